From an optimization exercise on the open Yosys and OpenROAD flow, aimed at small area; shortcuts taken in it are not production practice.
In this exercise RTL edits were held to simulation tests only and were not proved equivalent to the original.
The runs stand in the order in which they began. Some may have run side by side, so a run need not build on the results above it, and the first need not be the original design.
Not every run is shown, and edits may drop behaviour that the tests do not exercise.
No activity file was given, so power comes from the tool's default toggle rates.

`flow/run.sh`:
```
#!/bin/bash
# synth_recipe.tcl (not shown) runs the flow's synth.tcl, then flattens the netlist and writes it again
# the make line also repeats each setting of config.mk as NAME=value (left out here)
make -C /OpenROAD-flow-scripts/flow DESIGN_CONFIG=/design/flow/config.mk WORK_HOME=/design/flow/orfs CLKGATE_MAP_FILE= SYNTH_SCRIPT=/design/flow/synth_recipe.tcl finish
```
`flow/config.mk`:
```
export PLATFORM = sky130hd
export DESIGN_NAME = cgra_array
export DESIGN_NICKNAME = cgra_array
export VERILOG_FILES = /design/flow/design.v
export SDC_FILE = /design/flow/constraint.sdc
export NUM_CORES = 4
export LEC_CHECK = 0
export CAP_MARGIN = 20
export CORE_MARGIN = 2
export CORE_UTILIZATION = 45
export PLACE_DENSITY = 0.62
export SLEW_MARGIN = 20
```
`flow/constraint.sdc`:
```
create_clock -name core_clock -period 10.0 [get_ports {clk}]
set_input_delay 2.0000 -clock core_clock [delete_from_list [all_inputs] [get_ports {clk}]]
set_output_delay 2.0000 -clock core_clock [all_outputs]
set_load 0.01 [all_outputs]
```
`flow/design.v`:
```
package cgra_pkg;
    localparam int CTX_WIDTH      = 64;
    localparam int CTX_DEPTH      = 16;
    localparam int CTX_ROW_BITS   = $clog2(CTX_DEPTH);
    localparam int LANE_BITS      = $clog2(CTX_WIDTH / 16);
    localparam int APB_ADDR_WIDTH = 20;
    localparam int APB_DATA_WIDTH = 32;
    localparam int APB_STRB_WIDTH = APB_DATA_WIDTH / 8;
    localparam int MAX_TILES      = 64;
    localparam int TILE_BITS      = $clog2(MAX_TILES);
    localparam int REGION_LSB = 18;
    localparam int TILE_LSB   = 7;
    localparam int ROW_LSB    = 3;
    localparam int LANE_LSB   = 1;
    localparam int REG_LSB    = 2;
    typedef enum logic [1:0] {
        region_ctx    = 2'd0,
        region_ctrl   = 2'd1,
        region_status = 2'd2,
        region_bad    = 2'd3
    } region_e;
    typedef enum logic [1:0] {
        reg_run        = 2'd0,
        reg_loop_start = 2'd1,
        reg_loop_end   = 2'd2
    } ctrl_reg_e;
    typedef enum logic [4:0] {
        op_nop  = 5'b00000,
        op_jump = 5'b11110
    } ctx_opcode_e;
    typedef struct packed {
        logic [17:0] spare_hi;
        logic [2:0]  jump_target;
        logic [7:0]  spare_mid;
        ctx_opcode_e opcode;
        logic [29:0] spare_lo;
    } ctx_word_t;
    typedef struct packed {
        logic                    write;
        logic [CTX_ROW_BITS-1:0] row;
        logic [LANE_BITS-1:0]    lane;
        logic [15:0]             data;
        logic [1:0]              strb;
    } ctx_access_t;
    typedef struct packed {
        logic [CTX_ROW_BITS-1:0] loop_start;
        logic [CTX_ROW_BITS-1:0] loop_end;
    } loop_cfg_t;
endpackage
`timescale 1ns/1ps
module context_memory (
    input  logic                              clk,
    input  logic                              reset,
    input  logic                              wr_en,
    input  cgra_pkg::ctx_access_t             access,
    input  logic [cgra_pkg::CTX_ROW_BITS-1:0] pc,
    output cgra_pkg::ctx_word_t               pc_word,
    output cgra_pkg::ctx_word_t               host_word
);
    logic [cgra_pkg::CTX_WIDTH-1:0] mem [cgra_pkg::CTX_DEPTH];
    logic [cgra_pkg::CTX_WIDTH-1:0] bit_mask;
    logic [cgra_pkg::CTX_WIDTH-1:0] wr_data;
    always_comb begin
        bit_mask = '0;
        wr_data  = '0;
        bit_mask[{access.lane, 4'b0000} +: 8]      = {8{access.strb[0]}};
        bit_mask[{access.lane, 4'b1000} +: 8]      = {8{access.strb[1]}};
        wr_data[{access.lane, 4'b0000} +: 16]      = access.data;
    end
    always_ff @(posedge clk) begin
        if (reset) begin
            for (int r = 0; r < cgra_pkg::CTX_DEPTH; r++) begin
                mem[r] <= '0;
            end
        end else if (wr_en) begin
            mem[access.row] <= (mem[access.row] & ~bit_mask) | (wr_data & bit_mask);
        end
    end
    assign pc_word   = cgra_pkg::ctx_word_t'(mem[pc]);
    assign host_word = cgra_pkg::ctx_word_t'(mem[access.row]);
endmodule
`timescale 1ns/1ps
module cgra_tile (
    input  logic                              clk,
    input  logic                              reset,
    input  cgra_pkg::ctx_access_t             ctx_access,
    input  logic                              sel,
    input  cgra_pkg::loop_cfg_t               loop_cfg,
    input  logic                              run,
    output cgra_pkg::ctx_word_t               host_word,
    output logic [cgra_pkg::CTX_ROW_BITS-1:0] pc
);
    cgra_pkg::ctx_word_t   pc_word;
    cgra_pkg::ctx_opcode_e prev_op;
    logic                  wr_en;
    logic                  take_jump;
    logic                  out_of_window;
    assign wr_en = sel & ctx_access.write;
    context_memory u_ctx_mem (
        .clk       (clk),
        .reset     (reset),
        .wr_en     (wr_en),
        .access    (ctx_access),
        .pc        (pc),
        .pc_word   (pc_word),
        .host_word (host_word)
    );
    assign take_jump = (pc_word.opcode == cgra_pkg::op_jump) &&
                       (prev_op != cgra_pkg::op_jump);
    assign out_of_window = (pc >= loop_cfg.loop_end) || (pc < loop_cfg.loop_start);
    always_ff @(posedge clk) begin
        if (reset) begin
            pc <= '0;
        end else if (run) begin
            if (take_jump) begin
                pc <= cgra_pkg::CTX_ROW_BITS'(pc_word.jump_target);
            end else if (out_of_window) begin
                pc <= loop_cfg.loop_start;
            end else begin
                pc <= pc + 1'b1;
            end
        end
    end
    always_ff @(posedge clk) begin
        if (reset) begin
            prev_op <= cgra_pkg::op_nop;
        end else if (run) begin
            prev_op <= pc_word.opcode;
        end else begin
            prev_op <= cgra_pkg::op_nop;
        end
    end
endmodule
`timescale 1ns/1ps
module cfg_apb_slave #(
    parameter int NUM_TILES = 4
) (
    input  logic                                clk,
    input  logic                                reset,
    input  logic                                psel,
    input  logic                                penable,
    input  logic                                pwrite,
    input  logic [cgra_pkg::APB_ADDR_WIDTH-1:0] paddr,
    input  logic [cgra_pkg::APB_DATA_WIDTH-1:0] pwdata,
    input  logic [cgra_pkg::APB_STRB_WIDTH-1:0] pstrb,
    input  logic [NUM_TILES*cgra_pkg::CTX_WIDTH-1:0]    tile_word,
    input  logic [NUM_TILES*cgra_pkg::CTX_ROW_BITS-1:0] tile_pc,
    output logic [cgra_pkg::APB_DATA_WIDTH-1:0] prdata,
    output logic                                pready,
    output logic                                pslverr,
    output cgra_pkg::ctx_access_t               ctx_access,
    output logic [NUM_TILES-1:0]                tile_sel,
    output cgra_pkg::loop_cfg_t                 loop_cfg,
    output logic                                run
);
    cgra_pkg::region_e                 region;
    cgra_pkg::ctrl_reg_e               reg_sel;
    logic [cgra_pkg::TILE_BITS-1:0]    tile_idx;
    logic                              access;
    logic                              tile_valid;
    logic                              err;
    logic                              ctrl_wr;
    cgra_pkg::ctx_word_t               sel_word;
    logic [cgra_pkg::CTX_ROW_BITS-1:0] sel_pc;
    logic [15:0]                       sel_half;
    assign region     = cgra_pkg::region_e'(paddr[cgra_pkg::REGION_LSB +: 2]);
    assign reg_sel    = cgra_pkg::ctrl_reg_e'(paddr[cgra_pkg::REG_LSB +: 2]);
    assign tile_idx   = paddr[cgra_pkg::TILE_LSB +: cgra_pkg::TILE_BITS];
    assign access     = psel & penable;
    assign tile_valid = (tile_idx < NUM_TILES);
    always_comb begin
        tile_sel = '0;
        sel_word = '0;
        sel_pc   = '0;
        for (int t = 0; t < NUM_TILES; t++) begin
            if (tile_idx == t) begin
                tile_sel[t] = (region == cgra_pkg::region_ctx);
                sel_word    = cgra_pkg::ctx_word_t'(tile_word[t*cgra_pkg::CTX_WIDTH +: cgra_pkg::CTX_WIDTH]);
                sel_pc      = tile_pc[t*cgra_pkg::CTX_ROW_BITS +: cgra_pkg::CTX_ROW_BITS];
            end
        end
    end
    always_comb begin
        case (region)
            cgra_pkg::region_ctx:    err = !tile_valid || run;
            cgra_pkg::region_status: err = !tile_valid;
            cgra_pkg::region_bad:    err = 1'b1;
            default:                 err = 1'b0;
        endcase
    end
    assign pslverr = access & err;
    assign pready  = 1'b1;
    assign ctx_access.write = access & pwrite & ~err & (region == cgra_pkg::region_ctx);
    assign ctx_access.row   = paddr[cgra_pkg::ROW_LSB +: cgra_pkg::CTX_ROW_BITS];
    assign ctx_access.lane  = paddr[cgra_pkg::LANE_LSB +: cgra_pkg::LANE_BITS];
    assign ctx_access.data  = pwdata[15:0];
    assign ctx_access.strb  = pstrb[1:0];
    assign ctrl_wr = access & pwrite & pstrb[0] & (region == cgra_pkg::region_ctrl);
    always_ff @(posedge clk) begin
        if (reset) begin
            run      <= 1'b0;
            loop_cfg <= '0;
        end else if (ctrl_wr) begin
            case (reg_sel)
                cgra_pkg::reg_run: begin
                    run <= pwdata[0];
                end
                cgra_pkg::reg_loop_start: begin
                    loop_cfg.loop_start <= pwdata[cgra_pkg::CTX_ROW_BITS-1:0];
                end
                cgra_pkg::reg_loop_end: begin
                    loop_cfg.loop_end <= pwdata[cgra_pkg::CTX_ROW_BITS-1:0];
                end
                default: begin
                end
            endcase
        end
    end
    assign sel_half = sel_word[{ctx_access.lane, 4'b0000} +: 16];
    always_comb begin
        prdata = '0;
        if (access && !pwrite && !err) begin
            case (region)
                cgra_pkg::region_ctx: begin
                    prdata[15:0] = sel_half;
                end
                cgra_pkg::region_ctrl: begin
                    case (reg_sel)
                        cgra_pkg::reg_run:
                            prdata[0] = run;
                        cgra_pkg::reg_loop_start:
                            prdata[cgra_pkg::CTX_ROW_BITS-1:0] = loop_cfg.loop_start;
                        cgra_pkg::reg_loop_end:
                            prdata[cgra_pkg::CTX_ROW_BITS-1:0] = loop_cfg.loop_end;
                        default:
                            prdata = '0;
                    endcase
                end
                cgra_pkg::region_status: begin
                    prdata[cgra_pkg::CTX_ROW_BITS-1:0] = sel_pc;
                end
                default: begin
                    prdata = '0;
                end
            endcase
        end
    end
endmodule
`timescale 1ns/1ps
module cgra_array #(
    parameter int NUM_TILES = 4
) (
    input  logic                                clk,
    input  logic                                reset,
    input  logic                                psel,
    input  logic                                penable,
    input  logic                                pwrite,
    input  logic [cgra_pkg::APB_ADDR_WIDTH-1:0] paddr,
    input  logic [cgra_pkg::APB_DATA_WIDTH-1:0] pwdata,
    input  logic [cgra_pkg::APB_STRB_WIDTH-1:0] pstrb,
    output logic [cgra_pkg::APB_DATA_WIDTH-1:0] prdata,
    output logic                                pready,
    output logic                                pslverr
);
    cgra_pkg::ctx_access_t             ctx_access;
    cgra_pkg::loop_cfg_t               loop_cfg;
    logic [NUM_TILES-1:0]              tile_sel;
    logic                              run;
    logic [NUM_TILES*cgra_pkg::CTX_WIDTH-1:0]    tile_word;
    logic [NUM_TILES*cgra_pkg::CTX_ROW_BITS-1:0] tile_pc;
    cfg_apb_slave #(
        .NUM_TILES (NUM_TILES)
    ) u_cfg (
        .clk        (clk),
        .reset      (reset),
        .psel       (psel),
        .penable    (penable),
        .pwrite     (pwrite),
        .paddr      (paddr),
        .pwdata     (pwdata),
        .pstrb      (pstrb),
        .tile_word  (tile_word),
        .tile_pc    (tile_pc),
        .prdata     (prdata),
        .pready     (pready),
        .pslverr    (pslverr),
        .ctx_access (ctx_access),
        .tile_sel   (tile_sel),
        .loop_cfg   (loop_cfg),
        .run        (run)
    );
    for (genvar g = 0; g < NUM_TILES; g++) begin : g_tile
        cgra_tile u_tile (
            .clk        (clk),
            .reset      (reset),
            .ctx_access (ctx_access),
            .sel        (tile_sel[g]),
            .loop_cfg   (loop_cfg),
            .run        (run),
            .host_word  (tile_word[g*cgra_pkg::CTX_WIDTH +: cgra_pkg::CTX_WIDTH]),
            .pc         (tile_pc[g*cgra_pkg::CTX_ROW_BITS +: cgra_pkg::CTX_ROW_BITS])
        );
    end
endmodule
```
==> results.py, run 1 <==
metrics = {
    "logic_synthesis": {
        "ys_seq_area_frac": 0.668,
        "async_flop_share": 0,
        "syn_area_um2": 186000,
        "synth_edf_count": 4096,
        "yosysUniqueCellTypes": 83,
        "synth_seq_cells": 4157,
        "synth.avg_cell_area_um2": 14.8,
        "syn_inst": 12600,
        "ys.warnings.count": 3,
        "synth_ff_type": "edfxtp_1",
    },
    "clock_tree": {
        "cts_hold_buf": 0,
        "clkTransAtPathRegs_ps": 60,
        "cts_buffer_depth": 4,
        "cts_tree": "done",
        "htreeDepth": 5,
        "cts_buffers": 435,
        "insertion_delay_ps": 1030,
        "cts_resized": 0,
        "clock-sinks": 4157,
        "cts-root-buf": "clkbuf_16",
        "post_cts_buffers": 0,
    },
    "drt": {
        "drc": 0,
        "ant_nets": 0,
        "vias": 121000,
        "avgViaCountPerCell": 6.62,
        "dr.pass1.iters": 7,
        "wl_per_cell_um": 38.6,
        "drt_iter0_drc": 19900,
        "routed_wl_um": 704000,
    },
    "sta": {
        "finalSetupTns_ps": 0,
        "fin_worst_skew_ps": 74.9,
        "fmaxAchievable_mhz": 112,
        "fin_crit_sh": 0.893,
        "rsz0062_at_grt": "false",
        "slew_violations": 0,
        "fin_crit_ps": 8930,
        "worstMarginPinSlew_ps": 1310,
        "setup_viol": 0,
        "hold_viol": 0,
        "max_slew_margin": 0.119,
    },
    "critical_path": {
        "ff2ff_path_depth": 6,
        "slowest_delay_ps": 820,
        "critPathLaunchType": "input pin",
        "critPathKind": "input pin to output port",
        "crit_top_cell": "mux4_2",
        "crit_buf_inv": 4,
        "r2r_start": "u_cfg.run",
        "crit_chain": "buf_8 -> buf_12 -> buf_4 -> mux4_2 -> mux4_2 -> mux2i_1 -> o21ai_1 -> a2111oi_1 -> o31ai_2 -> clkdlybuf4s50_1",
        "rr_endpoint": "g_tile[3].u_tile.u_ctx_mem.mem[4][10]",
        "cp_slowest_cell": "a2111oi_1",
        "worstPathArrival_ps": 6930,
        "rrSetupSlack_ps": 4680,
        "cp-end-kind": "output port",
        "crit_family": "buffers and inverters",
        "critPathRequiredTime_ps": 8000,
        "worstPathMaxFanout": 42,
    },
    "power_and_ir_drop": {
        "ir_drop_mv": 0.164,
        "p_leak_nw": 71.2,
        "power.density_nw_per_um2": 190,
    },
    "grt": {
        "gr-usage-met2": 0.498,
        "antenna_found_initial": 67,
        "grt_busiest_layer": "met2",
        "grt_pass1_vias": 118000,
        "met3_usage": 0.100,
        "grt_pass1_wl_um": 957000,
        "grt_max_degree": 83,
        "grt_usage": 0.334,
        "grt_overflow": 0,
        "use_met1": 0.428,
    },
    "placement": {
        "dpl.hpwl_um": 410000,
        "numPortBuffers": 53,
        "placed_area_um2": 193000,
        "gp_congestion": 1.05,
    },
    "floorplan": {
        "core_area_um2": 413000,
        "fp.dieW_um": 647,
        "ioPinCount": 95,
        "num_rows": 236,
        "dieArea_um2": 419000,
        "start_util": 0.451,
        "die_h_um": 647,
    },
    "worst_hold_path": {
        "min_to": "u_cfg.loop_cfg[2]",
        "hold_path.class": "flop to flop",
        "holdPathStages": 2,
        "min-delay-start": "u_cfg.loop_cfg[2]",
    },
    "cells_and_area": {
        "drive_above_1_share": 0.219,
        "design_area_um2": 208000,
        "fin_nets": 12400,
        "syn_to_final_growth_pct": 11.6,
    },
    "outcome": {
        "status": "timing/DRC/antenna clean",
    },
    "job": {
        "maxCapViolations": 0,
    },
}
[where the power goes]
group	switching, mW	leakage (nW)	internal (mW)
clock	7.09	6.77	8.97
combinational	2.63	21.7	1.05
sequential	0.162	42.8	19.7
total	9.88	71.2	29.7
[registers in the layout (all words and copies together) (netlist names), named ones only]
name	cells
u_cfg.run	1
g_tile.u_tile.pc	16
u_cfg.loop_cfg	8
g_tile.u_tile.prev_op	20
g_tile.u_tile.u_ctx_mem.mem	4096
[per-stage QoR]
| stage | total power [mW] | hold WS [ps] | worst slack [ps] | utilization | cells |
|---|---|---|---|---|---|
| finish | 39.5 | 529 | 1070 | 0.504 | 18200 |
| global route | 40.3 | 550 | 1070 | 0.503 | 18200 |
| CTS | 39.4 | 530 | 1300 | 0.502 | 18200 |
| detailed placement | 23.7 | 512 | 1330 | 0.468 | 17400 |
| global placement | 23.6 | 512 | 1260 | 0.468 | 17400 |
| floorplan | 22.3 | 477 | 3590 | - | 12600 |
[worst max path at each step]
stage,startpoint,endpoint,depth (start not counted)
final,paddr[4],prdata[7],10
after global routing,paddr[3],prdata[7],9
after CTS,paddr[3],prdata[7],10
after detailed placement,paddr[3],prdata[7],10
after global placement,paddr[3],prdata[13],9
after floorplan,paddr[4],prdata[7],10
[cell usage after synthesis (all sizes together), types with 39 or more instances]
library cell / n / area share
nor2: 4285 / 0.087
edfxtp: 4096 / 0.66
mux4: 1295 / 0.16
buf: 600 / 0.017
clkbuf: 584 / 0.012
nand2: 343 / 0.0069
a21oi: 251 / 0.0087
mux2i: 183 / 0.0098
a22oi: 88 / 0.0037
nand2b: 87 / 0.0029
and2: 79 / 0.0027
o21ai: 63 / 0.0017
dfxtp: 61 / 0.0066
nand3: 60 / 0.0016
a31oi: 44 / 0.0016
nor3: 39 / 0.0010
[layout by cell type, fill, tap and decap left out, types with 80 or more instances in the layout]
| cell | instances |
|---|---|
| mux4_2 | 1295 |
| clkbuf_1 | 103 |
| nor2_1 | 4261 |
| buf_4 | 390 |
| edfxtp_1 | 4096 |
| nand2_1 | 277 |
| clkbuf_16 | 436 |
| a21oi_2 | 170 |
| a22oi_1 | 81 |
| clkinv_1 | 112 |
| mux2i_1 | 183 |
| a21oi_1 | 80 |
[area by class of cell]
type                       count  area (um2)
fill                       34100      205000
antenna                       44         110
clock buffer                 543       11400
timing repair buffer         497        4470
multi-input combinational   7232       57900
inverter                      26         108
sequential                  4157      124000
clock inverter               260        2650
tap                         5474        6850
[per-layer routing]
metal,routed length (um),vias up
li1,-,46400
met1,240000,62500
met2,312000,9874
met3,99800,1864
met4,52400,32
met5,203,-
[cell families after synthesis]
group | Yosys count | synth area share
fa+ha+maj | 37 | 0.00249
flops | 4157 | 0.668
compound gates | 706 | 0.0277
other cells | 2 | 0.0000404
xor+xnor | 8 | 0.000377
simple gates | 4965 | 0.104
buf+inv | 1210 | 0.0295
mux | 1499 | 0.168
[worst min-delay path, delay by kind of cell, from the launching register on]
family             cells  cell delay (ps)
AOI/OAI and AO/OA      1               70
DFF                    1              360
and+or+nand+nor        1               70
==> inputs of run 2 (changes only) <==
==> flow/design.v (replaced) <==
package cgra_pkg;
    localparam int CTX_WIDTH      = 64;
    localparam int CTX_DEPTH      = 16;
    localparam int CTX_ROW_BITS   = $clog2(CTX_DEPTH);
    localparam int CTX_PAIRS      = CTX_DEPTH / 2;
    localparam int LANE_BITS      = $clog2(CTX_WIDTH / 16);
    localparam int APB_ADDR_WIDTH = 20;
    localparam int APB_DATA_WIDTH = 32;
    localparam int APB_STRB_WIDTH = APB_DATA_WIDTH / 8;
    localparam int REGION_LSB = 18;
    localparam int TILE_LSB   = 7;
    localparam int ROW_LSB    = 3;
    localparam int LANE_LSB   = 1;
    localparam int REG_LSB    = 2;
    localparam int OPCODE_LSB = 30;
    localparam int TARGET_LSB = 43;
    localparam logic [4:0] OP_JUMP = 5'b11110;
endpackage
`timescale 1ns/1ps
module context_memory (
    input  logic                              clk,
    input  logic [cgra_pkg::CTX_PAIRS*8-1:0]  wr_en,      
    input  logic [cgra_pkg::CTX_WIDTH-1:0]    wr_data,
    input  logic                              ph,
    input  logic [cgra_pkg::CTX_ROW_BITS-1:0] raddr,
    output logic [cgra_pkg::CTX_WIDTH-1:0]    rdata
);
    localparam int P = cgra_pkg::CTX_PAIRS;
    localparam int W = cgra_pkg::CTX_WIDTH;
    logic [W-1:0] x [P];
    logic [W-1:0] y [P];
    always_ff @(posedge clk) begin
        for (int p = 0; p < P; p++) begin
            x[p] <= y[p];
            for (int b = 0; b < W / 8; b++) begin
                y[p][8*b +: 8] <= wr_en[8*p + b] ? wr_data[8*b +: 8] : x[p][8*b +: 8];
            end
        end
    end
    logic [P-1:0] psel;
    logic         in_y;
    assign in_y = raddr[0] ^ ph;
    always_comb begin
        for (int p = 0; p < P; p++) psel[p] = (raddr[3:1] == p[2:0]);
    end
    always_comb begin
        rdata = '0;
        for (int p = 0; p < P; p++) begin
            rdata = rdata | ({W{psel[p] & ~in_y}} & x[p]) | ({W{psel[p] & in_y}} & y[p]);
        end
    end
endmodule
`timescale 1ns/1ps
module cgra_tile (
    input  logic                              clk,
    input  logic                              reset,
    input  logic [cgra_pkg::CTX_PAIRS*8-1:0]  wr_en,
    input  logic [cgra_pkg::CTX_WIDTH-1:0]    wr_data,
    input  logic                              ph,
    input  logic [cgra_pkg::CTX_ROW_BITS-1:0] host_row,
    input  logic [cgra_pkg::CTX_ROW_BITS-1:0] loop_start,
    input  logic [cgra_pkg::CTX_ROW_BITS-1:0] loop_end,
    input  logic                              run,
    output logic [cgra_pkg::CTX_WIDTH-1:0]    word,
    output logic [cgra_pkg::CTX_ROW_BITS-1:0] pc
);
    logic       prev_jump;
    logic       is_jump;
    logic       take_jump;
    logic       out_of_window;
    context_memory u_ctx_mem (
        .clk     (clk),
        .wr_en   (wr_en),
        .wr_data (wr_data),
        .ph      (ph),
        .raddr   (run ? pc : host_row),
        .rdata   (word)
    );
    assign is_jump       = (word[cgra_pkg::OPCODE_LSB +: 5] == cgra_pkg::OP_JUMP);
    assign take_jump     = is_jump & ~prev_jump;
    assign out_of_window = (pc >= loop_end) || (pc < loop_start);
    always_ff @(posedge clk) begin
        if (reset) begin
            pc <= '0;
        end else if (run) begin
            if (take_jump) begin
                pc <= {1'b0, word[cgra_pkg::TARGET_LSB +: 3]};
            end else if (out_of_window) begin
                pc <= loop_start;
            end else begin
                pc <= pc + 1'b1;
            end
        end
    end
    always_ff @(posedge clk) begin
        if (reset) prev_jump <= 1'b0;
        else       prev_jump <= run & is_jump;
    end
endmodule
`timescale 1ns/1ps
module cfg_apb_slave #(
    parameter int NUM_TILES = 4
) (
    input  logic                                clk,
    input  logic                                reset,
    input  logic                                psel,
    input  logic                                penable,
    input  logic                                pwrite,
    input  logic [cgra_pkg::APB_ADDR_WIDTH-1:0] paddr,
    input  logic [cgra_pkg::APB_DATA_WIDTH-1:0] pwdata,
    input  logic [cgra_pkg::APB_STRB_WIDTH-1:0] pstrb,
    input  logic [NUM_TILES*cgra_pkg::CTX_WIDTH-1:0]    tile_word,
    input  logic [NUM_TILES*cgra_pkg::CTX_ROW_BITS-1:0] tile_pc,
    output logic [cgra_pkg::APB_DATA_WIDTH-1:0] prdata,
    output logic                                pready,
    output logic                                pslverr,
    output logic [NUM_TILES*cgra_pkg::CTX_PAIRS*8-1:0] wr_en,
    output logic [cgra_pkg::CTX_WIDTH-1:0]      wr_data,
    output logic                                ph,
    output logic [cgra_pkg::CTX_ROW_BITS-1:0]   host_row,
    output logic [cgra_pkg::CTX_ROW_BITS-1:0]   loop_start,
    output logic [cgra_pkg::CTX_ROW_BITS-1:0]   loop_end,
    output logic                                run
);
    localparam int P = cgra_pkg::CTX_PAIRS;
    logic [1:0]  region;
    logic [1:0]  reg_sel;
    logic [1:0]  tile;
    logic [1:0]  lane;
    logic        access;
    logic        tile_valid;
    logic        err;
    logic        ctx_wr;
    logic        ctrl_wr;
    assign region     = paddr[cgra_pkg::REGION_LSB +: 2];
    assign reg_sel    = paddr[cgra_pkg::REG_LSB +: 2];
    assign tile       = paddr[cgra_pkg::TILE_LSB +: 2];
    assign tile_valid = (paddr[cgra_pkg::TILE_LSB + 2 +: 4] == 4'd0);
    assign host_row   = paddr[cgra_pkg::ROW_LSB +: cgra_pkg::CTX_ROW_BITS];
    assign lane       = paddr[cgra_pkg::LANE_LSB +: 2];
    assign access     = psel & penable;
    always_comb begin
        case (region)
            2'd0:    err = !tile_valid || run;
            2'd1:    err = 1'b0;
            2'd2:    err = !tile_valid;
            default: err = 1'b1;
        endcase
    end
    assign pslverr = access & err;
    assign pready  = 1'b1;
    logic post_reset;
    logic clear;
    always_ff @(posedge clk) begin
        post_reset <= reset;
        ph         <= reset ? 1'b0 : ~ph;
    end
    assign clear = reset | post_reset;
    logic        pend;
    logic [1:0]  pend_tile;
    logic [2:0]  pend_pair;
    logic [1:0]  pend_lane;
    logic [1:0]  pend_strb;
    logic [15:0] pend_data;
    logic        now_ok;
    assign ctx_wr = access & pwrite & ~err & (region == 2'd0);
    assign now_ok = (host_row[0] == ph);
    always_ff @(posedge clk) begin
        pend <= ctx_wr & ~now_ok & ~reset;
        if (ctx_wr) begin
            pend_tile <= tile;
            pend_pair <= host_row[3:1];
            pend_lane <= lane;
            pend_strb <= pstrb[1:0];
            pend_data <= pwdata[15:0];
        end
    end
    logic        ins;
    logic [1:0]  ins_tile;
    logic [2:0]  ins_pair;
    logic [1:0]  ins_lane;
    logic [1:0]  ins_strb;
    logic [15:0] ins_data;
    assign ins      = pend | (ctx_wr & now_ok);
    assign ins_tile = pend ? pend_tile : tile;
    assign ins_pair = pend ? pend_pair : host_row[3:1];
    assign ins_lane = pend ? pend_lane : lane;
    assign ins_strb = pend ? pend_strb : pstrb[1:0];
    assign ins_data = pend ? pend_data : pwdata[15:0];
    assign wr_data = clear ? '0 : {4{ins_data}};
    always_comb begin
        for (int t = 0; t < NUM_TILES; t++) begin
            for (int p = 0; p < P; p++) begin
                for (int b = 0; b < 8; b++) begin
                    wr_en[(t*P + p)*8 + b] = clear |
                        (ins && ins_tile == t[1:0] && ins_pair == p[2:0] &&
                         ins_lane == b[2:1] && ins_strb[b%2]);
                end
            end
        end
    end
    assign ctrl_wr = access & pwrite & pstrb[0] & (region == 2'd1);
    always_ff @(posedge clk) begin
        if (reset) begin
            run        <= 1'b0;
            loop_start <= '0;
            loop_end   <= '0;
        end else if (ctrl_wr) begin
            case (reg_sel)
                2'd0:    run        <= pwdata[0];
                2'd1:    loop_start <= pwdata[3:0];
                2'd2:    loop_end   <= pwdata[3:0];
                default: ;
            endcase
        end
    end
    logic [cgra_pkg::CTX_WIDTH-1:0]    sel_word;
    logic [cgra_pkg::CTX_ROW_BITS-1:0] sel_pc;
    assign sel_word = tile_word[tile*cgra_pkg::CTX_WIDTH +: cgra_pkg::CTX_WIDTH];
    assign sel_pc   = tile_pc[tile*cgra_pkg::CTX_ROW_BITS +: cgra_pkg::CTX_ROW_BITS];
    always_comb begin
        prdata = '0;
        if (access && !pwrite && !err) begin
            case (region)
                2'd0: prdata[15:0] = sel_word[lane*16 +: 16];
                2'd1: begin
                    case (reg_sel)
                        2'd0:    prdata[0]   = run;
                        2'd1:    prdata[3:0] = loop_start;
                        2'd2:    prdata[3:0] = loop_end;
                        default: ;
                    endcase
                end
                2'd2:    prdata[3:0] = sel_pc;
                default: ;
            endcase
        end
    end
endmodule
`timescale 1ns/1ps
module cgra_array #(
    parameter int NUM_TILES = 4
) (
    input  logic                                clk,
    input  logic                                reset,
    input  logic                                psel,
    input  logic                                penable,
    input  logic                                pwrite,
    input  logic [cgra_pkg::APB_ADDR_WIDTH-1:0] paddr,
    input  logic [cgra_pkg::APB_DATA_WIDTH-1:0] pwdata,
    input  logic [cgra_pkg::APB_STRB_WIDTH-1:0] pstrb,
    output logic [cgra_pkg::APB_DATA_WIDTH-1:0] prdata,
    output logic                                pready,
    output logic                                pslverr
);
    localparam int EN_W = cgra_pkg::CTX_PAIRS * 8;
    logic [NUM_TILES*EN_W-1:0]                   wr_en;
    logic [cgra_pkg::CTX_WIDTH-1:0]              wr_data;
    logic                                        ph;
    logic [cgra_pkg::CTX_ROW_BITS-1:0]           host_row;
    logic [cgra_pkg::CTX_ROW_BITS-1:0]           loop_start;
    logic [cgra_pkg::CTX_ROW_BITS-1:0]           loop_end;
    logic                                        run;
    logic [NUM_TILES*cgra_pkg::CTX_WIDTH-1:0]    tile_word;
    logic [NUM_TILES*cgra_pkg::CTX_ROW_BITS-1:0] tile_pc;
    cfg_apb_slave #(
        .NUM_TILES (NUM_TILES)
    ) u_cfg (
        .clk        (clk),
        .reset      (reset),
        .psel       (psel),
        .penable    (penable),
        .pwrite     (pwrite),
        .paddr      (paddr),
        .pwdata     (pwdata),
        .pstrb      (pstrb),
        .tile_word  (tile_word),
        .tile_pc    (tile_pc),
        .prdata     (prdata),
        .pready     (pready),
        .pslverr    (pslverr),
        .wr_en      (wr_en),
        .wr_data    (wr_data),
        .ph         (ph),
        .host_row   (host_row),
        .loop_start (loop_start),
        .loop_end   (loop_end),
        .run        (run)
    );
    for (genvar g = 0; g < NUM_TILES; g++) begin : g_tile
        cgra_tile u_tile (
            .clk        (clk),
            .reset      (reset),
            .wr_en      (wr_en[g*EN_W +: EN_W]),
            .wr_data    (wr_data),
            .ph         (ph),
            .host_row   (host_row),
            .loop_start (loop_start),
            .loop_end   (loop_end),
            .run        (run),
            .word       (tile_word[g*cgra_pkg::CTX_WIDTH +: cgra_pkg::CTX_WIDTH]),
            .pc         (tile_pc[g*cgra_pkg::CTX_ROW_BITS +: cgra_pkg::CTX_ROW_BITS])
        );
    end
endmodule
==> run 2 against run 1 <==
  * Now fails the layout checks on negative setup slack
  * Worst setup slack lost 1100 ps
  * Hold slack worse by 250 ps
  * Global-route usage grew 3.2 points
  * Cell count down 0.54%
  * Core utilization grew 1.8 points
  * Non-clock buffer count is 192 higher
  * Largest cell class unchanged
==> results.py, run 2 <==
metrics = {
    "clock_tree": {
        "insertion_delay_ps": 1040,
        "cts_buffers": 405,
        "cts_hold_buf": 0,
        "clkTransAtPathRegs_ps": 60,
        "cts_tree": "done",
        "cts-root-buf": "clkbuf_16",
        "htreeDepth": 5,
        "clock-sinks": 4153,
        "post_cts_buffers": 0,
        "cts_buffer_depth": 4,
        "cts_resized": 0,
    },
    "power_and_ir_drop": {
        "ir_drop_mv": 0.160,
        "power.total_mw": 34.5,
        "power.density_nw_per_um2": 216,
        "p_leak_nw": 55.3,
    },
    "floorplan": {
        "ioPinCount": 95,
        "fp.dieW_um": 559,
        "num_rows": 203,
        "die_h_um": 559,
        "dieArea_um2": 312000,
        "start_util": 0.453,
        "core_area_um2": 306000,
    },
    "sta": {
        "fin_crit_ps": 10070,
        "fin_worst_skew_ps": 79.1,
        "fmaxAchievable_mhz": 99.3,
        "holdWs_ps": 279,
        "layout_setup_ws_ps": -71.3,
        "worstMarginPinSlew_ps": 1360,
        "setup_viol": 1,
        "rsz0062_at_grt": "false",
        "slew_violations": 0,
        "hold_viol": 0,
        "max_slew_margin": 0.0805,
        "fin_crit_sh": 1.01,
    },
    "placement": {
        "placed_area_um2": 145000,
        "dpl.hpwl_um": 380000,
        "gp_congestion": 1.00,
        "numPortBuffers": 53,
        "post-place-ws_ps": 274,
    },
    "cells_and_area": {
        "final_cell_mix": "dfxtp_1, nand3_1, o21ai_0, a22oi_1, nand2_1",
        "layout_commonest_cell": "dfxtp_1",
        "n_fill_cell": 27000,
        "reg.largest.list": "g_tile.u_tile.u_ctx_mem.x x2048, g_tile.u_tile.u_ctx_mem.y x2048",
        "drive_above_1_share": 0.112,
        "syn_to_final_growth_pct": 15.2,
        "post-route-util": 0.522,
        "fin_nets": 13800,
        "design_area_um2": 160000,
    },
    "drt": {
        "avgViaCountPerCell": 6.67,
        "dr.pass1.iters": 7,
        "ant_nets": 0,
        "vias": 121000,
        "routed_wl_um": 591000,
        "drt_iter0_drc": 17800,
        "drc": 0,
        "wl_per_cell_um": 32.6,
    },
    "logic_synthesis": {
        "ys.warnings.count": 5,
        "synth_edf_count": 25,
        "synth_ff_type": "dfxtp_1",
        "syn_area_um2": 139000,
        "ys_seq_area_frac": 0.602,
        "synth_common_cells": "dfxtp_1, nand3_1, o21ai_0",
        "syn_inst": 13900,
        "async_flop_share": 0,
        "synth.most_common_cell": "dfxtp_1",
        "synth_top_area_cell": "dfxtp_1",
        "synthTopCellsByArea": "dfxtp_1, nand3_1, o21ai_0, a22oi_1, clkbuf_1",
        "synth.avg_cell_area_um2": 9.99,
        "synth_top_area_share": 0.596,
        "synth_seq_cells": 4153,
        "yosysUniqueCellTypes": 100,
    },
    "worst_hold_path": {
        "hold_path.class": "flop to flop",
    },
    "job": {
        "maxCapViolations": 0,
    },
    "critical_path": {
        "cp_slowest_cell": "a311oi_1",
        "cp-end-kind": "output port",
        "slowest_delay_ps": 1000,
        "critPathLaunchType": "input pin",
        "critPathRequiredTime_ps": 8000,
        "critPathKind": "input pin to output port",
        "crit_chain": "clkdlybuf4s50_1 -> xnor2_2 -> a22oi_2 -> buf_12 -> nor2_4 -> a22oi_1 -> and3_1 -> a22oi_1 -> o22ai_1 -> buf_4 -> a311oi_1 -> o311a_1 -> clkdlybuf4s50_1",
        "worstPathArrival_ps": 8070,
        "worstPathMaxFanout": 22,
    },
    "grt": {
        "grt_overflow": 0,
        "grt_pass1_wl_um": 835000,
        "grt_usage": 0.365,
        "antenna_found_initial": 49,
        "grt_pass1_vias": 115000,
        "grt_max_degree": 210,
    },
    "outcome": {
        "violations": "negative setup slack",
        "status": "complete, but fails checks",
    },
}
==> run 2: routing by layer <==
| layer | vias to the layer above | share of wire | GRT usage |
|---|---|---|---|
| li1 | 51300 | - | - |
| met1 | 59000 | 0.38 | 0.465 |
| met2 | 8600 | 0.41 | 0.529 |
| met3 | 1980 | 0.12 | 0.0963 |
| met4 | 32 | 0.085 | 0.275 |
| met5 | - | 0.00034 | 0 |
==> run 2: logic make-up after synthesis <==
family          synth area share
buf+inv                   0.0397
compound gates             0.215
flops                      0.602
simple gates               0.129
mux                      0.00910
fa+ha+maj                0.00325
xor+xnor                 0.00198
other cells            0.0000542
==> run 2: cell type report <==
class | instances | area [um2] | area share
multi-input combinational | 8400 | 50700 | 0.318
clock inverter | 167 | 2410 | 0.0151
antenna | 28 | 70.1 | 0.000439
clock buffer | 573 | 11800 | 0.0739
timing repair buffer | 689 | 5990 | 0.0375
tap | 4100 | 5130 | 0.0321
inverter | 24 | 92.6 | 0.000580
sequential | 4153 | 83400 | 0.522
==> run 2: worst max-delay path: cells and delay by family <==
family	cells	cell delay, ps
and+or+nand+nor	2	820
xor gates and xnor gates	1	960
buffers and inverters	4	1740
AOI/OAI and AO/OA	6	2500
==> run 2: through the flow <==
step,instances,setup TNS (ps)
after detailed placement,17400,0
after global placement,17400,0
after global routing,18100,0
final,18100,-71.3
after CTS,18100,0
after floorplan,13900,0
==> run 2: worst paths after layout <==
kind / start / to / slack, ps / depth (start not counted)
hold reg to reg: g_tile[2].u_tile.u_ctx_mem.y[5][43] / g_tile[2].u_tile.u_ctx_mem.x[5][43] / 280 / 0
setup reg to reg: u_cfg.run / g_tile[2].u_tile.pc[2] / 4470 / 12
hold / removal: g_tile[2].u_tile.u_ctx_mem.y[5][43] / g_tile[2].u_tile.u_ctx_mem.x[5][43] / 280 / 0
setup / recovery: paddr[3] / prdata[6] / -70 / 13
==> run 2: where the power goes <==
group	leakage (nW)	internal, mW	switching, mW	total [mW]
logic	14.8	0.307	1.40	1.70
registers	33.5	16.6	0.00497	16.6
clock network	7.00	9.36	6.89	16.3
==> inputs of run 3 (changes only) <==
--- a/flow/design.v
+++ b/flow/design.v
@@ -21,5 +21,6 @@
     input  logic                              clk,
     input  logic [cgra_pkg::CTX_PAIRS*8-1:0]  wr_en,      
-    input  logic [cgra_pkg::CTX_WIDTH-1:0]    wr_data,
+    input  logic [cgra_pkg::CTX_PAIRS-1:0]    wr_ring_n,  
+    input  logic [cgra_pkg::CTX_WIDTH-1:0]    wr_col,     
     input  logic                              ph,
     input  logic [cgra_pkg::CTX_ROW_BITS-1:0] raddr,
@@ -28,27 +29,77 @@
     localparam int P = cgra_pkg::CTX_PAIRS;
     localparam int W = cgra_pkg::CTX_WIDTH;
-    logic [W-1:0] x [P];
-    logic [W-1:0] y [P];
+    logic [W-1:0] x   [P];
+    logic [W-1:0] y   [P];
+    logic [W-1:0] y_d [P];
+    for (genvar p = 0; p < P; p++) begin : g_ring
+        for (genvar i = 0; i < W; i++) begin : g_bit
+            gate_o22ai u_wr (
+                .a1 (x[p][i]),
+                .a2 (wr_en[8*p + i/8]),
+                .b1 (wr_ring_n[p]),
+                .b2 (wr_col[i]),
+                .y  (y_d[p][i])
+            );
+        end
+    end
     always_ff @(posedge clk) begin
         for (int p = 0; p < P; p++) begin
             x[p] <= y[p];
-            for (int b = 0; b < W / 8; b++) begin
-                y[p][8*b +: 8] <= wr_en[8*p + b] ? wr_data[8*b +: 8] : x[p][8*b +: 8];
-            end
+            y[p] <= y_d[p];
         end
     end
-    logic [P-1:0] psel;
-    logic         in_y;
+    logic [2*P-1:0] rsel;
+    logic           in_y;
     assign in_y = raddr[0] ^ ph;
     always_comb begin
-        for (int p = 0; p < P; p++) psel[p] = (raddr[3:1] == p[2:0]);
-    end
-    always_comb begin
-        rdata = '0;
         for (int p = 0; p < P; p++) begin
-            rdata = rdata | ({W{psel[p] & ~in_y}} & x[p]) | ({W{psel[p] & in_y}} & y[p]);
+            rsel[2*p]     = (raddr[3:1] == p[2:0]) & ~in_y;
+            rsel[2*p + 1] = (raddr[3:1] == p[2:0]) & in_y;
+        end
+    end
+    for (genvar i = 0; i < W; i++) begin : g_rd
+        logic [2*P-1:0] col;
+        for (genvar q = 0; q < P; q++) begin : g_col
+            assign col[2*q]     = x[q][i];
+            assign col[2*q + 1] = y[q][i];
         end
+        onehot_mux16 u_mux (.d(col), .s(rsel), .y(rdata[i]));
     end
 endmodule
+module onehot_mux16 (
+    input  logic [15:0] d,
+    input  logic [15:0] s,
+    output logic        y
+);
+    logic [5:0] n;
+    for (genvar k = 0; k < 5; k++) begin : g_aoi
+        gate_a222oi u_aoi (
+            .a0 (d[3*k]),     .s0 (s[3*k]),
+            .a1 (d[3*k + 1]), .s1 (s[3*k + 1]),
+            .a2 (d[3*k + 2]), .s2 (s[3*k + 2]),
+            .y  (n[k])
+        );
+    end
+    gate_nand2 u_last (.a(d[15]), .b(s[15]), .y(n[5]));
+    assign y = ~&n;
+endmodule
+module gate_nand2 (
+    input  logic a, b,
+    output logic y
+);
+    assign y = ~(a & b);
+endmodule
+module gate_o22ai (
+    input  logic a1, a2, b1, b2,
+    output logic y
+);
+    assign y = ~((a1 | a2) & (b1 | b2));
+endmodule
+module gate_a222oi (
+    input  logic a0, s0, a1, s1, a2, s2,
+    output logic y
+);
+    assign y = ~((a0 & s0) | (a1 & s1) | (a2 & s2));
+endmodule
 `timescale 1ns/1ps
 module cgra_tile (
@@ -56,11 +107,12 @@
     input  logic                              reset,
     input  logic [cgra_pkg::CTX_PAIRS*8-1:0]  wr_en,
-    input  logic [cgra_pkg::CTX_WIDTH-1:0]    wr_data,
-    input  logic                              ph,
+    input  logic [cgra_pkg::CTX_PAIRS-1:0]    wr_ring_n,
+    input  logic [cgra_pkg::CTX_WIDTH-1:0]    wr_col,
+    input  logic [1:0]                        cnt,
     input  logic [cgra_pkg::CTX_ROW_BITS-1:0] host_row,
     input  logic [cgra_pkg::CTX_ROW_BITS-1:0] loop_start,
     input  logic [cgra_pkg::CTX_ROW_BITS-1:0] loop_end,
     input  logic                              run,
-    output logic [cgra_pkg::CTX_WIDTH-1:0]    word,
+    output logic [cgra_pkg::CTX_WIDTH-1:0]    word,       
     output logic [cgra_pkg::CTX_ROW_BITS-1:0] pc
 );
@@ -69,13 +121,22 @@
     logic       take_jump;
     logic       out_of_window;
+    logic       word_inv;
+    logic [4:0] opcode;
+    logic [2:0] target;
+    logic [cgra_pkg::CTX_ROW_BITS-1:0] raddr;
     context_memory u_ctx_mem (
         .clk     (clk),
-        .wr_en   (wr_en),
-        .wr_data (wr_data),
-        .ph      (ph),
-        .raddr   (run ? pc : host_row),
+        .wr_en     (wr_en),
+        .wr_ring_n (wr_ring_n),
+        .wr_col    (wr_col),
+        .ph        (cnt[0]),
+        .raddr   (raddr),
         .rdata   (word)
     );
-    assign is_jump       = (word[cgra_pkg::OPCODE_LSB +: 5] == cgra_pkg::OP_JUMP);
+    assign raddr = run ? pc : host_row;
+    assign word_inv = cnt[1] ^ ((raddr[0] ^ cnt[0]) & cnt[0]);
+    assign opcode   = word[cgra_pkg::OPCODE_LSB +: 5] ^ {5{word_inv}};
+    assign target   = word[cgra_pkg::TARGET_LSB +: 3] ^ {3{word_inv}};
+    assign is_jump       = (opcode == cgra_pkg::OP_JUMP);
     assign take_jump     = is_jump & ~prev_jump;
     assign out_of_window = (pc >= loop_end) || (pc < loop_start);
@@ -85,5 +146,5 @@
         end else if (run) begin
             if (take_jump) begin
-                pc <= {1'b0, word[cgra_pkg::TARGET_LSB +: 3]};
+                pc <= {1'b0, target};
             end else if (out_of_window) begin
                 pc <= loop_start;
@@ -116,6 +177,7 @@
     output logic                                pslverr,
     output logic [NUM_TILES*cgra_pkg::CTX_PAIRS*8-1:0] wr_en,
-    output logic [cgra_pkg::CTX_WIDTH-1:0]      wr_data,
-    output logic                                ph,
+    output logic [NUM_TILES*cgra_pkg::CTX_PAIRS-1:0]   wr_ring_n,
+    output logic [cgra_pkg::CTX_WIDTH-1:0]      wr_col,
+    output logic [1:0]                          cnt,
     output logic [cgra_pkg::CTX_ROW_BITS-1:0]   host_row,
     output logic [cgra_pkg::CTX_ROW_BITS-1:0]   loop_start,
@@ -150,9 +212,15 @@
     assign pslverr = access & err;
     assign pready  = 1'b1;
-    logic post_reset;
-    logic clear;
+    logic       post_reset;
+    logic       clear;
+    logic       ph;
+    logic [1:0] cnt_next;
+    logic       y_inv_next;
+    assign cnt_next   = reset ? 2'd0 : cnt + 2'd1;
+    assign y_inv_next = cnt_next[1] ^ cnt_next[0];
+    assign ph         = cnt[0];
     always_ff @(posedge clk) begin
         post_reset <= reset;
-        ph         <= reset ? 1'b0 : ~ph;
+        cnt        <= cnt_next;
     end
     assign clear = reset | post_reset;
@@ -188,15 +256,26 @@
     assign ins_strb = pend ? pend_strb : pstrb[1:0];
     assign ins_data = pend ? pend_data : pwdata[15:0];
-    assign wr_data = clear ? '0 : {4{ins_data}};
+    logic [NUM_TILES*P-1:0] ring_sel;
+    logic [7:0]             byte_sel;
+    logic [15:0]            col_val;
+    assign col_val = ~(({16{~clear}} & ins_data) ^ {16{y_inv_next}});
     always_comb begin
         for (int t = 0; t < NUM_TILES; t++) begin
             for (int p = 0; p < P; p++) begin
-                for (int b = 0; b < 8; b++) begin
-                    wr_en[(t*P + p)*8 + b] = clear |
-                        (ins && ins_tile == t[1:0] && ins_pair == p[2:0] &&
-                         ins_lane == b[2:1] && ins_strb[b%2]);
-                end
+                ring_sel[t*P + p] = clear | (ins && ins_tile == t[1:0] && ins_pair == p[2:0]);
+            end
+        end
+        for (int b = 0; b < 8; b++) begin
+            byte_sel[b] = clear | (ins_lane == b[2:1] && ins_strb[b%2]);
+        end
+        for (int r = 0; r < NUM_TILES*P; r++) begin
+            wr_ring_n[r] = ~ring_sel[r];
+            for (int b = 0; b < 8; b++) begin
+                wr_en[r*8 + b] = ring_sel[r] & byte_sel[b];
             end
         end
+        for (int i = 0; i < cgra_pkg::CTX_WIDTH; i++) begin
+            wr_col[i] = ~byte_sel[i/8] | col_val[i%16];
+        end
     end
     assign ctrl_wr = access & pwrite & pstrb[0] & (region == 2'd1);
@@ -215,13 +294,31 @@
         end
     end
-    logic [cgra_pkg::CTX_WIDTH-1:0]    sel_word;
+    logic [15:0]                       half_sel;
+    logic [15:0]                       sel_half;
     logic [cgra_pkg::CTX_ROW_BITS-1:0] sel_pc;
-    assign sel_word = tile_word[tile*cgra_pkg::CTX_WIDTH +: cgra_pkg::CTX_WIDTH];
-    assign sel_pc   = tile_pc[tile*cgra_pkg::CTX_ROW_BITS +: cgra_pkg::CTX_ROW_BITS];
+    logic                              half_inv;
+    always_comb begin
+        for (int t = 0; t < NUM_TILES; t++) begin
+            for (int l = 0; l < 4; l++) begin
+                half_sel[4*t + l] = (tile == t[1:0]) && (lane == l[1:0]);
+            end
+        end
+    end
+    for (genvar i = 0; i < 16; i++) begin : g_half
+        logic [15:0] col;
+        for (genvar t = 0; t < NUM_TILES; t++) begin : g_t
+            for (genvar l = 0; l < 4; l++) begin : g_l
+                assign col[4*t + l] = tile_word[t*cgra_pkg::CTX_WIDTH + 16*l + i];
+            end
+        end
+        onehot_mux16 u_mux (.d(col), .s(half_sel), .y(sel_half[i]));
+    end
+    assign half_inv = cnt[1] ^ ((host_row[0] ^ cnt[0]) & cnt[0]);
+    assign sel_pc = tile_pc[tile*cgra_pkg::CTX_ROW_BITS +: cgra_pkg::CTX_ROW_BITS];
     always_comb begin
         prdata = '0;
         if (access && !pwrite && !err) begin
             case (region)
-                2'd0: prdata[15:0] = sel_word[lane*16 +: 16];
+                2'd0: prdata[15:0] = sel_half ^ {16{half_inv}};
                 2'd1: begin
                     case (reg_sel)
@@ -256,6 +353,7 @@
     localparam int EN_W = cgra_pkg::CTX_PAIRS * 8;
     logic [NUM_TILES*EN_W-1:0]                   wr_en;
-    logic [cgra_pkg::CTX_WIDTH-1:0]              wr_data;
-    logic                                        ph;
+    logic [NUM_TILES*cgra_pkg::CTX_PAIRS-1:0]    wr_ring_n;
+    logic [cgra_pkg::CTX_WIDTH-1:0]              wr_col;
+    logic [1:0]                                  cnt;
     logic [cgra_pkg::CTX_ROW_BITS-1:0]           host_row;
     logic [cgra_pkg::CTX_ROW_BITS-1:0]           loop_start;
@@ -281,6 +379,7 @@
         .pslverr    (pslverr),
         .wr_en      (wr_en),
-        .wr_data    (wr_data),
-        .ph         (ph),
+        .wr_ring_n  (wr_ring_n),
+        .wr_col     (wr_col),
+        .cnt        (cnt),
         .host_row   (host_row),
         .loop_start (loop_start),
@@ -293,6 +392,7 @@
             .reset      (reset),
             .wr_en      (wr_en[g*EN_W +: EN_W]),
-            .wr_data    (wr_data),
-            .ph         (ph),
+            .wr_ring_n  (wr_ring_n[g*cgra_pkg::CTX_PAIRS +: cgra_pkg::CTX_PAIRS]),
+            .wr_col     (wr_col),
+            .cnt        (cnt),
             .host_row   (host_row),
             .loop_start (loop_start),
--- a/flow/config.mk
+++ b/flow/config.mk
@@ -11,2 +11,4 @@
 export PLACE_DENSITY = 0.62
 export SLEW_MARGIN = 20
+export SYNTH_HIERARCHICAL = 1
+export SYNTH_MINIMUM_KEEP_SIZE = 0
==> run 3 against run 2 <==
  * Now clean on timing, DRC and antenna
  * First-iteration DRC count rose by 3.7%
  * Sequential cell count grew 1
  * Register-to-register slack got worse by 660 ps
  * Total power increased by 16%
  * Sequential share of layout area grew 4.2 points
  * Die area down 11%
  * Critical endpoint is now prdata[1]
  * Largest cell class unchanged
  * Largest power group unchanged
==> results.py, run 3 <==
metrics = {
    "outcome": {
        "status": "timing/DRC/antenna clean",
    },
    "logic_synthesis": {
        "synth_ff_type": "dfxtp_1",
        "syn_area_um2": 123000,
        "synth_common_cells": "dfxtp_1, o22ai_1, a222oi_1",
        "synth_top_area_cell": "dfxtp_1",
        "async_flop_share": 0,
        "synth.avg_cell_area_um2": 12.7,
        "synthTopCellsByArea": "dfxtp_1, a222oi_1, o22ai_1, and4_1, o31ai_1",
        "synth-compound-area-share": 0.240,
        "synth_seq_cells": 4154,
        "ys_seq_area_frac": 0.679,
        "synth_edf_count": 25,
        "ys.warnings.count": 14,
        "synth_fa_ha_area_frac": 0.00377,
        "yosysUniqueCellTypes": 64,
        "synth-xor-area-share": 0.00398,
        "synth_top_area_share": 0.673,
        "synth.most_common_cell": "dfxtp_1",
        "synth.mux.area_fraction": 0.00561,
        "yosys.area_share.simple": 0.0586,
        "synth_comb_area_leader": "compound AO/OA/AOI/OAI gates",
        "syn_inst": 9644,
    },
    "floorplan": {
        "dieArea_um2": 277000,
        "start_util": 0.453,
        "core_area_um2": 271000,
        "fp.dieW_um": 527,
        "die_h_um": 527,
        "ioPinCount": 95,
        "num_rows": 191,
    },
    "grt": {
        "grt_pass1_wl_um": 714000,
        "grt_overflow": 0,
        "grt_max_degree": 152,
        "grt_usage": 0.346,
        "grt_pass1_vias": 102000,
        "antenna_found_initial": 20,
    },
    "sta": {
        "fin_crit_ps": 9910,
        "slew_violations": 0,
        "setup_viol": 0,
        "fin_worst_skew_ps": 67.6,
        "hold_viol": 0,
        "rsz0062_at_grt": "false",
        "fmaxAchievable_mhz": 101,
        "fin_crit_sh": 0.991,
        "max_slew_margin": 0.135,
        "finalSetupTns_ps": 0,
        "worstMarginPinSlew_ps": 1300,
    },
    "drt": {
        "drt_iter0_drc": 18500,
        "routed_wl_um": 502000,
        "vias": 103000,
        "dr.pass1.iters": 13,
        "ant_nets": 0,
        "drc": 0,
        "wl_per_cell_um": 34.7,
        "avgViaCountPerCell": 7.13,
    },
    "clock_tree": {
        "cts-root-buf": "clkbuf_16",
        "cts_buffer_depth": 4,
        "insertion_delay_ps": 930,
        "cts_hold_buf": 0,
        "cts_tree": "done",
        "cts_buffers": 402,
        "post_cts_buffers": 0,
        "clkTransAtPathRegs_ps": 60,
        "htreeDepth": 5,
        "cts_resized": 0,
        "clock-sinks": 4154,
    },
    "cells_and_area": {
        "syn_to_final_growth_pct": 20.2,
        "layout_commonest_cell": "dfxtp_1",
        "fin_nets": 10700,
        "final_cell_mix": "dfxtp_1, o22ai_1, a222oi_1, buf_4, clkbuf_16",
        "drive_above_1_share": 0.146,
        "reg.largest.list": "g_tile.u_tile.u_ctx_mem.x x2048, g_tile.u_tile.u_ctx_mem.y x2048",
        "design_area_um2": 148000,
    },
    "worst_hold_path": {
        "hold_path.class": "flop to flop",
    },
    "placement": {
        "gp_congestion": 0.945,
        "numPortBuffers": 53,
        "dpl.hpwl_um": 310000,
        "placed_area_um2": 134000,
    },
    "power_and_ir_drop": {
        "clkPwrFrac": 0.389,
        "p_leak_nw": 54.6,
        "ir_drop_mv": 0.174,
        "p_int_mw": 29.4,
        "switchingPower_mw": 10.7,
        "power_frac_comb": 0.102,
        "p_sw_frac": 0.266,
        "power.density_nw_per_um2": 271,
        "share_seq_of_total_power": 0.509,
    },
    "critical_path": {
        "worstPathMaxFanout": 19,
        "critPathLaunchType": "input pin",
        "cp-end-kind": "output port",
        "worstPathArrival_ps": 7910,
        "critPathKind": "input pin to output port",
        "critPathRequiredTime_ps": 8000,
    },
    "job": {
        "maxCapViolations": 0,
    },
}
[run 3: worst max-delay path, cell delays in order]
cell and delay [ps]:
clkdlybuf4s50_1 410, buf_4 210, mux2i_1 260, inv_1 170, xnor2_2 460, buf_4 240
nor2_4 200, buf_4 290, a222oi_1 250, and4_1 350, nand3_1 300, a222oi_1 620
and4_1 270, buf_4 170, nand3_1 340, buf_4 280, xnor2_1 250, nor3_1 80
o31a_1 240, clkdlybuf4s50_1 470
[run 3: logic make-up (layout without fill, tap and decap cells)]
logic type	after synthesis	in the layout
compound gates	3813	3813
flops	4154	4154
simple gates	1307	1307
other cells	2	30
xor+xnor	49	49
buf+inv	216	1457
fa+ha+maj	37	37
mux	66	66
[run 3: metrics by stage]
step           setup WS, ps  hold slack, ps  instances   util  power, mW
6_report               86.2             295      14500  0.545       40.1
5_1_grt                23.7             312      14500  0.545       41.1
4_1_cts                 185             301      14500  0.544       39.9
3_5_place_dp            239             335      13700  0.494       24.5
3_3_place_gp            248             332      13700  0.492       24.3
2_1_floorplan           533             330       9659      -       22.3
[run 3: per-layer routing]
layer  wire [um]  part of all wire  vias up  global-route usage
met5         275           0.00055        -             0.00589
met4       39900             0.079       10               0.244
met3       66800              0.13     1483               0.107
met2      210000              0.42     7528               0.503
met1      186000              0.37    51400               0.437
li1            -                 -    42900                   -
[run 3: path summary, 6_finish.rpt]
kind | start | to | slack [ps] | depth (start not counted)
hold reg to reg | g_tile[3].u_tile.u_ctx_mem.y[0][38] | g_tile[3].u_tile.u_ctx_mem.x[0][38] | 290 | 0
setup / recovery | paddr[3] | prdata[1] | 90 | 20
hold / removal | g_tile[3].u_tile.u_ctx_mem.y[0][38] | g_tile[3].u_tile.u_ctx_mem.x[0][38] | 290 | 0
setup reg to reg | u_cfg.run | g_tile[1].u_tile.pc[2] | 3810 | 14
[run 3: modules after synthesis (local to each module, per instance), excerpt]
module          cells inside  flops+latches  times used
cgra_tile                 89              5           4
gate_nand2                 1              0         272
context_memory          1052           1024           4
gate_a222oi                1              0        1360
gate_o22ai                 1              0        2048
onehot_mux16               2              0         272
[run 3: area by class of cell]
type | count | area, um2
inverter | 56 | 210
timing repair buffer | 675 | 5920
tap | 3570 | 4470
multi-input combinational | 5289 | 40000
clock buffer | 582 | 12000
antenna | 13 | 32.5
fill | 22200 | 124000
clock inverter | 144 | 1680
sequential | 4154 | 83400
[run 3: power groups by stage]
stage | combinational, mW | clock [mW] | sequential (mW)
global placement | 3.75 | 0 | 20.5
detailed placement | 3.84 | 0 | 20.7
finish | 4.08 | 15.6 | 20.4
global route | 4.13 | 16.3 | 20.6
floorplan | 1.96 | 0 | 20.3
CTS | 3.86 | 15.6 | 20.4
==> inputs of run 4 (changes only) <==
--- a/flow/design.v
+++ b/flow/design.v
@@ -23,6 +23,5 @@
     input  logic [cgra_pkg::CTX_PAIRS-1:0]    wr_ring_n,  
     input  logic [cgra_pkg::CTX_WIDTH-1:0]    wr_col,     
-    input  logic                              ph,
-    input  logic [cgra_pkg::CTX_ROW_BITS-1:0] raddr,
+    input  logic [2*cgra_pkg::CTX_PAIRS-1:0]  rsel,       
     output logic [cgra_pkg::CTX_WIDTH-1:0]    rdata
 );
@@ -49,13 +48,4 @@
         end
     end
-    logic [2*P-1:0] rsel;
-    logic           in_y;
-    assign in_y = raddr[0] ^ ph;
-    always_comb begin
-        for (int p = 0; p < P; p++) begin
-            rsel[2*p]     = (raddr[3:1] == p[2:0]) & ~in_y;
-            rsel[2*p + 1] = (raddr[3:1] == p[2:0]) & in_y;
-        end
-    end
     for (genvar i = 0; i < W; i++) begin : g_rd
         logic [2*P-1:0] col;
@@ -110,5 +100,5 @@
     input  logic [cgra_pkg::CTX_WIDTH-1:0]    wr_col,
     input  logic [1:0]                        cnt,
-    input  logic [cgra_pkg::CTX_ROW_BITS-1:0] host_row,
+    input  logic [2*cgra_pkg::CTX_PAIRS-1:0]  host_sel,   
     input  logic [cgra_pkg::CTX_ROW_BITS-1:0] loop_start,
     input  logic [cgra_pkg::CTX_ROW_BITS-1:0] loop_end,
@@ -124,5 +114,6 @@
     logic [4:0] opcode;
     logic [2:0] target;
-    logic [cgra_pkg::CTX_ROW_BITS-1:0] raddr;
+    logic       pc_in_y;
+    logic [2*cgra_pkg::CTX_PAIRS-1:0] rsel;
     context_memory u_ctx_mem (
         .clk     (clk),
@@ -130,10 +121,15 @@
         .wr_ring_n (wr_ring_n),
         .wr_col    (wr_col),
-        .ph        (cnt[0]),
-        .raddr   (raddr),
+        .rsel      (rsel),
         .rdata   (word)
     );
-    assign raddr = run ? pc : host_row;
-    assign word_inv = cnt[1] ^ ((raddr[0] ^ cnt[0]) & cnt[0]);
+    assign pc_in_y = pc[0] ^ cnt[0];
+    always_comb begin
+        for (int p = 0; p < cgra_pkg::CTX_PAIRS; p++) begin
+            rsel[2*p]     = host_sel[2*p]     | (run && pc[3:1] == p[2:0] && !pc_in_y);
+            rsel[2*p + 1] = host_sel[2*p + 1] | (run && pc[3:1] == p[2:0] && pc_in_y);
+        end
+    end
+    assign word_inv = cnt[1] ^ (pc_in_y & cnt[0]);
     assign opcode   = word[cgra_pkg::OPCODE_LSB +: 5] ^ {5{word_inv}};
     assign target   = word[cgra_pkg::TARGET_LSB +: 3] ^ {3{word_inv}};
@@ -180,5 +176,5 @@
     output logic [cgra_pkg::CTX_WIDTH-1:0]      wr_col,
     output logic [1:0]                          cnt,
-    output logic [cgra_pkg::CTX_ROW_BITS-1:0]   host_row,
+    output logic [2*cgra_pkg::CTX_PAIRS-1:0]    host_sel,
     output logic [cgra_pkg::CTX_ROW_BITS-1:0]   loop_start,
     output logic [cgra_pkg::CTX_ROW_BITS-1:0]   loop_end,
@@ -195,4 +191,5 @@
     logic        ctx_wr;
     logic        ctrl_wr;
+    logic [cgra_pkg::CTX_ROW_BITS-1:0] host_row;
     assign region     = paddr[cgra_pkg::REGION_LSB +: 2];
     assign reg_sel    = paddr[cgra_pkg::REG_LSB +: 2];
@@ -314,4 +311,10 @@
         onehot_mux16 u_mux (.d(col), .s(half_sel), .y(sel_half[i]));
     end
+    always_comb begin
+        for (int p = 0; p < P; p++) begin
+            host_sel[2*p]     = !run && host_row[3:1] == p[2:0] && host_row[0] == ph;
+            host_sel[2*p + 1] = !run && host_row[3:1] == p[2:0] && host_row[0] != ph;
+        end
+    end
     assign half_inv = cnt[1] ^ ((host_row[0] ^ cnt[0]) & cnt[0]);
     assign sel_pc = tile_pc[tile*cgra_pkg::CTX_ROW_BITS +: cgra_pkg::CTX_ROW_BITS];
@@ -356,5 +359,5 @@
     logic [cgra_pkg::CTX_WIDTH-1:0]              wr_col;
     logic [1:0]                                  cnt;
-    logic [cgra_pkg::CTX_ROW_BITS-1:0]           host_row;
+    logic [2*cgra_pkg::CTX_PAIRS-1:0]            host_sel;
     logic [cgra_pkg::CTX_ROW_BITS-1:0]           loop_start;
     logic [cgra_pkg::CTX_ROW_BITS-1:0]           loop_end;
@@ -382,5 +385,5 @@
         .wr_col     (wr_col),
         .cnt        (cnt),
-        .host_row   (host_row),
+        .host_sel   (host_sel),
         .loop_start (loop_start),
         .loop_end   (loop_end),
@@ -395,5 +398,5 @@
             .wr_col     (wr_col),
             .cnt        (cnt),
-            .host_row   (host_row),
+            .host_sel   (host_sel),
             .loop_start (loop_start),
             .loop_end   (loop_end),
==> run 4 against run 3 <==
  * Now fails the layout checks on negative setup slack
  * Critical path type unchanged
  * Largest cell class unchanged
  * Wire length fell by 2.1%
  * First-iteration DRC count shrank 5.1%
  * Clock skew up 6.5 ps
  * Worst setup slack got worse by 280 ps
  * Hold slack got worse by 7.5 ps
  * Area after synthesis shrank 0.50%
  * Critical path depth unchanged
  * Sequential cell count unchanged
  * Count of clock-buffer cells in the layout is 24 lower
  * Die area decreased by 0.50%
  * Fmax down 2.7%
==> results.py, run 4 <==
metrics = {
    "grt": {
        "grt_pass1_wl_um": 697000,
        "grt_max_degree": 140,
        "grt_overflow": 0,
        "grt_usage": 0.338,
        "antenna_found_initial": 28,
        "grt_pass1_vias": 100000,
    },
    "job": {
        "maxCapViolations": 0,
    },
    "critical_path": {
        "critPathKind": "input pin to output port",
        "r2r_start": "u_cfg.cnt[0]",
        "rrSetupSlack_ps": 4290,
        "worstPathMaxFanout": 19,
        "crit_end": "prdata[2]",
        "critPathRequiredTime_ps": 8000,
        "worstPathArrival_ps": 8190,
        "cp-end-kind": "output port",
        "ff2ff_path_depth": 14,
        "critPathLaunchType": "input pin",
        "cp-startpoint": "paddr[3]",
        "rr_endpoint": "g_tile[1].u_tile.pc[2]",
    },
    "placement": {
        "gp_congestion": 1.00,
        "dpl.hpwl_um": 305000,
        "placed_cells": 13600,
        "numPortBuffers": 53,
    },
    "floorplan": {
        "num_rows": 191,
        "ioPinCount": 95,
        "core_area_um2": 271000,
        "die_h_um": 525,
        "start_util": 0.452,
        "fp.dieW_um": 525,
        "dieArea_um2": 276000,
    },
    "clock_tree": {
        "insertion_delay_ps": 940,
        "htreeDepth": 5,
        "clock-sinks": 4154,
        "cts_buffer_depth": 4,
        "cts_buffers": 396,
        "cts_tree": "done",
        "cts-root-buf": "clkbuf_16",
        "clkTransAtPathRegs_ps": 60,
        "cts_hold_buf": 0,
    },
    "logic_synthesis": {
        "syn_inst": 9597,
        "synth_ff_type": "dfxtp_1",
        "synth_common_cells": "dfxtp_1, o22ai_1, a222oi_1",
        "ys.warnings.count": 14,
        "ys_seq_area_frac": 0.682,
        "synth_top_area_share": 0.676,
        "synth_seq_cells": 4154,
        "yosysUniqueCellTypes": 68,
        "syn_area_um2": 122000,
        "synth.avg_cell_area_um2": 12.7,
        "synthTopCellsByArea": "dfxtp_1, a222oi_1, o22ai_1, and4_1, nand2_1",
        "synth_top_area_cell": "dfxtp_1",
        "synth_edf_count": 25,
        "async_flop_share": 0,
        "synth.most_common_cell": "dfxtp_1",
    },
    "drt": {
        "drc": 0,
        "ant_nets": 0,
        "wl_per_cell_um": 34.2,
        "dr.pass1.iters": 14,
        "avgViaCountPerCell": 7.06,
        "drt_iter0_drc": 17500,
        "routed_wl_um": 492000,
        "vias": 102000,
    },
    "cells_and_area": {
        "layout.cells.non_filler": 14400,
        "seq_area_um2": 83400,
        "syn_to_final_growth_pct": 20.2,
        "n_fill_cell": 22300,
        "drive_above_1_share": 0.145,
        "final_cell_mix": "dfxtp_1, o22ai_1, a222oi_1, buf_4, clkbuf_16",
        "layout_commonest_cell": "dfxtp_1",
        "fin_nets": 10600,
        "multi_input_area_um2": 40000,
        "reg.largest.list": "g_tile.u_tile.u_ctx_mem.x x2048, g_tile.u_tile.u_ctx_mem.y x2048",
    },
    "sta": {
        "max_slew_margin": 0.132,
        "setup_viol": 5,
        "finalSetupTns_ps": -499,
        "fin_crit_sh": 1.02,
        "rsz0062_at_grt": "false",
        "worstMarginPinSlew_ps": 1290,
        "layout_setup_ws_ps": -189,
        "fmaxAchievable_mhz": 98.1,
        "fin_worst_skew_ps": 74.1,
        "fin_crit_ps": 10190,
        "hold_viol": 0,
        "slew_violations": 0,
    },
    "power_and_ir_drop": {
        "power.density_nw_per_um2": 285,
        "ir_drop_mv": 0.183,
        "p_leak_nw": 54.5,
    },
    "outcome": {
        "status": "complete, but fails checks",
        "violations": "negative setup slack",
    },
    "worst_hold_path": {
        "hold_path.class": "flop to flop",
    },
}
[run 4: cell types whose count changed after synthesis, sizes merged, moves of 20 or more]
| cell | before | now |
|---|---|---|
| a21oi | 4 | 31 |
| buf | 84 | 54 |
| nand2 | 447 | 396 |
| nor3 | 27 | 200 |
| o21ai | 45 | 10 |
| o21bai | 8 | 36 |
| o31ai | 240 | 88 |
| or2 | 9 | 29 |
[run 4: kinds of logic (layout without fill, tap and decap cells)]
kind of cell / Yosys count / in the layout / synth area share
DFF: 4154 / 4154 / 0.682
muxes: 45 / 45 / 0.00390
adders and majority gates: 41 / 41 / 0.00420
buffers and inverters: 176 / 1357 / 0.00635
xor gates and xnor gates: 45 / 45 / 0.00322
other: 2 / 30 / 0.0000614
AOI/OAI and AO/OA: 3715 / 3718 / 0.236
and+or+nand+nor: 1419 / 1419 / 0.0636
[run 4: repair_timing]
| item | CTS | global route |
|---|---|---|
| setup buffers | 0 | 7 |
| pin swaps | 2 | 11 |
| gates cloned | 0 | 3 |
| setup endpoints to repair | 4 | 8 |
| gates resized for setup | 7 | 14 |
[run 4: power by group]
group	leakage, nW	internal [mW]	total (mW)	switching, mW
Combinational	12.8	1.51	4.59	3.08
Sequential	35.0	19.8	21.5	1.71
Clock	6.77	9.21	15.7	6.53
Total	54.5	30.6	41.9	11.3
[run 4: critical path, stage by stage]
cell and delay (ps):
clkdlybuf4s50_1 570, inv_1 120, ha_1 370, buf_4 170
nor2_1 60, nand2_1 160, nor2_2 130, o21bai_4 380
buf_4 330, a222oi_1 250, and4_1 310, nand3_1 230
a222oi_1 820, and4_4 480, nand3_1 150, xnor2_1 220
o21a_1 230, nor3_4 440, buf_4 190, clkdlybuf4s50_1 520
[run 4: metal layers]
metal  global-route usage  vias up  share of wire
met5                    0        -        0.00034
met4                0.240       26          0.078
met3                0.109     1385           0.13
met2                0.490     7040           0.42
met1                0.424    50500           0.37
li1                     -    42600              -
[run 4: how the worst min path moves through the flow]
stage | start | endpoint | slack, ps | cells past startpoint
final | g_tile[3].u_tile.u_ctx_mem.y[7][51] | g_tile[3].u_tile.u_ctx_mem.x[7][51] | 290 | 0
after global routing | g_tile[3].u_tile.u_ctx_mem.y[7][51] | g_tile[3].u_tile.u_ctx_mem.x[7][51] | 290 | 0
after CTS | g_tile[3].u_tile.u_ctx_mem.y[7][51] | g_tile[3].u_tile.u_ctx_mem.x[7][51] | 290 | 0
after detailed placement | g_tile[2].u_tile.u_ctx_mem.y[1][23] | g_tile[2].u_tile.u_ctx_mem.x[1][23] | 330 | 0
after global placement | g_tile[0].u_tile.u_ctx_mem.y[6][49] | g_tile[0].u_tile.u_ctx_mem.x[6][49] | 330 | 0
after floorplan | g_tile[0].u_tile.u_ctx_mem.y[1][0] | g_tile[0].u_tile.u_ctx_mem.x[1][0] | 330 | 0
[run 4: area by class of cell]
class                           count  share of cell area
Clock buffer                      558              0.0783
Sequential cell                  4154               0.568
Clock inverter                    158              0.0153
Antenna cell                       13            0.000221
Tap cell                         3570              0.0304
Timing Repair Buffer              593              0.0345
Multi-Input combinational cell   5285               0.272
Inverter                           48             0.00123
[run 4: Yosys stat by module, one instance, submodules excluded, excerpt]
| module | copies in the design | area (um2) |
|---|---|---|
| onehot_mux16 | 272 | 13.8 |
| gate_a222oi | 1360 | 10.0 |
| gate_nand2 | 272 | 3.75 |
| context_memory | 4 | 20500 |
| gate_o22ai | 2048 | 6.26 |
| cgra_tile | 4 | 838 |
[run 4: per-stage QoR]
step / setup WS, ps / hold slack (ps) / area [um2] / utilization / power, mW
after CTS: 38.2 / 292 / 146000 / 0.541 / 41.6
after detailed placement: -542 / 334 / 133000 / 0.490 / 26.1
after global routing: 0.198 / 292 / 147000 / 0.543 / 43.0
final: -189 / 287 / 147000 / 0.543 / 41.9
after floorplan: 1930 / 330 / 122000 / - / 23.6
after global placement: -522 / 333 / 132000 / 0.489 / 25.8
==> inputs of run 5 (changes only) <==
--- a/flow/design.v
+++ b/flow/design.v
@@ -291,24 +291,8 @@
         end
     end
-    logic [15:0]                       half_sel;
     logic [15:0]                       sel_half;
     logic [cgra_pkg::CTX_ROW_BITS-1:0] sel_pc;
     logic                              half_inv;
-    always_comb begin
-        for (int t = 0; t < NUM_TILES; t++) begin
-            for (int l = 0; l < 4; l++) begin
-                half_sel[4*t + l] = (tile == t[1:0]) && (lane == l[1:0]);
-            end
-        end
-    end
-    for (genvar i = 0; i < 16; i++) begin : g_half
-        logic [15:0] col;
-        for (genvar t = 0; t < NUM_TILES; t++) begin : g_t
-            for (genvar l = 0; l < 4; l++) begin : g_l
-                assign col[4*t + l] = tile_word[t*cgra_pkg::CTX_WIDTH + 16*l + i];
-            end
-        end
-        onehot_mux16 u_mux (.d(col), .s(half_sel), .y(sel_half[i]));
-    end
+    assign sel_half = tile_word[{tile, lane, 4'b0000} +: 16];
     always_comb begin
         for (int p = 0; p < P; p++) begin
--- a/flow/config.mk
+++ b/flow/config.mk
@@ -9,5 +9,9 @@
 export CORE_MARGIN = 2
 export CORE_UTILIZATION = 45
+export CTS_BUF_LIST = sky130_fd_sc_hd__clkbuf_8
+export CTS_CLUSTER_DIAMETER = 60
+export CTS_CLUSTER_SIZE = 15
 export PLACE_DENSITY = 0.62
+export SETUP_SLACK_MARGIN = 0.15
 export SLEW_MARGIN = 20
 export SYNTH_HIERARCHICAL = 1
==> run 5 against run 4 <==
  * Design area fell by 7.4%
  * Hold slack improved by 19 ps
  * Critical path depth fell by 1
  * Area after synthesis fell by 0.35%
  * Count of clock-buffer cells in the layout fell by 220
  * Global-route usage fell by 6.5 points
  * Critical path type unchanged
  * Core utilization fell by 3.9 points
  * First-iteration DRC count fell by 20%
  * Sequential cell count did not move
  * The run now finishes clean
  * Non-clock buffer count fell by 179
==> results.py, run 5 <==
metrics = {
    "outcome": {
        "status": "timing/DRC/antenna clean",
    },
    "job": {
        "maxCapViolations": 0,
    },
    "sta": {
        "fin_crit_sh": 0.973,
        "fin_crit_ps": 9730,
        "setup_viol": 0,
        "max_slew_margin": 0.193,
        "fin_worst_skew_ps": 57.1,
        "rsz0062_at_grt": "false",
        "hold_viol": 0,
        "holdWs_ps": 307,
        "fmaxAchievable_mhz": 103,
        "worstMarginPinSlew_ps": 1210,
        "finalSetupTns_ps": 0,
        "slew_violations": 0,
    },
    "cells_and_area": {
        "layout.cells.non_filler": 13700,
        "design_area_um2": 136000,
        "syn_to_final_growth_pct": 11.7,
        "layout_commonest_cell": "dfxtp_1",
        "fin_nets": 10200,
        "reg.largest.list": "g_tile.u_tile.u_ctx_mem.x x2048, g_tile.u_tile.u_ctx_mem.y x2048",
        "n_fill_cell": 23100,
        "final_cell_mix": "dfxtp_1, o22ai_1, a222oi_1, nor2_1, nand2_1",
        "drive_above_1_share": 0.0982,
    },
    "drt": {
        "avgViaCountPerCell": 6.81,
        "drt_iter0_drc": 14000,
        "drc": 0,
        "routed_wl_um": 391000,
        "wl_per_cell_um": 28.6,
        "vias": 93200,
        "dr.pass1.iters": 13,
        "ant_nets": 0,
    },
    "logic_synthesis": {
        "synth_top_area_cell": "dfxtp_1",
        "synth_top_area_share": 0.679,
        "synth_ff_type": "dfxtp_1",
        "yosysUniqueCellTypes": 62,
        "synthTopCellsByArea": "dfxtp_1, a222oi_1, o22ai_1, and4_1, mux4_2",
        "synth_edf_count": 25,
        "synth.avg_cell_area_um2": 13.0,
        "synth.most_common_cell": "dfxtp_1",
        "synth_seq_cells": 4154,
        "synth_common_cells": "dfxtp_1, o22ai_1, a222oi_1",
        "syn_area_um2": 122000,
        "async_flop_share": 0,
        "ys.warnings.count": 14,
        "ys_seq_area_frac": 0.685,
        "syn_inst": 9402,
    },
    "floorplan": {
        "die_h_um": 524,
        "num_rows": 191,
        "start_util": 0.451,
        "fp.dieW_um": 524,
        "core_area_um2": 270000,
        "ioPinCount": 95,
        "dieArea_um2": 275000,
    },
    "critical_path": {
        "worstPathMaxFanout": 20,
        "critPathKind": "input pin to output port",
        "worstPathArrival_ps": 7730,
        "cp-end-kind": "output port",
        "critPathLaunchType": "input pin",
        "critPathRequiredTime_ps": 8000,
    },
    "grt": {
        "grt_usage": 0.273,
        "grt_max_degree": 73,
        "grt_pass1_vias": 92800,
        "antenna_found_initial": 24,
        "grt_overflow": 0,
        "grt_pass1_wl_um": 584000,
    },
    "power_and_ir_drop": {
        "ir_drop_mv": 0.112,
        "p_leak_nw": 49.6,
        "power.density_nw_per_um2": 247,
        "power.total_mw": 33.6,
    },
    "clock_tree": {
        "htreeDepth": 5,
        "cts_buffers": 326,
        "cts-root-buf": "clkbuf_8",
        "clkTransAtPathRegs_ps": 90,
        "cts_buffer_depth": 4,
        "post_cts_buffers": 0,
        "cts_resized": 0,
        "cts_tree": "done",
        "clock-sinks": 4154,
        "cts_hold_buf": 0,
        "insertion_delay_ps": 1020,
    },
    "placement": {
        "numPortBuffers": 53,
        "dpl.hpwl_um": 265000,
        "gp_congestion": 0.989,
        "placed_area_um2": 131000,
        "placed_cells": 13300,
    },
    "worst_hold_path": {
        "hold_path.class": "flop to flop",
    },
}
==> run 5: cell families (layout without fill, tap and decap cells) <==
group,after synthesis,count (layout),share of synthesized area
simple gates,1356,1356,0.0582
xor+xnor,32,32,0.00230
other cells,2,24,0.0000616
buf+inv,145,836,0.00555
fa+ha+maj,41,41,0.00421
mux,129,129,0.0189
flops,4154,4154,0.685
compound gates,3543,3543,0.226
==> run 5: final cells by class <==
class | instances | area, um2 | share of cell area
Sequential cell | 4154 | 83400 | 0.613
Multi-Input combinational cell | 5118 | 38900 | 0.286
Clock buffer | 338 | 4650 | 0.0342
Tap cell | 3570 | 4470 | 0.0328
Timing Repair Buffer | 414 | 4050 | 0.0298
Clock inverter | 34 | 323 | 0.00237
Inverter | 50 | 188 | 0.00138
Antenna cell | 7 | 17.5 | 0.000129
==> run 5: final timing paths <==
kind / startpoint / to / slack (ps) / cells past startpoint
max: paddr[3] / prdata[0] / 270 / 19
min: g_tile[1].u_tile.u_ctx_mem.y[3][48] / g_tile[1].u_tile.u_ctx_mem.x[3][48] / 310 / 0
max reg2reg: u_cfg.cnt[0] / g_tile[3].u_tile.pc[2] / 4640 / 16
min reg2reg: g_tile[1].u_tile.u_ctx_mem.y[3][48] / g_tile[1].u_tile.u_ctx_mem.x[3][48] / 310 / 0
==> run 5: power breakdown <==
part           leakage [nW]  total (mW)  internal [mW]  switching [mW]
clock network          2.59        8.34           3.13            5.21
registers              35.0        21.1           19.6            1.54
logic                  12.0        4.12           1.46            2.66
==> run 5: per-stage QoR <==
step                utilization  setup WS (ps)
floorplan                     -           2140
global placement          0.485            212
detailed placement        0.485            215
CTS                       0.503            197
global route              0.504            154
finish                    0.504            266
==> run 5: critical path, cell delays in order <==
cell	delay, ps
clkdlybuf4s50_1	570
inv_1	150
ha_1	390
inv_1	230
or3_1	250
nor2_2	160
o21bai_4	410
buf_12	280
a222oi_1	350
and4_1	340
nand3_1	360
mux4_2	580
a22oi_1	190
buf_4	160
a21oi_1	60
nand3b_1	230
a21oi_1	290
buf_4	150
clkdlybuf4s50_1	530
==> run 5: modules after synthesis, one instance, submodules excluded, a selection <==
module | cell area, um2 | cells
cgra_tile | 838 | 102
context_memory | 20500 | 1024
gate_a222oi | 10.0 | 1
gate_nand2 | 3.75 | 1
gate_o22ai | 6.26 | 1
onehot_mux16 | 13.8 | 2
==> run 5: metal layers <==
metal  up-vias  share of wire  track usage
li1      40800              -            -
met1     46900           0.42        0.379
met2      4727           0.44        0.418
met3       769          0.090       0.0477
met4         8          0.040        0.116
met5         -        0.00012            0
==> inputs of run 6 (changes only) <==
==> flow/design.v: back to that of run 3 <==
==> run 6 against run 5 <==
  * Area after synthesis rose by 0.86%
  * Sequential cell count did not move
  * Cell count rose by 3.3%
  * Highest routed layer unchanged
  * Largest cell class unchanged
  * Worst setup slack got worse by 120 ps
  * Combinational power fell by 1%
  * Sequential power fell by 3%
==> results.py, run 6 <==
metrics = {
    "logic_synthesis": {
        "synth_seq_cells": 4154,
        "synth_common_cells": "dfxtp_1, o22ai_1, a222oi_1",
        "synth_ff_type": "dfxtp_1",
        "syn_area_um2": 123000,
        "ys.warnings.count": 14,
        "synth_edf_count": 25,
        "synth.most_common_cell": "dfxtp_1",
        "async_flop_share": 0,
        "yosysUniqueCellTypes": 64,
        "synth_top_area_cell": "dfxtp_1",
        "syn_inst": 9644,
        "ys_seq_area_frac": 0.679,
        "synthTopCellsByArea": "dfxtp_1, a222oi_1, o22ai_1, and4_1, o31ai_1",
        "synth_top_area_share": 0.673,
        "synth.avg_cell_area_um2": 12.7,
    },
    "sta": {
        "rsz0062_at_grt": "false",
        "fin_worst_skew_ps": 79.5,
        "hold_viol": 0,
        "fin_crit_sh": 0.985,
        "setup_viol": 0,
        "slew_violations": 0,
        "fin_crit_ps": 9850,
        "finalSetupTns_ps": 0,
        "max_slew_margin": 0.130,
        "worstMarginPinSlew_ps": 1300,
        "fmaxAchievable_mhz": 102,
    },
    "power_and_ir_drop": {
        "power.total_mw": 32.9,
        "ir_drop_mv": 0.133,
        "p_leak_nw": 50.4,
        "power.density_nw_per_um2": 236,
    },
    "critical_path": {
        "critPathKind": "input pin to output port",
        "crit_family": "buffers and inverters",
        "r2r_start": "u_cfg.run",
        "cp_slowest_cell": "clkdlybuf4s50_1",
        "ff2ff_path_depth": 14,
        "cp-startpoint": "paddr[4]",
        "cp.depth": 18,
        "critPathRequiredTime_ps": 8000,
        "worstPathMaxFanout": 18,
        "crit_top_cell": "buf_4",
        "crit_chain": "clkdlybuf4s50_1 -> mux2_2 -> nand3b_1 -> nor2_4 -> buf_12 -> buf_4 -> a222oi_1 -> and4_1 -> nand3_1 -> a222oi_1 -> and4_1 -> buf_4 -> nand3_1 -> buf_4 -> xnor2_1 -> nor3_1 -> o31a_1 -> clkdlybuf4s50_1",
        "cp-end-kind": "output port",
        "worstPathArrival_ps": 7850,
        "rr_endpoint": "g_tile[1].u_tile.pc[2]",
        "crit_end": "prdata[1]",
        "slowest_delay_ps": 910,
        "crit_buf_inv": 6,
        "critPathLaunchType": "input pin",
        "rrSetupSlack_ps": 3920,
    },
    "worst_hold_path": {
        "hold_path.class": "flop to flop",
    },
    "drt": {
        "ant_nets": 0,
        "vias": 102000,
        "avgViaCountPerCell": 7.25,
        "drt_iter0_drc": 18400,
        "routed_wl_um": 498000,
        "drc": 0,
        "wl_per_cell_um": 35.2,
        "dr.pass1.iters": 14,
    },
    "clock_tree": {
        "htreeDepth": 5,
        "clock-sinks": 4154,
        "insertion_delay_ps": 1070,
        "clkTransAtPathRegs_ps": 100,
        "cts_tree": "done",
        "cts-root-buf": "clkbuf_8",
        "cts_buffer_depth": 4,
        "cts_buffers": 325,
    },
    "grt": {
        "antenna_found_initial": 24,
        "grt_pass1_vias": 100000,
        "grt_usage": 0.342,
        "grt_overflow": 0,
        "grt_pass1_wl_um": 706000,
        "grt_max_degree": 152,
    },
    "outcome": {
        "status": "timing/DRC/antenna clean",
    },
    "placement": {
        "placed_area_um2": 134000,
        "numPortBuffers": 53,
        "dpl.hpwl_um": 310000,
        "gp_congestion": 0.945,
    },
    "cells_and_area": {
        "drive_above_1_share": 0.123,
        "final_cell_mix": "dfxtp_1, o22ai_1, a222oi_1, buf_4, nand2_1",
        "design_area_um2": 139000,
        "reg.largest.list": "g_tile.u_tile.u_ctx_mem.x x2048, g_tile.u_tile.u_ctx_mem.y x2048",
        "fin_nets": 10600,
        "syn_to_final_growth_pct": 13.2,
        "layout_commonest_cell": "dfxtp_1",
    },
    "floorplan": {
        "die_h_um": 527,
        "start_util": 0.453,
        "ioPinCount": 95,
        "dieArea_um2": 277000,
        "num_rows": 191,
        "core_area_um2": 271000,
        "fp.dieW_um": 527,
    },
    "job": {
        "maxCapViolations": 0,
    },
}
## run 6: cell types whose count changed after synthesis, sizes merged, moves of 16 or more
cell	change
nand2	+88
clkbuf	+19
o21bai	-28
o31ai	+232
a222oi	+84
nor2	-223
a21oi	-17
o21ai	+29
mux4	-79
or3b	+16
and4	+16
buf	+46
## run 6: routing by layer
layer	track usage	vias to the layer above	part of all wire
met5	0	-	0.000046
met4	0.245	4	0.079
met3	0.104	1475	0.13
met2	0.494	7436	0.42
met1	0.435	51100	0.37
li1	-	42400	-
## run 6: area by class of cell
type                            instances  area, um2
Antenna cell                           18       45.0
Clock buffer                          341       4690
Clock inverter                         34        240
Fill cell                           23100     132000
Inverter                               56        210
Multi-Input combinational cell       5289      40100
Sequential cell                      4154      83400
Tap cell                             3570       4470
Timing Repair Buffer                  676       5950
## run 6: how the worst min path moves through the flow
| stage | from | to | cells after the start |
|---|---|---|---|
| 2_1_floorplan | g_tile[0].u_tile.u_ctx_mem.y[1][0] | g_tile[0].u_tile.u_ctx_mem.x[1][0] | 0 |
| 3_3_place_gp | g_tile[2].u_tile.u_ctx_mem.y[4][58] | g_tile[2].u_tile.u_ctx_mem.x[4][58] | 0 |
| 3_5_place_dp | g_tile[2].u_tile.u_ctx_mem.y[7][6] | g_tile[2].u_tile.u_ctx_mem.x[7][6] | 0 |
| 4_1_cts | g_tile[0].u_tile.u_ctx_mem.y[1][14] | g_tile[0].u_tile.u_ctx_mem.x[1][14] | 0 |
| 5_1_grt | g_tile[1].u_tile.u_ctx_mem.y[2][50] | g_tile[1].u_tile.u_ctx_mem.x[2][50] | 0 |
| 6_report | g_tile[2].u_tile.u_ctx_mem.y[0][18] | g_tile[2].u_tile.u_ctx_mem.x[0][18] | 0 |
## run 6: what timing repair did
action,in CTS,in global routing
hold buffers,0,0
endpoints found under the setup margin,0,1
gates resized for setup,0,2
setup buffers,0,0
## run 6: cells by family (layout without fill, tap and decap cells)
logic type	Yosys count	in the layout	share of synthesized area
and+or+nand+nor	1307	1307	0.0586
muxes	66	66	0.00561
xor gates and xnor gates	49	49	0.00398
DFF	4154	4154	0.679
other	2	35	0.0000611
adders and majority gates	37	37	0.00377
AOI/OAI and AO/OA	3813	3813	0.240
buffers and inverters	216	1107	0.00948
## run 6: power by group
group          internal (mW)  switching [mW]
clock                   3.10            5.35
sequential              19.1            1.31
combinational           1.28            2.78
total                   23.4            9.44
## run 6: per-stage QoR
| step | std cells | worst slack, ps | hold WS (ps) | util |
|---|---|---|---|---|
| 6_report | 14100 | 149 | 324 | 0.513 |
| 5_1_grt | 14100 | 152 | 321 | 0.513 |
| 4_1_cts | 14100 | 186 | 314 | 0.512 |
| 3_5_place_dp | 13700 | 239 | 335 | 0.494 |
| 3_3_place_gp | 13700 | 248 | 332 | 0.492 |
| 2_1_floorplan | 9659 | 533 | 330 | - |
## run 6: per-module statistics from Yosys, one instance, submodules excluded, a selection
module / copies in the design / cells inside / area, um2
onehot_mux16: 272 / 2 / 13.8
cgra_tile: 4 / 89 / 691
context_memory: 4 / 1052 / 20700
gate_o22ai: 2048 / 1 / 6.26
gate_a222oi: 1360 / 1 / 10.0
gate_nand2: 272 / 1 / 3.75

[port drivers added, routing unchanged]
The results above use ideal ports. As a check the final layouts listed here were re-extracted and re-timed, cells and wires unchanged. Step 1: set_driving_cell puts a clkbuf_16 on clk and a buf_2 on each other input, an assumption about the parent block. Step 2 moves the port delays by t, midway between the first and last clock arrival at a register: inputs arrive t later, outputs are due t later. That takes back most of the time a late clock gives input paths. Slacks: ideal ports / drivers / drivers and shift; pairs: ideal ports / drivers.
run	t (ns)	slack for setup (ns)	clock arrival spread, ns
run 1	1.135	1.074 / 0.989 / 0.989	0.096 / 0.095
run 2	1.107	-0.071 / -0.174 / -0.174	0.093 / 0.093
run 3	1.007	0.086 / 0.053 / 0.053	0.083 / 0.083
run 4	1.014	-0.189 / -0.395 / -0.395	0.091 / 0.091
run 5	1.072	0.266 / 0.245 / 0.245	0.066 / 0.066
run 6	1.137	0.149 / 0.123 / 0.123	0.080 / 0.080
For run 4, which loses most, drivers alone change the setup slack by -0.206 ns; drivers and shift together by -0.206 ns.
